What follows belongs to an exercise in optimizing a design on an open flow for small area, a short achievable clock period and few clock cycles per item; a production flow would make more cautious choices.
The RTL was checked by simulation tests, not by an equivalence proof against the original design.
The runs stand in the order in which they began. Some may have run side by side, so a run need not build on the results above it, and the first need not be the original design.
The series may have gaps, and a smaller design here may also do less where the tests do not look.

--- flow/run.sh ---
#!/bin/bash
# synth_recipe.tcl (not shown) runs the flow's synth.tcl, then flattens the netlist and writes it again
# the make line also repeats each setting of config.mk as NAME=value (left out here)
make -C /OpenROAD-flow-scripts/flow DESIGN_CONFIG=/design/flow/config.mk WORK_HOME=/design/flow/orfs CLKGATE_MAP_FILE= SYNTH_SCRIPT=/design/flow/synth_recipe.tcl finish
--- flow/config.mk ---
export PLATFORM = sky130hd
export DESIGN_NAME = rational_arithmetic_unit
export DESIGN_NICKNAME = rational_arithmetic_unit
export VERILOG_FILES = /design/flow/design.v
export SDC_FILE = /design/flow/constraint.sdc
export NUM_CORES = 4
export LEC_CHECK = 0
export CAP_MARGIN = 20
export CORE_MARGIN = 2
export CORE_UTILIZATION = 40
export SLEW_MARGIN = 20
--- flow/constraint.sdc ---
create_clock -name core_clock -period 12.0 [get_ports {clk_i}]
set_input_delay 2.4000 -clock core_clock [delete_from_list [all_inputs] [get_ports {clk_i}]]
set_output_delay 2.4000 -clock core_clock [all_outputs]
set_load 0.01 [all_outputs]
--- flow/design.v ---
package rau_pkg;
  localparam int unsigned FieldW = 32;
  typedef enum logic [1:0] {
    ACT_ADD = 2'd0,
    ACT_MUL = 2'd1,
    ACT_EQ  = 2'd2,
    ACT_RED = 2'd3
  } action_e;
  typedef struct packed {
    logic start;
  } div_ctl_t;
endpackage
module rau_div #(
  parameter int unsigned W = 32
) (
  input  logic                 clk_i,
  input  logic                 rst_ni,
  input  rau_pkg::div_ctl_t    ctl_i,
  input  logic [W-1:0]         dividend_i,
  input  logic [W-1:0]         divisor_i,
  output logic                 done_o,
  output logic [W-1:0]         quot_o,
  output logic [W-1:0]         rem_o
);
  localparam int unsigned CntW = $clog2(W + 1);
  logic [W-1:0]    rem_q, quo_q, dsr_q;
  logic [CntW-1:0] cnt_q;
  logic            busy_q, qneg_q, rneg_q, zero_q, done_q;
  logic [W-1:0]    dvd_a, dsr_a;
  logic [W:0]      trial;
  logic [W:0]      shifted;
  assign dvd_a   = dividend_i[W-1] ? (~dividend_i + 1'b1) : dividend_i;
  assign dsr_a   = divisor_i[W-1] ? (~divisor_i + 1'b1) : divisor_i;
  assign shifted = {rem_q, quo_q[W-1]};
  assign trial   = shifted - {1'b0, dsr_q};
  always_ff @(posedge clk_i or negedge rst_ni) begin
    if (!rst_ni) begin
      busy_q <= 1'b0;
      done_q <= 1'b0;
      cnt_q  <= '0;
    end else begin
      done_q <= 1'b0;
      if (ctl_i.start) begin
        busy_q <= 1'b1;
        cnt_q  <= CntW'(W);
        rem_q  <= '0;
        quo_q  <= dvd_a;
        dsr_q  <= dsr_a;
        qneg_q <= dividend_i[W-1] ^ divisor_i[W-1];
        rneg_q <= dividend_i[W-1];
        zero_q <= (divisor_i == '0);
      end else if (busy_q) begin
        if (!trial[W]) begin
          rem_q <= trial[W-1:0];
          quo_q <= {quo_q[W-2:0], 1'b1};
        end else begin
          rem_q <= shifted[W-1:0];
          quo_q <= {quo_q[W-2:0], 1'b0};
        end
        cnt_q <= cnt_q - 1'b1;
        if (cnt_q == CntW'(1)) begin
          busy_q <= 1'b0;
          done_q <= 1'b1;
        end
      end
    end
  end
  always_comb begin
    if (zero_q) begin
      quot_o = '0;
      rem_o  = rneg_q ? (~rem_q + 1'b1) : rem_q;
    end else begin
      quot_o = qneg_q ? (~quo_q + 1'b1) : quo_q;
      rem_o  = rneg_q ? (~rem_q + 1'b1) : rem_q;
    end
  end
  assign done_o = done_q;
endmodule
module rational_arithmetic_unit #(
  parameter int unsigned WIDTH = 32
) (
  input  logic              clk_i,
  input  logic              rst_ni,
  input  logic              in_valid,
  output logic              in_ready,
  input  logic [1:0]        in_action,
  input  logic [31:0]       in_a_num,
  input  logic [31:0]       in_a_den,
  input  logic [31:0]       in_b_num,
  input  logic [31:0]       in_b_den,
  output logic              out_valid,
  input  logic              out_ready,
  output logic [31:0]       out_res_num,
  output logic [31:0]       out_res_den,
  output logic              out_is_equal,
  output logic              out_bad_denominator
);
  localparam int unsigned W = WIDTH;
  typedef enum logic [4:0] {
    S_IDLE, S_GCD, S_GCD_W, S_RED_N, S_RED_NW, S_RED_D, S_RED_DW,
    S_ADD_M1, S_ADD_D1, S_ADD_D1W, S_ADD_M2, S_ADD_D2, S_ADD_D2W,
    S_ADD_M3, S_ADD_D3, S_ADD_D3W, S_ADD_FIN, S_MUL, S_OUT
  } state_e;
  typedef enum logic [1:0] {
    R_OUT, R_EQ_B, R_EQ_CMP
  } red_next_e;
  state_e       state_q;
  red_next_e    rnext_q;
  logic [1:0]   act_q;
  logic [W-1:0] an_q, ad_q, bn_q, bd_q;
  logic [W-1:0] m_q, n_q;       
  logic [W-1:0] fn_q, fd_q;     
  logic [W-1:0] g_q, cd_q, t1_q, rn_q, rd_q, ran_q, rad_q, tmp_q;
  logic         bad_q, eq_q, ovalid_q;
  logic [W-1:0] onum_q, oden_q;
  logic         oeq_q, obad_q;
  logic [W-1:0] mul_a, mul_b, mul_p;
  logic [W-1:0] div_n, div_d, div_q, div_r;
  logic         div_done;
  rau_pkg::div_ctl_t div_ctl;
  logic [W-1:0] in_an, in_ad, in_bn, in_bd;
  assign in_an = W'(in_a_num);
  assign in_ad = W'(in_a_den);
  assign in_bn = W'(in_b_num);
  assign in_bd = W'(in_b_den);
  assign mul_p = W'(mul_a * mul_b);
  rau_div #(.W(W)) u_div (
    .clk_i, .rst_ni,
    .ctl_i(div_ctl),
    .dividend_i(div_n),
    .divisor_i(div_d),
    .done_o(div_done),
    .quot_o(div_q),
    .rem_o(div_r)
  );
  always_comb begin
    mul_a = ad_q;
    mul_b = bd_q;
    div_n = m_q;
    div_d = n_q;
    div_ctl.start = 1'b0;
    unique case (state_q)
      S_ADD_M2: begin mul_a = an_q; mul_b = cd_q; end
      S_ADD_M3: begin mul_a = bn_q; mul_b = cd_q; end
      S_MUL:    begin mul_a = an_q; mul_b = bn_q; end
      default: ;
    endcase
    unique case (state_q)
      S_GCD:    begin div_n = m_q;  div_d = n_q;  div_ctl.start = (n_q != '0); end
      S_RED_N:  begin div_n = fn_q; div_d = g_q;  div_ctl.start = 1'b1; end
      S_RED_D:  begin div_n = fd_q; div_d = g_q;  div_ctl.start = 1'b1; end
      S_ADD_D1: begin div_n = tmp_q; div_d = g_q; div_ctl.start = 1'b1; end
      S_ADD_D2: begin div_n = tmp_q; div_d = ad_q; div_ctl.start = 1'b1; end
      S_ADD_D3: begin div_n = tmp_q; div_d = bd_q; div_ctl.start = 1'b1; end
      default: ;
    endcase
  end
  assign in_ready            = (state_q == S_IDLE);
  assign out_valid           = ovalid_q;
  assign out_res_num         = 32'(signed'(onum_q));
  assign out_res_den         = 32'(signed'(oden_q));
  assign out_is_equal        = oeq_q;
  assign out_bad_denominator = obad_q;
  always_ff @(posedge clk_i or negedge rst_ni) begin
    if (!rst_ni) begin
      state_q  <= S_IDLE;
      rnext_q  <= R_OUT;
      ovalid_q <= 1'b0;
      onum_q   <= '0;
      oden_q   <= '0;
      oeq_q    <= 1'b0;
      obad_q   <= 1'b0;
    end else begin
      if ((state_q == S_OUT) && (!ovalid_q || out_ready)) begin
        ovalid_q <= 1'b1;
        onum_q   <= rn_q;
        oden_q   <= rd_q;
        oeq_q    <= eq_q;
        obad_q   <= bad_q;
      end else if (out_valid && out_ready) begin
        ovalid_q <= 1'b0;
      end
      unique case (state_q)
        S_IDLE: if (in_valid) begin
          act_q <= in_action;
          eq_q  <= 1'b0;
          rn_q  <= '0;
          rd_q  <= W'(1);
          bad_q <= (in_ad == '0) ||
                   ((in_action != rau_pkg::ACT_RED) && (in_bd == '0));
          an_q  <= (in_ad == '0) ? '0 : in_an;
          ad_q  <= (in_ad == '0) ? W'(1) : in_ad;
          bn_q  <= (in_bd == '0) ? '0 : in_bn;
          bd_q  <= (in_bd == '0) ? W'(1) : in_bd;
          unique case (in_action)
            rau_pkg::ACT_ADD: begin
              m_q <= (in_ad == '0) ? W'(1) : in_ad;
              n_q <= (in_bd == '0) ? W'(1) : in_bd;
              state_q <= S_GCD;
              rnext_q <= R_OUT;
            end
            rau_pkg::ACT_MUL: state_q <= S_MUL;
            rau_pkg::ACT_EQ, rau_pkg::ACT_RED: begin
              fn_q <= (in_ad == '0) ? '0 : in_an;
              fd_q <= (in_ad == '0) ? W'(1) : in_ad;
              m_q  <= (in_ad == '0) ? '0 : in_an;
              n_q  <= (in_ad == '0) ? W'(1) : in_ad;
              rnext_q <= (in_action == rau_pkg::ACT_EQ) ? R_EQ_B : R_OUT;
              state_q <= S_GCD;
            end
            default: ;
          endcase
        end
        S_MUL: begin
          fn_q <= mul_p;
          m_q  <= mul_p;
          state_q <= S_ADD_FIN;
        end
        S_GCD: begin
          if (n_q == '0) begin
            g_q <= m_q;
            state_q <= (act_q == rau_pkg::ACT_ADD) ? S_ADD_M1 : S_RED_N;
          end else begin
            state_q <= S_GCD_W;
          end
        end
        S_GCD_W: if (div_done) begin
          m_q <= n_q;
          n_q <= div_r;
          state_q <= S_GCD;
        end
        S_RED_N:  state_q <= S_RED_NW;
        S_RED_NW: if (div_done) begin
          tmp_q <= div_q;
          state_q <= S_RED_D;
        end
        S_RED_D:  state_q <= S_RED_DW;
        S_RED_DW: if (div_done) begin
          if (div_q == '0) begin
            bad_q <= 1'b1;
            ran_q <= '0;
            rad_q <= W'(1);
          end else begin
            ran_q <= tmp_q;
            rad_q <= div_q;
          end
          unique case (rnext_q)
            R_EQ_B: begin
              fn_q <= bn_q; fd_q <= bd_q; m_q <= bn_q; n_q <= bd_q;
              rnext_q <= R_EQ_CMP;
              state_q <= S_GCD;
            end
            R_EQ_CMP: begin
              eq_q <= (ran_q == ((div_q == '0) ? '0 : tmp_q)) &&
                      (rad_q == ((div_q == '0) ? W'(1) : div_q));
              state_q <= S_OUT;
            end
            default: begin
              rn_q <= (div_q == '0) ? '0 : tmp_q;
              rd_q <= (div_q == '0) ? W'(1) : div_q;
              state_q <= S_OUT;
            end
          endcase
        end
        S_ADD_M1: begin
          tmp_q <= mul_p;    
          state_q <= S_ADD_D1;
        end
        S_ADD_D1:  state_q <= S_ADD_D1W;
        S_ADD_D1W: if (div_done) begin
          cd_q <= div_q;
          state_q <= S_ADD_M2;
        end
        S_ADD_M2: begin tmp_q <= mul_p; state_q <= S_ADD_D2; end
        S_ADD_D2:  state_q <= S_ADD_D2W;
        S_ADD_D2W: if (div_done) begin
          t1_q <= div_q;
          state_q <= S_ADD_M3;
        end
        S_ADD_M3: begin tmp_q <= mul_p; state_q <= S_ADD_D3; end
        S_ADD_D3:  state_q <= S_ADD_D3W;
        S_ADD_D3W: if (div_done) begin
          if (cd_q == '0) begin
            bad_q <= 1'b1;
            rn_q  <= '0;
            rd_q  <= W'(1);
          end else begin
            rn_q <= t1_q + div_q;
            rd_q <= cd_q;
          end
          state_q <= S_OUT;
        end
        S_ADD_FIN: begin
          if (mul_p == '0) begin
            bad_q <= 1'b1;
            fn_q <= '0; fd_q <= W'(1); m_q <= '0; n_q <= W'(1);
          end else begin
            fd_q <= mul_p; n_q <= mul_p;
          end
          rnext_q <= R_OUT;
          state_q <= S_GCD;
        end
        S_OUT: if (!ovalid_q || out_ready) begin
          state_q <= S_IDLE;
        end
        default: state_q <= S_IDLE;
      endcase
    end
  end
endmodule
==> run_results.csv, run 1 <==
group,metric,value,unit
final_layout,final_cell_mix,"edfxtp_1, nor2_1, inv_1",
setup_path,arrival,11560,ps
synth,syn_area,53200,um^2
setup_path,worstPathRequired,12360,ps
floorplanning,die_y,369,um
synth,ys_types,90,
timing,clock.fmax,89.3,MHz
synth,synth_edf_count,615,
global_routing,antenna_found_initial,16,
cts,ctsResizeCount,0,
floorplanning,rows,133,
final_layout,final_area,60400,um^2
final_layout,nFillCells,12300,
place,placed_cell_area,57700,um^2
global_routing,grt_max_degree,80,
cts,cts_hold_buf,0,
floorplanning,chipWidth,369,um
cts,clock_latency,680,ps
timing,relSlewSlack,0.126,
timing,hold_viol,0,
cts,cts_tree,"built",
cts,htree_levels,3,
global_routing,grt_overflow,0,
timing,fin_worst_skew,31.1,ps
detailed_routing,avgRoutedWirePerCell,30.0,um
floorplanning,core_area,132000,um^2
place,placed_cells,6873,
setup_path,critPathBufInv,8,
detailed_routing,vias,42800,
cts,clock_path_buffers,3,
detailed_routing,postRouteAntennaNets,0,
timing,period_needed,11200,ps
timing,tns,0,ps
global_routing,first_global_vias,41400,
timing,drv_slew,0,
detailed_routing,drt_iter0_markers,5430,
timing,post-route-period-util,0.934,
place,hpwl,161,mm
final_layout,layout_commonest_cell,"edfxtp_1",
synth,ys_warn_count,2,
place,io_buffers,201,
final_layout,fin_util,0.458,
synth,synthCells,5088,
place,place.gp.congestion,1.04,
run,max-cap-violations,0,
final_layout,final_cells,7029,
final_layout,drive_above_1_share,0.114,
cts,postCtsSetupRepairBufs,0,
synth,synth.yosys.seq_area_share,0.386,
global_routing,grt_pass1_wl,300,mm
setup_path,crit_type,"register to register",
timing,rsz0062_at_grt,"false",
cts,cts.reportedPaths.clkPinSlew,60,ps
timing,finalSetupViolations,0,
synth,syn_avg_cell_area,10.5,um^2
detailed_routing,wl,211,mm
setup_path,cpMaxStageDelayCell,"dfrtp_1",
synth,synth_nets,5826,
outcome,status,"finished clean",
setup_path,path_max_fanout,26,
detailed_routing,vias_per_cell,6.08,
synth,ys.flop_type,"edfxtp_1",
global_routing,track_usage,0.307,
timing,worst_pin_slew,1310,ps
setup_path,slowest_delay,790,ps
setup_path,end_kind,"register",
floorplanning,num_io_pins,202,
detailed_routing,dr.pass1.iters,13,
floorplanning,initial_utilization,0.404,
final_layout,syn_to_final_growth,13.5,%
setup_path,cpMostUsedCell,"fa_1",
detailed_routing,drc_errors,0,
setup_path,cp-start-kind,"register",
final_layout,fin_nets,5939,
floorplanning,die_area,136000,um^2
cts,numCtsBuffers,79,
synth,ys_ff_latch,697,
setup_path,crit_family,"adder cells",
hold_path,hp-class,"register to register",
synth,async_flop_share,0.118,
cts,numClockSinks,697,
cts,root_buffer,"clkbuf_16",
[kinds of logic after synthesis]
group	after synthesis	synth area share
AOI/OAI and AO/OA	1006	0.137
xor gates and xnor gates	264	0.0455
adders and majority gates	604	0.200
buffers and inverters	825	0.0586
DFF	697	0.386
muxes	185	0.0373
and+or+nand+nor	1507	0.136
[layout make-up]
| type | instances | area [um^2] | area share |
|---|---|---|---|
| Multi-Input combinational cell | 3566 | 29900 | 0.495 |
| Sequential cell | 697 | 20500 | 0.340 |
| Timing Repair Buffer | 362 | 3250 | 0.0538 |
| Tap cell | 1755 | 2200 | 0.0363 |
| Clock buffer | 101 | 2170 | 0.0360 |
| Inverter | 495 | 1860 | 0.0308 |
| Clock inverter | 46 | 502 | 0.00831 |
| Antenna cell | 7 | 17.5 | 0.000290 |
[synth_stat cells (21+ instances only)]
cell type    n  area [um^2]
edfxtp_1   615        18500
a31oi_1     35          219
fa_1       410         8210
o21ai_0    181          906
a21o_1      66          495
and3_1      31          194
nor2_1     574         2150
nand3_1     49          245
clkbuf_1   299         1120
xor2_1      96          841
dfrtp_1     82         2050
a221oi_1    68          596
or3_1       21          131
o21a_1      22          165
o211ai_1    33          248
inv_1      493         1850
a211oi_1    26          195
a22o_1     160         1400
a222oi_1    28          280
ha_1       194         2430
nand2_1    317         1190
nand2b_1    59          369
o31ai_1     22          165
xnor2_1    160         1400
a22oi_1     40          300
buf_1       25         93.8
mux2_2     105         1180
mux2i_1     80          801
nor3_1      45          225
and2_1      43          269
nor4_1      54          338
a21oi_1    150          751
nand4_1     24          150
nor2b_1     76          475
a221o_1     30          300
or2_2      138          863
[through the flow]
step | hold slack, ps | setup slack [ps]
6_report | 460 | 797
5_1_grt | 459 | 386
3_5_place_dp | 435 | 1110
3_3_place_gp | 443 | 1120
2_1_floorplan | 426 | 711
4_1_cts | 442 | 1070
[path summary, 6_finish.rpt]
path / from / to / slack (ps) / cells after the start
max: state_q[2] / fn_q[31] / 800 / 30
min reg2reg: m_q[20] / g_q[20] / 460 / 0
min: m_q[20] / g_q[20] / 460 / 0
min in group asynchronous: rst_ni / u_div.cnt_q[3] / 1730 / 1
max reg2reg: state_q[2] / fn_q[31] / 800 / 30
max in group asynchronous: rst_ni / oden_q[17] / 9120 / 2
[metal layers]
layer,track usage,up-vias,wire [um]
met4,0.144,18,11500
met1,0.396,21400,80700
li1,-,18100,-
met5,0.00890,-,283
met2,0.458,2724,91600
met3,0.109,558,27100
Testbench counts, summed over its fixed seeds: cycles 528,110, items 960.
Power of run 1 is not shown: default switching activity piles up to over one toggle a cycle in this logic, so the estimate is an artifact.
==> run 2, diff against run 1 <==
==> flow/design.v (replaced) <==
package rau_pkg;
  localparam int unsigned FieldW = 32;
  typedef enum logic [1:0] {
    ACT_ADD = 2'd0,
    ACT_MUL = 2'd1,
    ACT_EQ  = 2'd2,
    ACT_RED = 2'd3
  } action_e;
endpackage
module rau_lzc (
  input  logic [31:0] a_i,
  output logic [5:0]  lz_o
);
  always_comb begin
    lz_o = 6'd32;
    for (int i = 0; i < 32; i++) begin
      if (a_i[i]) lz_o = 6'(31 - i);
    end
  end
endmodule
module rational_arithmetic_unit #(
  parameter int unsigned WIDTH = 32
) (
  input  logic              clk_i,
  input  logic              rst_ni,
  input  logic              in_valid,
  output logic              in_ready,
  input  logic [1:0]        in_action,
  input  logic [31:0]       in_a_num,
  input  logic [31:0]       in_a_den,
  input  logic [31:0]       in_b_num,
  input  logic [31:0]       in_b_den,
  output logic              out_valid,
  input  logic              out_ready,
  output logic [31:0]       out_res_num,
  output logic [31:0]       out_res_den,
  output logic              out_is_equal,
  output logic              out_bad_denominator
);
  localparam logic [1:0] K_NORM = 2'd0, K_EUC = 2'd1, K_DIV = 2'd2, K_MUL = 2'd3;
  localparam logic [2:0] L_NONE = 3'd0, L_AN = 3'd1, L_AD = 3'd2, L_BN = 3'd3,
                         L_BD = 3'd4, L_R1 = 3'd5, L_R2 = 3'd6;
  localparam logic [1:0] M_ABS = 2'd0, M_SGN = 2'd1, M_ADDX = 2'd2;
  localparam logic [2:0] SA_NONE = 3'd0, SA_LD = 3'd1, SA_XOR = 3'd2, SA_LDG = 3'd3,
                         SA_P = 3'd4, SA_PG = 3'd5, SA_S0G = 3'd6, SA_S1G = 3'd7;
  localparam logic [1:0] F_NONE = 2'd0, F_LD = 2'd1, F_P = 2'd2;
  logic        run_q, ls_q, ovalid_q;
  logic [4:0]  pc_q;
  logic [1:0]  act_q;
  logic        abad_q, bbad_q, bad_q, eq_q, eqn_q;
  logic        s0_q, s1_q, sg_q, sacc_q, par_q;
  logic [4:0]  cnt_q;
  logic [31:0] x_q, y_q, d_q, q_q, r1_q, r2_q;
  logic [1:0] u_kind, u_mode, u_fs0, u_fs1;
  logic [2:0] u_dld, u_sa;
  logic       u_wx, u_wy, u_wr1, u_wr2, u_zchk, u_eqn, u_eqf, u_fin, u_exr2;
  always_comb begin
    u_kind = K_NORM; u_dld = L_NONE; u_mode = M_ABS;
    u_wx = 1'b0; u_wy = 1'b0; u_wr1 = 1'b0; u_wr2 = 1'b0;
    u_fs0 = F_NONE; u_fs1 = F_NONE; u_sa = SA_NONE;
    u_zchk = 1'b0; u_eqn = 1'b0; u_eqf = 1'b0; u_fin = 1'b0; u_exr2 = 1'b0;
    unique case (act_q)
      rau_pkg::ACT_ADD: begin
        unique case (pc_q)
          5'd0:  u_dld = L_BD;
          5'd1:  begin u_wy = 1'b1; u_fs1 = F_LD; u_dld = L_AD; end
          5'd2:  begin u_wx = 1'b1; u_fs0 = F_LD; end
          5'd3:  begin u_kind = K_EUC; u_exr2 = 1'b1; u_dld = L_BD; end
          5'd4:  begin u_wy = 1'b1; u_sa = SA_LD; u_dld = L_AD; end
          5'd5:  begin u_wx = 1'b1; u_sa = SA_XOR; end
          5'd6:  u_kind = K_MUL;
          5'd7:  begin u_wx = 1'b1; u_sa = SA_PG; u_dld = L_R2; end
          5'd8:  u_wy = 1'b1;
          5'd9:  u_kind = K_DIV;
          5'd10: begin u_zchk = 1'b1; u_mode = M_SGN; u_wr2 = 1'b1; u_dld = L_AN; end
          5'd11: begin u_wy = 1'b1; u_sa = SA_XOR; u_dld = L_R2; end
          5'd12: u_wx = 1'b1;
          5'd13: u_kind = K_MUL;
          5'd14: begin u_wx = 1'b1; u_sa = SA_P; u_dld = L_AD; end
          5'd15: begin u_wy = 1'b1; u_sa = SA_XOR; end
          5'd16: u_kind = K_DIV;
          5'd17: begin u_mode = M_SGN; u_wr1 = 1'b1; u_dld = L_BN; end
          5'd18: begin u_wy = 1'b1; u_sa = SA_LD; u_dld = L_R2; end
          5'd19: begin u_wx = 1'b1; u_sa = SA_XOR; end
          5'd20: u_kind = K_MUL;
          5'd21: begin u_wx = 1'b1; u_sa = SA_P; u_dld = L_BD; end
          5'd22: begin u_wy = 1'b1; u_sa = SA_XOR; end
          5'd23: u_kind = K_DIV;
          5'd24: begin u_mode = M_SGN; u_wx = 1'b1; u_dld = L_R1; end
          default: begin u_mode = M_ADDX; u_wr1 = 1'b1; u_fin = 1'b1; end
        endcase
      end
      rau_pkg::ACT_MUL: begin
        unique case (pc_q)
          5'd0:  u_dld = L_BN;
          5'd1:  begin u_wy = 1'b1; u_sa = SA_LD; u_dld = L_AN; end
          5'd2:  begin u_wx = 1'b1; u_sa = SA_XOR; end
          5'd3:  u_kind = K_MUL;
          5'd4:  begin u_wr1 = 1'b1; u_fs0 = F_P; u_dld = L_BD; end
          5'd5:  begin u_wy = 1'b1; u_sa = SA_LD; u_dld = L_AD; end
          5'd6:  begin u_wx = 1'b1; u_sa = SA_XOR; end
          5'd7:  u_kind = K_MUL;
          5'd8:  begin u_zchk = 1'b1; u_wy = 1'b1; u_wr2 = 1'b1; u_fs1 = F_P; u_dld = L_R1; end
          5'd9:  u_wx = 1'b1;
          5'd10: begin u_kind = K_EUC; u_dld = L_R1; end
          5'd11: begin u_wx = 1'b1; u_sa = SA_S0G; end
          5'd12: u_kind = K_DIV;
          5'd13: begin u_mode = M_SGN; u_wr1 = 1'b1; u_dld = L_R2; end
          5'd14: begin u_wx = 1'b1; u_sa = SA_S1G; end
          5'd15: u_kind = K_DIV;
          default: begin u_mode = M_SGN; u_wr2 = 1'b1; u_fin = 1'b1; end
        endcase
      end
      rau_pkg::ACT_EQ: begin
        unique case (pc_q)
          5'd0:  u_dld = L_AD;
          5'd1:  begin u_wy = 1'b1; u_fs1 = F_LD; u_dld = L_AN; end
          5'd2:  begin u_wx = 1'b1; u_fs0 = F_LD; end
          5'd3:  begin u_kind = K_EUC; u_dld = L_AN; end
          5'd4:  begin u_wx = 1'b1; u_sa = SA_LDG; end
          5'd5:  u_kind = K_DIV;
          5'd6:  begin u_mode = M_SGN; u_wr1 = 1'b1; u_dld = L_AD; end
          5'd7:  begin u_wx = 1'b1; u_sa = SA_LDG; end
          5'd8:  u_kind = K_DIV;
          5'd9:  begin u_mode = M_SGN; u_wr2 = 1'b1; u_dld = L_BD; end
          5'd10: begin u_wy = 1'b1; u_fs1 = F_LD; u_dld = L_BN; end
          5'd11: begin u_wx = 1'b1; u_fs0 = F_LD; end
          5'd12: begin u_kind = K_EUC; u_dld = L_BN; end
          5'd13: begin u_wx = 1'b1; u_sa = SA_LDG; end
          5'd14: u_kind = K_DIV;
          5'd15: begin u_mode = M_SGN; u_eqn = 1'b1; u_dld = L_BD; end
          5'd16: begin u_wx = 1'b1; u_sa = SA_LDG; end
          5'd17: u_kind = K_DIV;
          default: begin u_mode = M_SGN; u_eqf = 1'b1; u_fin = 1'b1; end
        endcase
      end
      default: begin  
        unique case (pc_q)
          5'd0:  u_dld = L_AD;
          5'd1:  begin u_wy = 1'b1; u_fs1 = F_LD; u_dld = L_AN; end
          5'd2:  begin u_wx = 1'b1; u_fs0 = F_LD; end
          5'd3:  begin u_kind = K_EUC; u_dld = L_AN; end
          5'd4:  begin u_wx = 1'b1; u_sa = SA_LDG; end
          5'd5:  u_kind = K_DIV;
          5'd6:  begin u_mode = M_SGN; u_wr1 = 1'b1; u_dld = L_AD; end
          5'd7:  begin u_wx = 1'b1; u_sa = SA_LDG; end
          5'd8:  u_kind = K_DIV;
          default: begin u_mode = M_SGN; u_wr2 = 1'b1; u_fin = 1'b1; end
        endcase
      end
    endcase
  end
  logic [5:0]  lzx, lzy;
  logic [6:0]  ddiff;
  logic        xshort;           
  logic        yzero, dzero, dlo_zero;
  logic [31:0] dalign;
  logic [31:0] src;
  logic        loop_iter;        
  logic        add_a_x;          
  logic        add_sub;
  logic [32:0] sum;
  logic [31:0] s;
  logic        ge;
  logic        sprod;            
  logic        mul_last;
  logic [31:0] xmul;
  rau_lzc u_lzx (.a_i(x_q), .lz_o(lzx));
  rau_lzc u_lzy (.a_i(y_q), .lz_o(lzy));
  assign ddiff  = {1'b0, lzy} - {1'b0, lzx};
  assign xshort = ddiff[6];
  assign yzero  = lzy[5];
  assign dalign = y_q << ddiff[4:0];
  assign dlo_zero = (d_q[30:0] == '0);
  assign dzero    = dlo_zero && !d_q[31];
  assign sprod    = sacc_q ? (!dzero && (!d_q[31] || dlo_zero)) : d_q[31];
  always_comb begin
    unique case (u_dld)
      L_AN:    src = abad_q ? 32'd0 : in_a_num;
      L_AD:    src = abad_q ? 32'd1 : in_a_den;
      L_BN:    src = bbad_q ? 32'd0 : in_b_num;
      L_BD:    src = bbad_q ? 32'd1 : in_b_den;
      L_R1:    src = r1_q;
      default: src = r2_q;
    endcase
  end
  assign loop_iter = (u_kind != K_NORM) && ls_q;
  always_comb begin
    if (loop_iter) begin
      add_a_x = 1'b1;
      add_sub = (u_kind != K_MUL);
    end else begin
      add_a_x = (u_mode == M_ADDX);
      unique case (u_mode)
        M_ABS:   add_sub = d_q[31];
        M_SGN:   add_sub = sacc_q;
        default: add_sub = 1'b0;
      endcase
    end
  end
  assign sum = {1'b0, (add_a_x ? x_q : 32'd0)} + {1'b0, (d_q ^ {32{add_sub}})} + 33'(add_sub);
  assign s   = sum[31:0];
  assign ge  = sum[32];
  assign mul_last = (q_q[31:1] == '0);
  assign xmul     = q_q[0] ? s : x_q;
  logic fin_now;
  assign fin_now   = run_q && (u_kind == K_NORM) && (u_fin || (u_zchk && dzero));
  assign in_ready  = fin_now;
  assign out_valid = ovalid_q;
  assign out_res_num         = r1_q;
  assign out_res_den         = r2_q;
  assign out_is_equal        = eq_q;
  assign out_bad_denominator = bad_q;
  always_ff @(posedge clk_i or negedge rst_ni) begin
    if (!rst_ni) begin
      run_q    <= 1'b0;
      ovalid_q <= 1'b0;
      pc_q     <= '0;
      ls_q     <= 1'b0;
    end else begin
      if (ovalid_q && out_ready) ovalid_q <= 1'b0;
      if (!run_q) begin
        if (in_valid && (!ovalid_q || out_ready)) begin
          run_q <= 1'b1;
          pc_q  <= '0;
          ls_q  <= 1'b0;
        end
      end else if (fin_now) begin
        run_q    <= 1'b0;
        ovalid_q <= 1'b1;
      end else begin
        unique case (u_kind)
          K_EUC: begin
            if (!ls_q) begin
              if (yzero) pc_q <= pc_q + 5'd1;
              else if (!xshort) ls_q <= 1'b1;
            end else if (cnt_q == '0) begin
              ls_q <= 1'b0;
            end
          end
          K_DIV: begin
            if (!ls_q) begin
              if (xshort) pc_q <= pc_q + 5'd1;
              else ls_q <= 1'b1;
            end else if (cnt_q == '0) begin
              ls_q <= 1'b0;
              pc_q <= pc_q + 5'd1;
            end
          end
          K_MUL: begin
            if (!ls_q) begin
              ls_q <= 1'b1;
            end else if (mul_last) begin
              ls_q <= 1'b0;
              pc_q <= pc_q + 5'd1;
            end
          end
          default: pc_q <= pc_q + 5'd1;
        endcase
      end
    end
  end
  always_ff @(posedge clk_i) begin
    if (!run_q) begin
      if (in_valid && (!ovalid_q || out_ready)) begin
        act_q  <= in_action;
        abad_q <= (in_a_den == '0);
        bbad_q <= (in_b_den == '0) && (in_action != rau_pkg::ACT_RED);
        bad_q  <= (in_a_den == '0) || ((in_b_den == '0) && (in_action != rau_pkg::ACT_RED));
        eq_q   <= 1'b0;
      end
    end else begin
      unique case (u_kind)
        K_NORM: begin
          if (u_dld != L_NONE) d_q <= src;
          if (u_wx)  x_q  <= s;
          if (u_wy)  y_q  <= s;
          if (u_wr1) r1_q <= s;
          if (u_wr2) r2_q <= s;
          if (u_fs0 == F_LD) begin s0_q <= d_q[31]; par_q <= 1'b0; end
          if (u_fs0 == F_P)  begin s0_q <= sprod;   par_q <= 1'b0; end
          if (u_fs1 == F_LD) s1_q <= d_q[31];
          if (u_fs1 == F_P)  s1_q <= sprod;
          unique case (u_sa)
            SA_LD:   sacc_q <= d_q[31];
            SA_XOR:  sacc_q <= sacc_q ^ d_q[31];
            SA_LDG:  sacc_q <= d_q[31] ^ sg_q;
            SA_P:    sacc_q <= sprod;
            SA_PG:   sacc_q <= sprod ^ sg_q;
            SA_S0G:  sacc_q <= s0_q ^ sg_q;
            SA_S1G:  sacc_q <= s1_q ^ sg_q;
            default: ;
          endcase
          if (u_eqn) eqn_q <= (s == r1_q);
          if (u_eqf) begin
            eq_q <= eqn_q && (s == r2_q);
            r1_q <= 32'd0;
            r2_q <= 32'd1;
          end
          if (u_zchk && dzero) begin
            bad_q <= 1'b1;
            r1_q  <= 32'd0;
            r2_q  <= 32'd1;
          end
        end
        K_EUC: begin
          if (!ls_q) begin
            if (yzero) begin
              if (u_exr2) r2_q <= x_q;
              else        y_q  <= x_q;
              sg_q <= par_q ? s1_q : s0_q;
              d_q  <= src;
            end else if (xshort) begin
              x_q   <= y_q;
              y_q   <= x_q;
              par_q <= !par_q;
            end else begin
              d_q   <= dalign;
              cnt_q <= ddiff[4:0];
            end
          end else begin
            d_q <= d_q >> 1;
            if (cnt_q == '0) begin
              y_q   <= ge ? s : x_q;
              x_q   <= y_q;
              par_q <= !par_q;
            end else begin
              if (ge) x_q <= s;
              cnt_q <= cnt_q - 5'd1;
            end
          end
        end
        K_DIV: begin
          if (!ls_q) begin
            if (xshort) begin
              d_q <= 32'd0;
            end else begin
              d_q   <= dalign;
              cnt_q <= ddiff[4:0];
              q_q   <= 32'd0;
            end
          end else begin
            if (ge) x_q <= s;
            q_q <= {q_q[30:0], ge};
            if (cnt_q == '0) begin
              d_q <= {q_q[30:0], ge};
            end else begin
              d_q   <= d_q >> 1;
              cnt_q <= cnt_q - 5'd1;
            end
          end
        end
        default: begin  
          if (!ls_q) begin
            if (!xshort && lzx != lzy) begin
              q_q <= y_q;
              d_q <= x_q;
            end else begin
              q_q <= x_q;
              d_q <= y_q;
            end
            x_q <= 32'd0;
          end else begin
            x_q <= xmul;
            q_q <= q_q >> 1;
            if (mul_last) d_q <= xmul;
            else          d_q <= d_q << 1;
          end
        end
      endcase
    end
  end
endmodule
==> run_results.csv, run 2 <==
group,metric,value,unit
outcome,status,"finished clean",
setup_path,worstPathRequired,12390,ps
setup_path,crit_family,"simple AND/OR/NAND/NOR gates",
place,io_buffers,201,
cts,cts_tree,"built",
cts,numClockSinks,217,
timing,worst_pin_slew,1290,ps
synth,synthCells,2685,
synth,yosysTopAreaCell,"edfxtp_1",
synth,netlist.area_leader.share,0.282,
synth,synth_area_leaders,"edfxtp_1, mux2i_1, a21oi_1",
setup_path,cpMostUsedCell,"nand4_1",
setup_path,path_max_fanout,23,
hold_path,hp-class,"register to register",
cts,cts.reportedPaths.clkPinSlew,60,ps
cts,htree_levels,1,
timing,drv_slew,0,
timing,fin_worst_skew,35.6,ps
synth,synth.yosys.seq_area_share,0.292,
global_routing,grt_overflow,0,
timing,worst_hold_slack,548,ps
detailed_routing,drt_iter0_markers,4280,
cts,cts_hold_buf,0,
setup_path,crit_type,"register to register",
global_routing,grt_max_degree,69,
detailed_routing,dr.pass1.iters,10,
timing,post-route-period-util,0.733,
detailed_routing,vias_per_cell,7.18,
timing,period_needed,8800,ps
floorplanning,core_area,55000,um^2
setup_path,end_kind,"register",
detailed_routing,vias,25400,
global_routing,grt_pass1_wl,185,mm
cts,clock_path_buffers,3,
detailed_routing,wl,136,mm
synth,ys_warn_count,2,
synth,synth_edf_count,209,
detailed_routing,avgRoutedWirePerCell,38.4,um
detailed_routing,postRouteAntennaNets,0,
setup_path,cp-start-kind,"register",
synth,synth_nets,2869,
synth,async_flop_share,0.0369,
global_routing,first_global_vias,23100,
run,max-cap-violations,0,
timing,finalSetupViolations,0,
final_layout,final_cell_mix,"nand2_1, nor2_1, a21oi_1, edfxtp_1, clkdlybuf4s50_1",
place,place.gp.congestion,1.06,
synth,ys.flop_type,"edfxtp_1",
place,hpwl,99.7,mm
cts,ctsResizeCount,0,
final_layout,syn_to_final_growth,17.5,%
setup_path,arrival,9190,ps
floorplanning,die_y,240,um
timing,clock.fmax,114,MHz
synth,syn_avg_cell_area,8.27,um^2
synth,synth_most_common_cell,"nand2_1",
final_layout,drive_above_1_share,0.0970,
floorplanning,rows,86,
floorplanning,die_area,57400,um^2
global_routing,antenna_found_initial,6,
timing,hold_viol,0,
final_layout,final_area,26100,um^2
timing,relSlewSlack,0.128,
floorplanning,chipWidth,240,um
setup_path,slowest_delay,860,ps
floorplanning,num_io_pins,202,
timing,rsz0062_at_grt,"false",
final_layout,fin_nets,2946,
setup_path,critPathBufInv,2,
floorplanning,initial_utilization,0.404,
timing,tns,0,ps
final_layout,layout_commonest_cell,"nand2_1",
synth,ys_types,96,
setup_path,path_cells,"buf_4 -> nor2_1 -> nand4_1 -> o2111a_1 -> mux2_2 -> a211oi_4 -> nor2_4 -> xnor2_1 -> inv_1 -> fa_1 -> xor2_1 -> o2111ai_1 -> or4b_1 -> a2111oi_2 -> o2111ai_1 -> or4_1 -> nor4_1 -> and4_1 -> nand4_1 -> a2111oi_2 -> nand4_1 -> nor4_2",
setup_path,cpMaxStageDelayCell,"fa_1",
synth,syn_area,22200,um^2
global_routing,track_usage,0.460,
cts,clock_latency,620,ps
detailed_routing,drc_errors,0,
place,placed_cell_area,25200,um^2
cts,postCtsSetupRepairBufs,0,
cts,numCtsBuffers,28,
synth,ys_ff_latch,217,
synth,synthTopCellsByCount,"nand2_1, nor2_1, a21oi_1",
cts,root_buffer,"clkbuf_16",
-- run 2: worst min-delay path: cells and delay by family (launching register included) --
kind | cells | cell delay [ps]
simple gates | 2 | 150
flops | 1 | 360
-- run 2: final cells by class --
cell class,instances,area (um^2)
fillers,5367,28900
multi-input cells,2148,14700
flip-flops and latches,217,6480
repair buffers,308,2810
well taps,748,936
clock buffers,39,772
inverters,59,221
clock inverters,13,138
diodes,7,17.5
-- run 2: path summary, 6_finish.rpt --
kind / from / to / slack [ps] / depth (start not counted)
hold reg to reg: ovalid_q / ovalid_q / 550 / 2
setup reg to reg: act_q[0] / eq_q / 3200 / 22
hold / removal: ovalid_q / ovalid_q / 550 / 2
max in group asynchronous: rst_ni / ls_q / 9460 / 1
min in group asynchronous: rst_ni / pc_q[1] / 2130 / 1
setup / recovery: act_q[0] / eq_q / 3200 / 22
-- run 2: cell families after synthesis --
family	share of synthesized area
muxes	0.108
AOI/OAI and AO/OA	0.276
and+or+nand+nor	0.179
buffers and inverters	0.0556
adders and majority gates	0.0288
DFF	0.292
xor gates and xnor gates	0.0614
-- run 2: routing by layer --
| layer | vias up | track usage | wire length (um) |
|---|---|---|---|
| met3 | 532 | 0.142 | 18400 |
| met5 | - | 0 | 0 |
| met4 | 0 | 0.283 | 10500 |
| li1 | 10400 | - | - |
| met1 | 12300 | 0.587 | 50100 |
| met2 | 2158 | 0.679 | 56900 |
-- run 2: stage by stage --
stage               instances  utilization  worst slack (ps)
detailed placement       3479        0.458              3480
global route             3532        0.474              2910
CTS                      3531        0.474              3420
finish                   3539        0.475              3200
global placement         3479        0.458              3660
floorplan                2685            -              5080
Testbench counts for the RTL of run 2, summed over its fixed seeds: cycles 141,071, items 960.
Power of run 2 is left out for the same reason.
==> run 3, diff against run 2 <==
--- a/flow/design.v
+++ b/flow/design.v
@@ -46,46 +46,39 @@
   localparam logic [1:0] F_NONE = 2'd0, F_LD = 2'd1, F_P = 2'd2;
-  logic        run_q, ls_q, ovalid_q;
-  logic [4:0]  pc_q;
-  logic [1:0]  act_q;
-  logic        abad_q, bbad_q, bad_q, eq_q, eqn_q;
-  logic        s0_q, s1_q, sg_q, sacc_q, par_q;
-  logic [4:0]  cnt_q;
-  logic [31:0] x_q, y_q, d_q, q_q, r1_q, r2_q;
-  logic [1:0] u_kind, u_mode, u_fs0, u_fs1;
-  logic [2:0] u_dld, u_sa;
-  logic       u_wx, u_wy, u_wr1, u_wr2, u_zchk, u_eqn, u_eqf, u_fin, u_exr2;
-  always_comb begin
-    u_kind = K_NORM; u_dld = L_NONE; u_mode = M_ABS;
-    u_wx = 1'b0; u_wy = 1'b0; u_wr1 = 1'b0; u_wr2 = 1'b0;
-    u_fs0 = F_NONE; u_fs1 = F_NONE; u_sa = SA_NONE;
-    u_zchk = 1'b0; u_eqn = 1'b0; u_eqf = 1'b0; u_fin = 1'b0; u_exr2 = 1'b0;
-    unique case (act_q)
+  localparam int unsigned UW = 25;
+  function automatic logic [UW-1:0] ucode(logic [1:0] act, logic [4:0] pc);
+    logic [1:0] kind, mode, fs0, fs1;
+    logic [2:0] dld, sa;
+    logic       wx, wy, wr1, wr2, zchk, eqn, eqf, fin, exr2;
+    kind = K_NORM; dld = L_NONE; mode = M_ABS; fs0 = F_NONE; fs1 = F_NONE; sa = SA_NONE;
+    wx = 1'b0; wy = 1'b0; wr1 = 1'b0; wr2 = 1'b0;
+    zchk = 1'b0; eqn = 1'b0; eqf = 1'b0; fin = 1'b0; exr2 = 1'b0;
+    unique case (act)
       rau_pkg::ACT_ADD: begin
-        unique case (pc_q)
-          5'd0:  u_dld = L_BD;
-          5'd1:  begin u_wy = 1'b1; u_fs1 = F_LD; u_dld = L_AD; end
-          5'd2:  begin u_wx = 1'b1; u_fs0 = F_LD; end
-          5'd3:  begin u_kind = K_EUC; u_exr2 = 1'b1; u_dld = L_BD; end
-          5'd4:  begin u_wy = 1'b1; u_sa = SA_LD; u_dld = L_AD; end
-          5'd5:  begin u_wx = 1'b1; u_sa = SA_XOR; end
-          5'd6:  u_kind = K_MUL;
-          5'd7:  begin u_wx = 1'b1; u_sa = SA_PG; u_dld = L_R2; end
-          5'd8:  u_wy = 1'b1;
-          5'd9:  u_kind = K_DIV;
-          5'd10: begin u_zchk = 1'b1; u_mode = M_SGN; u_wr2 = 1'b1; u_dld = L_AN; end
-          5'd11: begin u_wy = 1'b1; u_sa = SA_XOR; u_dld = L_R2; end
-          5'd12: u_wx = 1'b1;
-          5'd13: u_kind = K_MUL;
-          5'd14: begin u_wx = 1'b1; u_sa = SA_P; u_dld = L_AD; end
-          5'd15: begin u_wy = 1'b1; u_sa = SA_XOR; end
-          5'd16: u_kind = K_DIV;
-          5'd17: begin u_mode = M_SGN; u_wr1 = 1'b1; u_dld = L_BN; end
-          5'd18: begin u_wy = 1'b1; u_sa = SA_LD; u_dld = L_R2; end
-          5'd19: begin u_wx = 1'b1; u_sa = SA_XOR; end
-          5'd20: u_kind = K_MUL;
-          5'd21: begin u_wx = 1'b1; u_sa = SA_P; u_dld = L_BD; end
-          5'd22: begin u_wy = 1'b1; u_sa = SA_XOR; end
-          5'd23: u_kind = K_DIV;
-          5'd24: begin u_mode = M_SGN; u_wx = 1'b1; u_dld = L_R1; end
-          default: begin u_mode = M_ADDX; u_wr1 = 1'b1; u_fin = 1'b1; end
+        unique case (pc)
+          5'd0:  dld = L_BD;
+          5'd1:  begin wy = 1'b1; fs1 = F_LD; dld = L_AD; end
+          5'd2:  begin wx = 1'b1; fs0 = F_LD; end
+          5'd3:  begin kind = K_EUC; exr2 = 1'b1; dld = L_BD; end
+          5'd4:  begin wy = 1'b1; sa = SA_LD; dld = L_AD; end
+          5'd5:  begin wx = 1'b1; sa = SA_XOR; end
+          5'd6:  kind = K_MUL;
+          5'd7:  begin wx = 1'b1; sa = SA_PG; dld = L_R2; end
+          5'd8:  wy = 1'b1;
+          5'd9:  kind = K_DIV;
+          5'd10: begin zchk = 1'b1; mode = M_SGN; wr2 = 1'b1; dld = L_AN; end
+          5'd11: begin wy = 1'b1; sa = SA_XOR; dld = L_R2; end
+          5'd12: wx = 1'b1;
+          5'd13: kind = K_MUL;
+          5'd14: begin wx = 1'b1; sa = SA_P; dld = L_AD; end
+          5'd15: begin wy = 1'b1; sa = SA_XOR; end
+          5'd16: kind = K_DIV;
+          5'd17: begin mode = M_SGN; wr1 = 1'b1; dld = L_BN; end
+          5'd18: begin wy = 1'b1; sa = SA_LD; dld = L_R2; end
+          5'd19: begin wx = 1'b1; sa = SA_XOR; end
+          5'd20: kind = K_MUL;
+          5'd21: begin wx = 1'b1; sa = SA_P; dld = L_BD; end
+          5'd22: begin wy = 1'b1; sa = SA_XOR; end
+          5'd23: kind = K_DIV;
+          5'd24: begin mode = M_SGN; wx = 1'b1; dld = L_R1; end
+          default: begin mode = M_ADDX; wr1 = 1'b1; fin = 1'b1; end
         endcase
@@ -93,20 +86,20 @@
       rau_pkg::ACT_MUL: begin
-        unique case (pc_q)
-          5'd0:  u_dld = L_BN;
-          5'd1:  begin u_wy = 1'b1; u_sa = SA_LD; u_dld = L_AN; end
-          5'd2:  begin u_wx = 1'b1; u_sa = SA_XOR; end
-          5'd3:  u_kind = K_MUL;
-          5'd4:  begin u_wr1 = 1'b1; u_fs0 = F_P; u_dld = L_BD; end
-          5'd5:  begin u_wy = 1'b1; u_sa = SA_LD; u_dld = L_AD; end
-          5'd6:  begin u_wx = 1'b1; u_sa = SA_XOR; end
-          5'd7:  u_kind = K_MUL;
-          5'd8:  begin u_zchk = 1'b1; u_wy = 1'b1; u_wr2 = 1'b1; u_fs1 = F_P; u_dld = L_R1; end
-          5'd9:  u_wx = 1'b1;
-          5'd10: begin u_kind = K_EUC; u_dld = L_R1; end
-          5'd11: begin u_wx = 1'b1; u_sa = SA_S0G; end
-          5'd12: u_kind = K_DIV;
-          5'd13: begin u_mode = M_SGN; u_wr1 = 1'b1; u_dld = L_R2; end
-          5'd14: begin u_wx = 1'b1; u_sa = SA_S1G; end
-          5'd15: u_kind = K_DIV;
-          default: begin u_mode = M_SGN; u_wr2 = 1'b1; u_fin = 1'b1; end
+        unique case (pc)
+          5'd0:  dld = L_BN;
+          5'd1:  begin wy = 1'b1; sa = SA_LD; dld = L_AN; end
+          5'd2:  begin wx = 1'b1; sa = SA_XOR; end
+          5'd3:  kind = K_MUL;
+          5'd4:  begin wr1 = 1'b1; fs0 = F_P; dld = L_BD; end
+          5'd5:  begin wy = 1'b1; sa = SA_LD; dld = L_AD; end
+          5'd6:  begin wx = 1'b1; sa = SA_XOR; end
+          5'd7:  kind = K_MUL;
+          5'd8:  begin zchk = 1'b1; wy = 1'b1; wr2 = 1'b1; fs1 = F_P; dld = L_R1; end
+          5'd9:  wx = 1'b1;
+          5'd10: begin kind = K_EUC; dld = L_R1; end
+          5'd11: begin wx = 1'b1; sa = SA_S0G; end
+          5'd12: kind = K_DIV;
+          5'd13: begin mode = M_SGN; wr1 = 1'b1; dld = L_R2; end
+          5'd14: begin wx = 1'b1; sa = SA_S1G; end
+          5'd15: kind = K_DIV;
+          default: begin mode = M_SGN; wr2 = 1'b1; fin = 1'b1; end
         endcase
@@ -114,22 +107,23 @@
       rau_pkg::ACT_EQ: begin
-        unique case (pc_q)
-          5'd0:  u_dld = L_AD;
-          5'd1:  begin u_wy = 1'b1; u_fs1 = F_LD; u_dld = L_AN; end
-          5'd2:  begin u_wx = 1'b1; u_fs0 = F_LD; end
-          5'd3:  begin u_kind = K_EUC; u_dld = L_AN; end
-          5'd4:  begin u_wx = 1'b1; u_sa = SA_LDG; end
-          5'd5:  u_kind = K_DIV;
-          5'd6:  begin u_mode = M_SGN; u_wr1 = 1'b1; u_dld = L_AD; end
-          5'd7:  begin u_wx = 1'b1; u_sa = SA_LDG; end
-          5'd8:  u_kind = K_DIV;
-          5'd9:  begin u_mode = M_SGN; u_wr2 = 1'b1; u_dld = L_BD; end
-          5'd10: begin u_wy = 1'b1; u_fs1 = F_LD; u_dld = L_BN; end
-          5'd11: begin u_wx = 1'b1; u_fs0 = F_LD; end
-          5'd12: begin u_kind = K_EUC; u_dld = L_BN; end
-          5'd13: begin u_wx = 1'b1; u_sa = SA_LDG; end
-          5'd14: u_kind = K_DIV;
-          5'd15: begin u_mode = M_SGN; u_eqn = 1'b1; u_dld = L_BD; end
-          5'd16: begin u_wx = 1'b1; u_sa = SA_LDG; end
-          5'd17: u_kind = K_DIV;
-          default: begin u_mode = M_SGN; u_eqf = 1'b1; u_fin = 1'b1; end
+        unique case (pc)
+          5'd0:  dld = L_AD;
+          5'd1:  begin wy = 1'b1; fs1 = F_LD; dld = L_AN; end
+          5'd2:  begin wx = 1'b1; fs0 = F_LD; end
+          5'd3:  begin kind = K_EUC; dld = L_AN; end
+          5'd4:  begin wx = 1'b1; sa = SA_LDG; end
+          5'd5:  kind = K_DIV;
+          5'd6:  begin mode = M_SGN; wr1 = 1'b1; dld = L_AD; end
+          5'd7:  begin wx = 1'b1; sa = SA_LDG; end
+          5'd8:  kind = K_DIV;
+          5'd9:  begin mode = M_SGN; wr2 = 1'b1; dld = L_BD; end
+          5'd10: begin wy = 1'b1; fs1 = F_LD; dld = L_BN; end
+          5'd11: begin wx = 1'b1; fs0 = F_LD; end
+          5'd12: begin kind = K_EUC; dld = L_BN; end
+          5'd13: begin wx = 1'b1; sa = SA_LDG; end
+          5'd14: kind = K_DIV;
+          5'd15: begin mode = M_SGN; wx = 1'b1; dld = L_BD; end
+          5'd16: begin eqn = 1'b1; wx = 1'b1; sa = SA_LDG; end
+          5'd17: kind = K_DIV;
+          5'd18: begin mode = M_SGN; wx = 1'b1; end
+          default: begin eqf = 1'b1; fin = 1'b1; end
         endcase
@@ -137,13 +131,13 @@
       default: begin  
-        unique case (pc_q)
-          5'd0:  u_dld = L_AD;
-          5'd1:  begin u_wy = 1'b1; u_fs1 = F_LD; u_dld = L_AN; end
-          5'd2:  begin u_wx = 1'b1; u_fs0 = F_LD; end
-          5'd3:  begin u_kind = K_EUC; u_dld = L_AN; end
-          5'd4:  begin u_wx = 1'b1; u_sa = SA_LDG; end
-          5'd5:  u_kind = K_DIV;
-          5'd6:  begin u_mode = M_SGN; u_wr1 = 1'b1; u_dld = L_AD; end
-          5'd7:  begin u_wx = 1'b1; u_sa = SA_LDG; end
-          5'd8:  u_kind = K_DIV;
-          default: begin u_mode = M_SGN; u_wr2 = 1'b1; u_fin = 1'b1; end
+        unique case (pc)
+          5'd0:  dld = L_AD;
+          5'd1:  begin wy = 1'b1; fs1 = F_LD; dld = L_AN; end
+          5'd2:  begin wx = 1'b1; fs0 = F_LD; end
+          5'd3:  begin kind = K_EUC; dld = L_AN; end
+          5'd4:  begin wx = 1'b1; sa = SA_LDG; end
+          5'd5:  kind = K_DIV;
+          5'd6:  begin mode = M_SGN; wr1 = 1'b1; dld = L_AD; end
+          5'd7:  begin wx = 1'b1; sa = SA_LDG; end
+          5'd8:  kind = K_DIV;
+          default: begin mode = M_SGN; wr2 = 1'b1; fin = 1'b1; end
         endcase
@@ -151,3 +145,18 @@
     endcase
-  end
+    ucode = {kind, dld, mode, wx, wy, wr1, wr2, fs0, fs1, sa, zchk, eqn, eqf, fin, exr2};
+  endfunction
+  logic        run_q, ls_q, ovalid_q;
+  logic [4:0]  pc_q;
+  logic [1:0]  act_q;
+  logic        abad_q, bbad_q, bad_q, eq_q, eqn_q;
+  logic        s0_q, s1_q, sg_q, sacc_q, par_q;
+  logic [4:0]  cnt_q;
+  logic [31:0] x_q, y_q, d_q, q_q, r1_q, r2_q;
+  logic [UW-1:0] u, u_next;
+  logic       u_wx, u_wy, u_wr1, u_wr2, u_zchk, u_eqn, u_eqf, u_fin, u_exr2;
+  logic [1:0] u_kind, u_mode, u_fs0, u_fs1;
+  logic [2:0] u_dld, u_sa;
+  assign {u_kind, u_dld, u_mode, u_wx, u_wy, u_wr1, u_wr2, u_fs0, u_fs1, u_sa,
+          u_zchk, u_eqn, u_eqf, u_fin, u_exr2} = u;
+  assign u_next = ucode(act_q, pc_q + 5'd1);
   logic [5:0]  lzx, lzy;
@@ -213,2 +222,12 @@
   assign out_bad_denominator = bad_q;
+  logic go, adv;
+  assign go = !run_q && in_valid && (!ovalid_q || out_ready);
+  always_comb begin
+    unique case (u_kind)
+      K_EUC: adv = !ls_q && yzero;
+      K_DIV: adv = ls_q ? (cnt_q == '0) : xshort;
+      K_MUL: adv = ls_q && mul_last;
+      default:        adv = 1'b1;
+    endcase
+  end
   always_ff @(posedge clk_i or negedge rst_ni) begin
@@ -221,8 +240,6 @@
       if (ovalid_q && out_ready) ovalid_q <= 1'b0;
-      if (!run_q) begin
-        if (in_valid && (!ovalid_q || out_ready)) begin
-          run_q <= 1'b1;
-          pc_q  <= '0;
-          ls_q  <= 1'b0;
-        end
+      if (go) begin
+        run_q <= 1'b1;
+        pc_q  <= '0;
+        ls_q  <= 1'b0;
       end else if (fin_now) begin
@@ -230,31 +247,12 @@
         ovalid_q <= 1'b1;
-      end else begin
-        unique case (u_kind)
-          K_EUC: begin
-            if (!ls_q) begin
-              if (yzero) pc_q <= pc_q + 5'd1;
-              else if (!xshort) ls_q <= 1'b1;
-            end else if (cnt_q == '0) begin
-              ls_q <= 1'b0;
-            end
-          end
-          K_DIV: begin
-            if (!ls_q) begin
-              if (xshort) pc_q <= pc_q + 5'd1;
-              else ls_q <= 1'b1;
-            end else if (cnt_q == '0) begin
-              ls_q <= 1'b0;
-              pc_q <= pc_q + 5'd1;
-            end
-          end
-          K_MUL: begin
-            if (!ls_q) begin
-              ls_q <= 1'b1;
-            end else if (mul_last) begin
-              ls_q <= 1'b0;
-              pc_q <= pc_q + 5'd1;
-            end
-          end
-          default: pc_q <= pc_q + 5'd1;
-        endcase
+      end else if (run_q) begin
+        if (adv) begin
+          pc_q <= pc_q + 5'd1;
+          ls_q <= 1'b0;
+        end else begin
+          unique case (u_kind)
+            K_EUC: ls_q <= !ls_q ? !xshort : (cnt_q != '0);
+            default:        ls_q <= 1'b1;
+          endcase
+        end
       end
@@ -263,4 +261,8 @@
   always_ff @(posedge clk_i) begin
+    if (go)                u <= ucode(in_action, 5'd0);
+    else if (run_q && adv) u <= u_next;
+  end
+  always_ff @(posedge clk_i) begin
     if (!run_q) begin
-      if (in_valid && (!ovalid_q || out_ready)) begin
+      if (go) begin
         act_q  <= in_action;
@@ -293,5 +295,5 @@
           endcase
-          if (u_eqn) eqn_q <= (s == r1_q);
+          if (u_eqn) eqn_q <= (x_q == r1_q);
           if (u_eqf) begin
-            eq_q <= eqn_q && (s == r2_q);
+            eq_q <= eqn_q && (x_q == r2_q);
             r1_q <= 32'd0;
==> run_results.csv, run 3 <==
group,metric,value,unit
outcome,status,"finished clean",
setup_path,arrival,6660,ps
setup_path,cp-start-kind,"register",
cts,root_buffer,"clkbuf_16",
cts,ctsResizeCount,0,
synth,ys.flop_type,"edfxtp_1",
detailed_routing,vias_per_cell,6.91,
timing,clock.fmax,158,MHz
final_layout,syn_to_final_growth,16.8,%
cts,cts_tree,"built",
setup_path,crit_type,"register to register",
global_routing,antenna_found_initial,2,
synth,synth_area_leaders,"edfxtp_1, nand2_1, mux2i_1",
timing,tns,0,ps
final_layout,layout_commonest_cell,"nand2_1",
timing,relSlewSlack,0.197,
cts,clock_path_buffers,3,
run,max-cap-violations,0,
place,place.gp.congestion,1.05,
setup_path,worstPathRequired,12320,ps
cts,htree_levels,2,
floorplanning,chipWidth,240,um
timing,drv_slew,0,
detailed_routing,wl,115,mm
synth,async_flop_share,0.0333,
synth,netlist.area_leader.share,0.285,
synth,synthCells,2734,
synth,syn_area,22300,um^2
cts,postCtsSetupRepairBufs,0,
floorplanning,rows,86,
floorplanning,num_io_pins,202,
timing,worst_pin_slew,1190,ps
timing,finalSetupViolations,0,
final_layout,fin_nets,2974,
synth,ys_types,98,
global_routing,grt_max_degree,65,
detailed_routing,avgRoutedWirePerCell,32.4,um
cts,clock_latency,570,ps
timing,hold_viol,0,
final_layout,diodes,0,
timing,period_needed,6340,ps
synth,syn_avg_cell_area,8.16,um^2
global_routing,grt_overflow,0,
timing,rsz0062_at_grt,"false",
detailed_routing,postRouteAntennaNets,0,
synth,yosysTopAreaCell,"edfxtp_1",
global_routing,first_global_vias,23200,
cts,numCtsBuffers,34,
floorplanning,die_y,240,um
final_layout,drive_above_1_share,0.0838,
final_layout,final_cell_mix,"nand2_1, a21oi_1, edfxtp_1",
synth,ys_warn_count,2,
place,hpwl,85.0,mm
synth,ys_ff_latch,240,
floorplanning,die_area,57700,um^2
synth,synthTopCellsByCount,"nand2_1, a21oi_1, edfxtp_1",
detailed_routing,drt_iter0_markers,3844,
global_routing,track_usage,0.394,
final_layout,nFillCells,5491,
cts,cts.reportedPaths.clkPinSlew,60,ps
place,io_buffers,201,
detailed_routing,vias,24600,
timing,post-route-period-util,0.529,
synth,synth_nets,2917,
global_routing,grt_pass1_wl,166,mm
floorplanning,initial_utilization,0.405,
timing,fin_worst_skew,22.8,ps
synth,synth_most_common_cell,"nand2_1",
synth,synth.yosys.seq_area_share,0.312,
detailed_routing,drc_errors,0,
synth,synth_edf_count,212,
setup_path,path_max_fanout,43,
detailed_routing,dr.pass1.iters,10,
floorplanning,core_area,55100,um^2
hold_path,hp-class,"register to register",
cts,cts_hold_buf,0,
setup_path,end_kind,"register",
cts,numClockSinks,240,
-- run 3: cell types whose count changed in the layout (fill, tap and decap cells not counted), sizes merged, moves of 27 or more --
cell / previous run / this run
buf: 107 / 80
a21oi: 214 / 250
nor2b: 44 / 12
mux2i: 169 / 129
o21ai: 166 / 221
nand2: 276 / 374
nor2: 240 / 213
-- run 3: logic make-up after synthesis --
family / after synthesis / synth area share
buffers and inverters: 318 / 0.0575
AO/OA/AOI/OAI: 952 / 0.283
XOR/XNOR: 144 / 0.0565
AND/OR/NAND/NOR: 853 / 0.172
adder cells (fa/ha/maj): 49 / 0.0281
flip-flops: 240 / 0.312
multiplexers: 178 / 0.0912
-- run 3: through the flow --
stage	cell area, um^2	worst slack (ps)	cells	hold slack [ps]	util
floorplan	22300	5480	2734	440	-
global placement	24900	5800	3499	456	0.452
detailed placement	24900	5750	3500	464	0.453
CTS	26000	5740	3561	472	0.472
global route	26100	5320	3564	498	0.473
finish	26100	5660	3564	465	0.473
-- run 3: layout make-up --
cell class              count  area (um^2)  share of cell area
multi-input cells        2176        14200               0.545
flip-flops and latches    240         6970               0.268
repair buffers            281         2660               0.102
clock buffers              49          938              0.0360
well taps                 748          936              0.0359
inverters                  58          218             0.00835
clock inverters            12          125             0.00480
-- run 3: worst paths after layout --
check | from | end | slack, ps | cells after the start
min in group asynchronous | rst_ni | pc_q[3] | 2130 | 1
setup / recovery | u[21] | d_q[18] | 5660 | 18
hold reg to reg | u[9] | u[9] | 460 | 2
max in group asynchronous | rst_ni | ls_q | 9540 | 1
setup reg to reg | u[21] | d_q[18] | 5660 | 18
hold / removal | u[9] | u[9] | 460 | 2
-- run 3: metal layers --
layer / up-vias / wire, um / GRT usage
met5: - / 11 / 0
met4: 2 / 9050 / 0.255
met3: 412 / 12700 / 0.0910
met2: 1759 / 49900 / 0.593
met1: 12000 / 43800 / 0.506
li1: 10500 / - / -
-- run 3: worst max-delay path: stages (launching register included) --
cell      delay (ps)
dfxtp_1          300
buf_4            510
and2_1           820
nand2_2          120
nand2_2           90
buf_4            480
xnor2_1          240
inv_1             90
fa_1             440
nor2b_1          180
o31a_1           250
o211ai_2         150
o21ai_2          420
a211oi_1         200
o211a_1          250
nor3_1           710
o21ai_0          300
o21ai_0          380
a21oi_1          110
Testbench counts for the RTL of run 3, summed over its fixed seeds: cycles 141,286, items 960.
Power of run 3 is left out for the same reason.
==> run 4, diff against run 3 <==
--- a/flow/design.v
+++ b/flow/design.v
@@ -46,3 +46,3 @@
   localparam logic [1:0] F_NONE = 2'd0, F_LD = 2'd1, F_P = 2'd2;
-  localparam int unsigned UW = 25;
+  localparam int unsigned UW = 26;
   function automatic logic [UW-1:0] ucode(logic [1:0] act, logic [4:0] pc);
@@ -145,3 +145,4 @@
     endcase
-    ucode = {kind, dld, mode, wx, wy, wr1, wr2, fs0, fs1, sa, zchk, eqn, eqf, fin, exr2};
+    ucode = {kind, dld, mode, wx, wy, wr1, wr2, fs0, fs1, sa, zchk, eqn, eqf, fin, exr2,
+             (kind == K_EUC) || (kind == K_DIV)};
   endfunction
@@ -153,5 +154,6 @@
   logic [4:0]  cnt_q;
+  logic        dy_q;             
   logic [31:0] x_q, y_q, d_q, q_q, r1_q, r2_q;
   logic [UW-1:0] u, u_next;
-  logic       u_wx, u_wy, u_wr1, u_wr2, u_zchk, u_eqn, u_eqf, u_fin, u_exr2;
+  logic       u_wx, u_wy, u_wr1, u_wr2, u_zchk, u_eqn, u_eqf, u_fin, u_exr2, u_sub;
   logic [1:0] u_kind, u_mode, u_fs0, u_fs1;
@@ -159,3 +161,3 @@
   assign {u_kind, u_dld, u_mode, u_wx, u_wy, u_wr1, u_wr2, u_fs0, u_fs1, u_sa,
-          u_zchk, u_eqn, u_eqf, u_fin, u_exr2} = u;
+          u_zchk, u_eqn, u_eqf, u_fin, u_exr2, u_sub} = u;
   assign u_next = ucode(act_q, pc_q + 5'd1);
@@ -167,5 +169,2 @@
   logic [31:0] src;
-  logic        loop_iter;        
-  logic        add_a_x;          
-  logic        add_sub;
   logic [32:0] sum;
@@ -175,3 +174,6 @@
   logic        mul_last;
-  logic [31:0] xmul;
+  logic        last1;            
+  logic        c1, c2, ge2;
+  logic [31:0] x1, x2, b2;
+  logic [32:0] sum2;
   rau_lzc u_lzx (.a_i(x_q), .lz_o(lzx));
@@ -195,21 +197,26 @@
   end
-  assign loop_iter = (u_kind != K_NORM) && ls_q;
+  logic [31:0] src0;
   always_comb begin
-    if (loop_iter) begin
-      add_a_x = 1'b1;
-      add_sub = (u_kind != K_MUL);
-    end else begin
-      add_a_x = (u_mode == M_ADDX);
-      unique case (u_mode)
-        M_ABS:   add_sub = d_q[31];
-        M_SGN:   add_sub = sacc_q;
-        default: add_sub = 1'b0;
-      endcase
-    end
+    unique case (in_action)
+      rau_pkg::ACT_ADD: src0 = (in_b_den == '0) ? 32'd1 : in_b_den;
+      rau_pkg::ACT_MUL: src0 = (in_b_den == '0) ? 32'd0 : in_b_num;
+      default:          src0 = (in_a_den == '0) ? 32'd1 : in_a_den;
+    endcase
   end
-  assign sum = {1'b0, (add_a_x ? x_q : 32'd0)} + {1'b0, (d_q ^ {32{add_sub}})} + 33'(add_sub);
-  assign s   = sum[31:0];
+  assign sum = {1'b0, x_q} + {1'b0, (d_q ^ {32{u_sub}})} + 33'(u_sub);
   assign ge  = sum[32];
-  assign mul_last = (q_q[31:1] == '0);
-  assign xmul     = q_q[0] ? s : x_q;
+  logic        nneg;
+  logic [31:0] sn;
+  assign nneg = (u_mode == M_ABS) ? d_q[31] : sacc_q;
+  assign sn   = (d_q ^ {32{nneg}}) + 32'(nneg);
+  assign s    = (u_mode == M_ADDX) ? sum[31:0] : sn;
+  assign last1    = (cnt_q[4:1] == '0);
+  assign mul_last = (q_q[31:2] == '0);
+  assign c1   = (u_kind == K_MUL) ? q_q[0] : ge;
+  assign x1   = c1 ? sum[31:0] : x_q;
+  assign b2   = (u_kind == K_MUL) ? {d_q[30:0], 1'b0} : ~{1'b0, d_q[31:1]};
+  assign sum2 = {1'b0, x1} + {1'b0, b2} + 33'(u_kind != K_MUL);
+  assign ge2  = sum2[32];
+  assign c2   = (u_kind == K_MUL) ? q_q[1] : (ge2 && (cnt_q != '0 || !ls_q));
+  assign x2   = c2 ? sum2[31:0] : x1;
   logic fin_now;
@@ -224,2 +231,4 @@
   assign go = !run_q && in_valid && (!ovalid_q || out_ready);
+  logic euc_fast;
+  assign euc_fast = dy_q && !xshort && (ddiff[5:1] == '0);
   always_comb begin
@@ -227,3 +236,3 @@
       K_EUC: adv = !ls_q && yzero;
-      K_DIV: adv = ls_q ? (cnt_q == '0) : xshort;
+      K_DIV: adv = ls_q ? last1 : xshort;
       K_MUL: adv = ls_q && mul_last;
@@ -242,3 +251,3 @@
         run_q <= 1'b1;
-        pc_q  <= '0;
+        pc_q  <= 5'd1;
         ls_q  <= 1'b0;
@@ -253,3 +262,3 @@
           unique case (u_kind)
-            K_EUC: ls_q <= !ls_q ? !xshort : (cnt_q != '0);
+            K_EUC: ls_q <= !ls_q ? !(xshort || euc_fast) : !last1;
             default:        ls_q <= 1'b1;
@@ -261,3 +270,3 @@
   always_ff @(posedge clk_i) begin
-    if (go)                u <= ucode(in_action, 5'd0);
+    if (go)                u <= ucode(in_action, 5'd1);
     else if (run_q && adv) u <= u_next;
@@ -272,2 +281,3 @@
         eq_q   <= 1'b0;
+        d_q    <= src0;
       end
@@ -276,2 +286,3 @@
         K_NORM: begin
+          dy_q <= 1'b0;
           if (u_dld != L_NONE) d_q <= src;
@@ -318,2 +329,8 @@
               par_q <= !par_q;
+              dy_q  <= 1'b0;
+            end else if (euc_fast) begin
+              y_q   <= x2;
+              x_q   <= y_q;
+              d_q   <= {x2[30:0], 1'b0};
+              par_q <= !par_q;
             end else begin
@@ -321,12 +338,15 @@
               cnt_q <= ddiff[4:0];
+              dy_q  <= 1'b0;
             end
           end else begin
-            d_q <= d_q >> 1;
-            if (cnt_q == '0) begin
-              y_q   <= ge ? s : x_q;
+            d_q <= d_q >> 2;
+            if (last1) begin
+              y_q   <= x2;
               x_q   <= y_q;
+              d_q   <= {x2[30:0], 1'b0};
+              dy_q  <= 1'b1;
               par_q <= !par_q;
             end else begin
-              if (ge) x_q <= s;
-              cnt_q <= cnt_q - 5'd1;
+              x_q   <= x2;
+              cnt_q <= cnt_q - 5'd2;
             end
@@ -344,9 +364,11 @@
           end else begin
-            if (ge) x_q <= s;
-            q_q <= {q_q[30:0], ge};
+            x_q <= x2;
             if (cnt_q == '0) begin
+              q_q <= {q_q[30:0], ge};
               d_q <= {q_q[30:0], ge};
             end else begin
-              d_q   <= d_q >> 1;
-              cnt_q <= cnt_q - 5'd1;
+              q_q <= {q_q[29:0], ge, ge2};
+              if (last1) d_q <= {q_q[29:0], ge, ge2};
+              else       d_q <= d_q >> 2;
+              cnt_q <= cnt_q - 5'd2;
             end
@@ -365,6 +387,6 @@
           end else begin
-            x_q <= xmul;
-            q_q <= q_q >> 1;
-            if (mul_last) d_q <= xmul;
-            else          d_q <= d_q << 1;
+            x_q <= x2;
+            q_q <= q_q >> 2;
+            if (mul_last) d_q <= x2;
+            else          d_q <= d_q << 2;
           end
--- a/flow/config.mk
+++ b/flow/config.mk
@@ -10,2 +10,3 @@
 export CORE_UTILIZATION = 40
+export SETUP_SLACK_MARGIN = 5
 export SLEW_MARGIN = 20
==> run_results.csv, run 4 <==
group,metric,value,unit
outcome,status,"finished clean",
timing,worst_pin_slew,1230,ps
global_routing,grt_use_met2,0.655,
timing,tns,0,ps
timing,post-route-period-util,0.583,
synth,async_flop_share,0.0331,
cts,root_buffer,"clkbuf_16",
hold_path,holdCritStartpoint,"u[12]",
synth,synthCells,3582,
final_layout,fin_nets,3865,
hold_path,hp-class,"register to register",
synth,ys_warn_count,2,
synth,synthTopCellsByCount,"nand2_1, a21oi_1, nor2_1",
setup_path,path_max_fanout,37,
final_layout,final_cell_mix,"nand2_1, a21oi_1, nor2_1",
detailed_routing,vias,33200,
setup_path,worstPathRequired,12370,ps
global_routing,use_met1,0.583,
timing,relSlewSlack,0.169,
cts,numCtsBuffers,30,
setup_path,r2r-end,"d_q[25]",
place,hpwl,128,mm
setup_path,cpMaxStageDelayCell,"o21ai_0",
global_routing,grt_max_degree,85,
setup_path,arrival,7370,ps
final_layout,layout_commonest_cell,"nand2_1",
run,max-cap-violations,0,
floorplanning,num_io_pins,202,
synth,ys_types,108,
synth,synth.yosys.seq_area_share,0.255,
setup_path,timing.rr.start,"y_q[1]",
timing,clock.fmax,143,MHz
synth,synth_area_leaders,"edfxtp_1, mux2i_1, a21oi_1",
global_routing,first_global_vias,29800,
global_routing,antenna_found_initial,14,
setup_path,ff2ff_path_depth,21,
detailed_routing,drc_errors,0,
final_layout,drive_above_1_share,0.112,
synth,synth_edf_count,218,
timing,rsz0062_at_grt,"true",
timing,drv_slew,0,
synth,synth_nets,3799,
final_layout,nFillCells,6867,
global_routing,use_met3,0.199,
detailed_routing,dr.pass1.iters,11,
floorplanning,die_y,267,um
floorplanning,rows,96,
detailed_routing,avgRoutedWirePerCell,37.7,um
detailed_routing,postRouteAntennaNets,0,
detailed_routing,wl,174,mm
floorplanning,initial_utilization,0.404,
setup_path,end_kind,"register",
cts,clock_latency,620,ps
synth,synth_most_common_cell,"nand2_1",
floorplanning,core_area,68600,um^2
hold_path,min_delay_path_depth,2,
cts,cts_hold_buf,0,
setup_path,cp-start-kind,"register",
global_routing,track_usage,0.471,
global_routing,grt_overflow,0,
synth,syn_avg_cell_area,7.74,um^2
setup_path,slowest_delay,940,ps
detailed_routing,vias_per_cell,7.19,
setup_path,crit_type,"register to register",
final_layout,final_area,32300,um^2
hold_path,min_to,"u[12]",
timing,finalSetupViolations,0,
synth,ys_ff_latch,242,
cts,clock_path_buffers,3,
cts,htree_levels,1,
global_routing,grt_pass1_wl,237,mm
timing,period_needed,7000,ps
detailed_routing,drt_iter0_markers,6236,
timing,worst_hold_slack,476,ps
synth,yosysTopAreaCell,"edfxtp_1",
synth,syn_area,27700,um^2
floorplanning,die_area,71400,um^2
place,place.gp.congestion,1.13,
synth,ys.flop_type,"edfxtp_1",
setup_path,path_cells,"nand2b_1 -> a21oi_1 -> o21bai_1 -> a21oi_1 -> o21bai_1 -> a21oi_1 -> o21ai_0 -> a311o_1 -> a221oi_1 -> a21oi_1 -> ha_1 -> fa_2 -> buf_6 -> mux4_2 -> nand2_1 -> nand2_1 -> o21ai_0 -> o21ai_0 -> a221oi_1 -> o21ai_0 -> a31o_2",
floorplanning,chipWidth,267,um
synth,netlist.area_leader.share,0.236,
final_layout,syn_to_final_growth,16.6,%
timing,hold_viol,0,
cts,numClockSinks,242,
place,placed_cell_area,30700,um^2
place,io_buffers,201,
cts,cts_tree,"built",
global_routing,grt-busiest-layer,"met2",
cts,cts.reportedPaths.clkPinSlew,70,ps
timing,fin_worst_skew,37.7,ps
setup_path,reg2reg_setup_slack,5000,ps
==> run 4: cell count changes in the layout (fill, tap and decap cells not counted), moves of 45 or more <==
cell and delta:
a21oi_1 +99, nand2_1 +68, mux2i_1 +50, nor2_1 +119, xor2_1 +45, o21ai_0 +95
buf_4 +94
==> run 4: area by class of cell <==
cell class              instances  area, um^2  area share
well taps                     931        1160      0.0360
diodes                          9        22.5    0.000697
repair buffers                378        3390       0.105
inverters                      52         196     0.00608
flip-flops and latches        242        7070       0.219
clock inverters                20         169     0.00523
multi-input cells            2944       19500       0.604
clock buffers                  35         791      0.0245
==> run 4: kinds of logic (layout without fill, tap and decap cells) <==
logic type	count (synthesis)	after routing	share of synthesized area
compound gates	1284	1286	0.302
xor+xnor	204	204	0.0645
mux	246	246	0.100
simple gates	1125	1125	0.183
fa+ha+maj	83	83	0.0386
flops	242	242	0.255
buf+inv	398	485	0.0573
other cells	0	9	0
==> run 4: through the flow <==
stage | std cells | util | worst slack [ps]
after CTS | 4573 | 0.465 | 4980
final | 4611 | 0.471 | 5000
after floorplan | 3582 | - | 5650
after detailed placement | 4507 | 0.448 | 4350
after global routing | 4605 | 0.471 | 4860
after global placement | 4506 | 0.448 | 4370
==> run 4: worst max-delay path by stage <==
| stage | slack, ps | to | start |
|---|---|---|---|
| final | 5000 | d_q[25] | y_q[1] |
| after floorplan | 5650 | r2_q[0] | d_q[7] |
| after detailed placement | 4350 | d_q[30] | u[0] |
| after global placement | 4370 | d_q[5] | u[0] |
| after CTS | 4980 | d_q[5] | d_q[1] |
| after global routing | 4860 | d_q[28] | y_q[1] |
==> run 4: what timing repair did <==
action | in CTS | in global routing
resized for setup | 18 | 33
setup buffers | 10 | 26
pin swaps | 2 | 8
hold endpoints to repair | 0 | 0
cloned | 1 | 1
endpoints found under the setup margin | 84 | 77
==> run 4: layer usage <==
metal	vias up	share of wire
li1	13600	-
met1	15700	0.36
met2	2985	0.39
met3	773	0.15
met4	12	0.092
met5	-	0.0020
==> run 4: critical path, delay by kind of cell, from the launching register on <==
kind	cells	cell delay, ps
compound gates	14	4120
fa+ha+maj	2	850
buf+inv	1	350
flops	1	610
mux	1	400
simple gates	3	420
Testbench counts for the RTL of run 4, summed over its fixed seeds: cycles 82,978, items 960.
Power of run 4 is left out for the same reason.
==> run 5, diff against run 4 <==
==> flow/design.v (replaced) <==
package rau_pkg;
  localparam int unsigned FieldW = 32;
  typedef enum logic [1:0] {
    ACT_ADD = 2'd0,
    ACT_MUL = 2'd1,
    ACT_EQ  = 2'd2,
    ACT_RED = 2'd3
  } action_e;
endpackage
module rau_lzc (
  input  logic [31:0] a_i,
  output logic [5:0]  lz_o
);
  always_comb begin
    lz_o = 6'd32;
    for (int i = 0; i < 32; i++) begin
      if (a_i[i]) lz_o = 6'(31 - i);
    end
  end
endmodule
module rational_arithmetic_unit #(
  parameter int unsigned WIDTH = 32
) (
  input  logic              clk_i,
  input  logic              rst_ni,
  input  logic              in_valid,
  output logic              in_ready,
  input  logic [1:0]        in_action,
  input  logic [31:0]       in_a_num,
  input  logic [31:0]       in_a_den,
  input  logic [31:0]       in_b_num,
  input  logic [31:0]       in_b_den,
  output logic              out_valid,
  input  logic              out_ready,
  output logic [31:0]       out_res_num,
  output logic [31:0]       out_res_den,
  output logic              out_is_equal,
  output logic              out_bad_denominator
);
  localparam logic [1:0] K_NORM = 2'd0, K_EUC = 2'd1, K_DIV = 2'd2, K_MUL = 2'd3;
  localparam logic [2:0] L_NONE = 3'd0, L_AN = 3'd1, L_AD = 3'd2, L_BN = 3'd3,
                         L_BD = 3'd4, L_R1 = 3'd5;
  localparam logic [2:0] V_D = 3'd0, V_Q = 3'd1, V_X = 3'd2, V_R1 = 3'd3, V_R2 = 3'd4;
  localparam logic [1:0] M_ABS = 2'd0, M_SGN = 2'd1, M_ADDX = 2'd2;
  localparam logic [2:0] SA_NONE = 3'd0, SA_LD = 3'd1, SA_XOR = 3'd2, SA_LDG = 3'd3,
                         SA_P = 3'd4, SA_PG = 3'd5, SA_S0G = 3'd6, SA_S1G = 3'd7;
  localparam logic [1:0] F_NONE = 2'd0, F_LD = 2'd1, F_P = 2'd2;
  localparam int unsigned UW = 29;
  function automatic logic [UW-1:0] ucode(logic [1:0] act, logic [4:0] pc);
    logic [1:0] kind, mode, fs0, fs1;
    logic [2:0] dld, sa, vs;
    logic       wx, wy, wr1, wr2, zchk, eqn, eqf, fin, exr2;
    kind = K_NORM; dld = L_NONE; vs = V_D; mode = M_ABS; fs0 = F_NONE; fs1 = F_NONE;
    sa = SA_NONE; wx = 1'b0; wy = 1'b0; wr1 = 1'b0; wr2 = 1'b0;
    zchk = 1'b0; eqn = 1'b0; eqf = 1'b0; fin = 1'b0; exr2 = 1'b0;
    unique case (act)
      rau_pkg::ACT_ADD: begin
        unique case (pc)
          5'd1:  begin wy = 1'b1; fs1 = F_LD; dld = L_AD; end
          5'd2:  begin wx = 1'b1; fs0 = F_LD; end
          5'd3:  begin kind = K_EUC; exr2 = 1'b1; dld = L_BD; end
          5'd4:  begin wy = 1'b1; sa = SA_LD; dld = L_AD; end
          5'd5:  begin wx = 1'b1; sa = SA_XOR; end
          5'd6:  kind = K_MUL;
          5'd7:  begin vs = V_X; wx = 1'b1; sa = SA_PG; end
          5'd8:  begin vs = V_R2; wy = 1'b1; end
          5'd9:  kind = K_DIV;
          5'd10: begin vs = V_Q; zchk = 1'b1; mode = M_SGN; wr2 = 1'b1; dld = L_AN; end
          5'd11: begin wy = 1'b1; sa = SA_XOR; end
          5'd12: begin vs = V_R2; wx = 1'b1; end
          5'd13: kind = K_MUL;
          5'd14: begin vs = V_X; wx = 1'b1; sa = SA_P; dld = L_AD; end
          5'd15: begin wy = 1'b1; sa = SA_XOR; end
          5'd16: kind = K_DIV;
          5'd17: begin vs = V_Q; mode = M_SGN; wr1 = 1'b1; dld = L_BN; end
          5'd18: begin wy = 1'b1; sa = SA_LD; end
          5'd19: begin vs = V_R2; wx = 1'b1; sa = SA_XOR; end
          5'd20: kind = K_MUL;
          5'd21: begin vs = V_X; wx = 1'b1; sa = SA_P; dld = L_BD; end
          5'd22: begin wy = 1'b1; sa = SA_XOR; end
          5'd23: kind = K_DIV;
          5'd24: begin vs = V_Q; mode = M_SGN; wx = 1'b1; dld = L_R1; end
          default: begin mode = M_ADDX; wr1 = 1'b1; fin = 1'b1; end
        endcase
      end
      rau_pkg::ACT_MUL: begin
        unique case (pc)
          5'd1:  begin wy = 1'b1; sa = SA_LD; dld = L_AN; end
          5'd2:  begin wx = 1'b1; sa = SA_XOR; end
          5'd3:  kind = K_MUL;
          5'd4:  begin vs = V_X; wr1 = 1'b1; fs0 = F_P; dld = L_BD; end
          5'd5:  begin wy = 1'b1; sa = SA_LD; dld = L_AD; end
          5'd6:  begin wx = 1'b1; sa = SA_XOR; end
          5'd7:  kind = K_MUL;
          5'd8:  begin vs = V_X; zchk = 1'b1; wy = 1'b1; wr2 = 1'b1; fs1 = F_P; end
          5'd9:  begin vs = V_R1; wx = 1'b1; end
          5'd10: kind = K_EUC;
          5'd11: begin vs = V_R1; wx = 1'b1; sa = SA_S0G; end
          5'd12: kind = K_DIV;
          5'd13: begin vs = V_Q; mode = M_SGN; wr1 = 1'b1; end
          5'd14: begin vs = V_R2; wx = 1'b1; sa = SA_S1G; end
          5'd15: kind = K_DIV;
          default: begin vs = V_Q; mode = M_SGN; wr2 = 1'b1; fin = 1'b1; end
        endcase
      end
      rau_pkg::ACT_EQ: begin
        unique case (pc)
          5'd1:  begin wy = 1'b1; fs1 = F_LD; dld = L_AN; end
          5'd2:  begin wx = 1'b1; fs0 = F_LD; end
          5'd3:  begin kind = K_EUC; dld = L_AN; end
          5'd4:  begin wx = 1'b1; sa = SA_LDG; end
          5'd5:  kind = K_DIV;
          5'd6:  begin vs = V_Q; mode = M_SGN; wr1 = 1'b1; dld = L_AD; end
          5'd7:  begin wx = 1'b1; sa = SA_LDG; end
          5'd8:  kind = K_DIV;
          5'd9:  begin vs = V_Q; mode = M_SGN; wr2 = 1'b1; dld = L_BD; end
          5'd10: begin wy = 1'b1; fs1 = F_LD; dld = L_BN; end
          5'd11: begin wx = 1'b1; fs0 = F_LD; end
          5'd12: begin kind = K_EUC; dld = L_BN; end
          5'd13: begin wx = 1'b1; sa = SA_LDG; end
          5'd14: kind = K_DIV;
          5'd15: begin vs = V_Q; mode = M_SGN; wx = 1'b1; dld = L_BD; end
          5'd16: begin eqn = 1'b1; wx = 1'b1; sa = SA_LDG; end
          5'd17: kind = K_DIV;
          5'd18: begin vs = V_Q; mode = M_SGN; wx = 1'b1; end
          default: begin eqf = 1'b1; fin = 1'b1; end
        endcase
      end
      default: begin  
        unique case (pc)
          5'd1:  begin wy = 1'b1; fs1 = F_LD; dld = L_AN; end
          5'd2:  begin wx = 1'b1; fs0 = F_LD; end
          5'd3:  begin kind = K_EUC; dld = L_AN; end
          5'd4:  begin wx = 1'b1; sa = SA_LDG; end
          5'd5:  kind = K_DIV;
          5'd6:  begin vs = V_Q; mode = M_SGN; wr1 = 1'b1; dld = L_AD; end
          5'd7:  begin wx = 1'b1; sa = SA_LDG; end
          5'd8:  kind = K_DIV;
          default: begin vs = V_Q; mode = M_SGN; wr2 = 1'b1; fin = 1'b1; end
        endcase
      end
    endcase
    ucode = {kind, dld, vs, mode, wx, wy, wr1, wr2, fs0, fs1, sa, zchk, eqn, eqf, fin, exr2,
             (kind == K_EUC) || (kind == K_DIV)};
  endfunction
  logic        run_q, ls_q, ovalid_q;
  logic [4:0]  pc_q;
  logic [1:0]  act_q;
  logic        bad_q, eq_q, eqn_q;
  logic        s0_q, s1_q, sg_q, sacc_q, par_q;
  logic [4:0]  cnt_q;
  logic        dy_q;             
  logic [31:0] x_q, y_q, q_q, r1_q, r2_q;
  logic [32:0] d_q;              
  logic [UW-1:0] u, u_next;
  logic       u_wx, u_wy, u_wr1, u_wr2, u_zchk, u_eqn, u_eqf, u_fin, u_exr2, u_sub;
  logic [1:0] u_kind, u_mode, u_fs0, u_fs1;
  logic [2:0] u_dld, u_vs, u_sa;
  assign {u_kind, u_dld, u_vs, u_mode, u_wx, u_wy, u_wr1, u_wr2, u_fs0, u_fs1, u_sa,
          u_zchk, u_eqn, u_eqf, u_fin, u_exr2, u_sub} = u;
  assign u_next = ucode(act_q, pc_q + 5'd1);
  logic [5:0]  lzx, lzy;
  logic [6:0]  ddiff;
  logic [4:0]  dsh;
  logic        xshort;           
  logic        xlong;            
  logic        yzero;
  logic [32:0] dalign;
  logic [31:0] src;
  rau_lzc u_lzx (.a_i(x_q), .lz_o(lzx));
  rau_lzc u_lzy (.a_i(y_q), .lz_o(lzy));
  assign ddiff  = {1'b0, lzy} - {1'b0, lzx};
  assign xshort = ddiff[6];
  assign xlong  = !ddiff[6] && (ddiff[5:0] != '0);
  assign yzero  = lzy[5];
  assign dsh    = ddiff[4:0] | 5'd1;
  assign dalign = {1'b0, y_q} << dsh;
  logic       a_zero, b_zero;
  logic [2:0] dsel;
  assign a_zero = (in_a_den == '0);
  assign b_zero = (in_b_den == '0);
  always_comb begin
    if (run_q) begin
      dsel = u_dld;
    end else begin
      unique case (in_action)
        rau_pkg::ACT_ADD: dsel = L_BD;
        rau_pkg::ACT_MUL: dsel = L_BN;
        default:          dsel = L_AD;
      endcase
    end
    unique case (dsel)
      L_AN:    src = a_zero ? 32'd0 : in_a_num;
      L_AD:    src = a_zero ? 32'd1 : in_a_den;
      L_BN:    src = b_zero ? 32'd0 : in_b_num;
      L_BD:    src = b_zero ? 32'd1 : in_b_den;
      default: src = r1_q;
    endcase
  end
  logic [31:0] v, sn, s;
  logic        vzero, vlo_zero, nneg, sprod;
  always_comb begin
    unique case (u_vs)
      V_Q:     v = q_q;
      V_X:     v = x_q;
      V_R1:    v = r1_q;
      V_R2:    v = r2_q;
      default: v = d_q[31:0];
    endcase
  end
  assign vlo_zero = (v[30:0] == '0);
  assign vzero    = vlo_zero && !v[31];
  assign sprod    = sacc_q ? (!vzero && (!v[31] || vlo_zero)) : v[31];
  assign nneg     = (u_mode == M_ABS) ? v[31] : sacc_q;
  assign sn       = (v ^ {32{nneg}}) + 32'(nneg);
  logic [33:0] sum, sum2, b2;
  logic        ge, ge2, c1, c2;
  logic [31:0] x1, x2;
  assign sum = {2'b0, x_q} + ({1'b0, d_q} ^ {34{u_sub}}) + 34'(u_sub);
  assign ge  = !sum[33];
  assign s   = (u_mode == M_ADDX) ? sum[31:0] : sn;
  logic mul_last, last1;
  assign last1    = (cnt_q[4:1] == '0);
  assign mul_last = (q_q[31:2] == '0);
  assign c1   = (u_kind == K_MUL) ? q_q[0] : ge;
  assign x1   = c1 ? sum[31:0] : x_q;
  assign b2   = (u_kind == K_MUL) ? {d_q, 1'b0} : ~{2'b0, d_q[32:1]};
  assign sum2 = {2'b0, x1} + b2 + 34'(u_kind != K_MUL);
  assign ge2  = !sum2[33];
  assign c2   = (u_kind == K_MUL) ? q_q[1] : ge2;
  assign x2   = c2 ? sum2[31:0] : x1;
  logic fin_now;
  assign fin_now   = run_q && (u_kind == K_NORM) && (u_fin || (u_zchk && vzero));
  assign in_ready  = fin_now;
  assign out_valid = ovalid_q;
  assign out_res_num         = r1_q;
  assign out_res_den         = r2_q;
  assign out_is_equal        = eq_q;
  assign out_bad_denominator = bad_q;
  logic go, adv;
  assign go = !run_q && in_valid && (!ovalid_q || out_ready);
  logic euc_fast;
  assign euc_fast = dy_q && !xshort && (ddiff[5:1] == '0);
  always_comb begin
    unique case (u_kind)
      K_EUC:   adv = !ls_q && yzero;
      K_DIV:   adv = ls_q ? last1 : xshort;
      K_MUL:   adv = ls_q && mul_last;
      default: adv = 1'b1;
    endcase
  end
  always_ff @(posedge clk_i or negedge rst_ni) begin
    if (!rst_ni) begin
      run_q    <= 1'b0;
      ovalid_q <= 1'b0;
      pc_q     <= '0;
      ls_q     <= 1'b0;
    end else begin
      if (ovalid_q && out_ready) ovalid_q <= 1'b0;
      if (go) begin
        run_q <= 1'b1;
        pc_q  <= 5'd1;
        ls_q  <= 1'b0;
      end else if (fin_now) begin
        run_q    <= 1'b0;
        ovalid_q <= 1'b1;
      end else if (run_q) begin
        if (adv) begin
          pc_q <= pc_q + 5'd1;
          ls_q <= 1'b0;
        end else begin
          unique case (u_kind)
            K_EUC:   ls_q <= !ls_q ? !(xshort || euc_fast) : !last1;
            K_MUL:   ls_q <= ls_q || !xlong;
            default: ls_q <= 1'b1;
          endcase
        end
      end
    end
  end
  always_ff @(posedge clk_i) begin
    if (go)                u <= ucode(in_action, 5'd1);
    else if (run_q && adv) u <= u_next;
  end
  always_ff @(posedge clk_i) begin
    if (!run_q) begin
      if (go) begin
        act_q  <= in_action;
        bad_q  <= a_zero || (b_zero && (in_action != rau_pkg::ACT_RED));
        eq_q   <= 1'b0;
        d_q    <= {1'b0, src};
      end
    end else begin
      unique case (u_kind)
        K_NORM: begin
          dy_q <= 1'b0;
          if (u_dld != L_NONE) d_q <= {1'b0, src};
          if (u_wx)  x_q  <= s;
          if (u_wy)  y_q  <= s;
          if (u_wr1) r1_q <= s;
          if (u_wr2) r2_q <= s;
          if (u_fs0 == F_LD) begin s0_q <= v[31]; par_q <= 1'b0; end
          if (u_fs0 == F_P)  begin s0_q <= sprod; par_q <= 1'b0; end
          if (u_fs1 == F_LD) s1_q <= v[31];
          if (u_fs1 == F_P)  s1_q <= sprod;
          unique case (u_sa)
            SA_LD:   sacc_q <= v[31];
            SA_XOR:  sacc_q <= sacc_q ^ v[31];
            SA_LDG:  sacc_q <= v[31] ^ sg_q;
            SA_P:    sacc_q <= sprod;
            SA_PG:   sacc_q <= sprod ^ sg_q;
            SA_S0G:  sacc_q <= s0_q ^ sg_q;
            SA_S1G:  sacc_q <= s1_q ^ sg_q;
            default: ;
          endcase
          if (u_eqn) eqn_q <= (x_q == r1_q);
          if (u_eqf) begin
            eq_q <= eqn_q && (x_q == r2_q);
            r1_q <= 32'd0;
            r2_q <= 32'd1;
          end
          if (u_zchk && vzero) begin
            bad_q <= 1'b1;
            r1_q  <= 32'd0;
            r2_q  <= 32'd1;
          end
        end
        K_EUC: begin
          if (!ls_q) begin
            if (yzero) begin
              if (u_exr2) r2_q <= x_q;
              else        y_q  <= x_q;
              sg_q <= par_q ? s1_q : s0_q;
              if (u_dld != L_NONE) d_q <= {1'b0, src};
            end else if (xshort) begin
              x_q   <= y_q;
              y_q   <= x_q;
              par_q <= !par_q;
              dy_q  <= 1'b0;
            end else if (euc_fast) begin
              y_q   <= x2;
              x_q   <= y_q;
              d_q   <= {x2, 1'b0};
              par_q <= !par_q;
            end else begin
              d_q   <= dalign;
              cnt_q <= dsh;
              dy_q  <= 1'b0;
            end
          end else begin
            d_q <= d_q >> 2;
            if (last1) begin
              y_q   <= x2;
              x_q   <= y_q;
              d_q   <= {x2, 1'b0};
              dy_q  <= 1'b1;
              par_q <= !par_q;
            end else begin
              x_q   <= x2;
              cnt_q <= cnt_q - 5'd2;
            end
          end
        end
        K_DIV: begin
          if (!ls_q) begin
            q_q <= 32'd0;
            if (!xshort) begin
              d_q   <= dalign;
              cnt_q <= dsh;
            end
          end else begin
            x_q   <= x2;
            q_q   <= {q_q[29:0], ge, ge2};
            d_q   <= d_q >> 2;
            cnt_q <= cnt_q - 5'd2;
          end
        end
        default: begin  
          if (!ls_q) begin
            if (xlong) begin
              x_q <= y_q;
              y_q <= x_q;
            end else begin
              q_q <= x_q;
              d_q <= {1'b0, y_q};
              x_q <= 32'd0;
            end
          end else begin
            x_q <= x2;
            q_q <= q_q >> 2;
            d_q <= d_q << 2;
          end
        end
      endcase
    end
  end
endmodule
--- a/flow/config.mk
+++ b/flow/config.mk
@@ -7,2 +7,3 @@
 export LEC_CHECK = 0
+export ABC_AREA = 1
 export CAP_MARGIN = 20
==> run_results.csv, run 5 <==
group,metric,value,unit
outcome,status,"finished clean",
final_layout,largest_reg_flops,33,
synth,netlist.area_leader.share,0.242,
setup_path,end_kind,"output port",
cts,cts.reportedPaths.clkPinSlew,60,ps
timing,post-route-period-util,0.589,
global_routing,grt_max_degree,65,
synth,synth.yosys.seq_area_share,0.264,
final_layout,drive_above_1_share,0.0774,
cts,root_buffer,"clkbuf_16",
setup_path,arrival,4670,ps
place,dp_slack,3830,ps
timing,tns,0,ps
final_layout,final_cell_mix,"nand2_1, o21ai_0, inv_1",
cts,numCtsBuffers,34,
synth,synth_nets,4293,
timing,relSlewSlack,0.0827,
final_layout,final_area,31600,um^2
synth,synthCells,4066,
floorplanning,initial_utilization,0.406,
synth,ys.flop_type,"edfxtp_1",
final_layout,layout_commonest_cell,"nand2_1",
cts,clock_path_buffers,3,
timing,clock.fmax,141,MHz
synth,synth_most_common_cell,"nand2_1",
run,max-cap-violations,0,
timing,worst_pin_slew,1360,ps
timing,fin_worst_skew,21.3,ps
global_routing,grt_overflow,0,
setup_path,path_max_fanout,8,
final_layout,nFillCells,7018,
global_routing,track_usage,0.460,
synth,synth_edf_count,216,
detailed_routing,vias,33800,
global_routing,antenna_found_initial,7,
floorplanning,rows,94,
cts,htree_levels,2,
timing,rsz0062_at_grt,"false",
cts,cts_tree,"built",
synth,ys_types,70,
final_layout,final_cells,5110,
place,hpwl,127,mm
floorplanning,die_area,69100,um^2
detailed_routing,vias_per_cell,6.61,
synth,syn_area,26800,um^2
global_routing,grt_pass1_wl,229,mm
detailed_routing,drc_errors,0,
cts,numClockSinks,243,
place,io_buffers,201,
floorplanning,core_area,66000,um^2
place,place.gp.congestion,1.10,
synth,ys_warn_count,2,
place,placed_cell_area,29800,um^2
synth,synth_area_leaders,"edfxtp_1, nand2_1, o21ai_0",
detailed_routing,avgRoutedWirePerCell,32.7,um
hold_path,hp-class,"register to register",
synth,synthTopCellsByCount,"nand2_1, o21ai_0, inv_1",
setup_path,crit_type,"register to output port",
synth,ys_ff_latch,243,
timing,period_needed,7070,ps
synth,yosysTopAreaCell,"edfxtp_1",
floorplanning,chipWidth,263,um
timing,finalSetupViolations,0,
detailed_routing,dr.pass1.iters,7,
setup_path,worstPathRequired,9600,ps
place,placed_cells,5006,
global_routing,first_global_vias,30700,
timing,hold_viol,0,
cts,clock_latency,590,ps
synth,syn_avg_cell_area,6.59,um^2
final_layout,syn_to_final_growth,18.0,%
synth,async_flop_share,0.0329,
floorplanning,num_io_pins,202,
floorplanning,die_y,263,um
detailed_routing,drt_iter0_markers,5705,
timing,fin_ws,4930,ps
final_layout,regMostFlops,"d_q",
timing,drv_slew,0,
cts,cts_hold_buf,0,
setup_path,cp-start-kind,"register",
detailed_routing,postRouteAntennaNets,0,
detailed_routing,wl,167,mm
final_layout,fin_nets,4443,
## run 5: cell types whose count changed after synthesis, moves of 56 or more
cell	delta
clkbuf_1	-91
a21oi_1	-118
o22ai_1	+56
o21ai_0	+231
nand2_1	+456
mux2i_1	-187
inv_1	+360
nand3_1	+118
## run 5: cell type report
type | instances | area (um^2) | area share
diodes | 6 | 15.0 | 0.000475
clock buffers | 43 | 936 | 0.0296
clock inverters | 17 | 150 | 0.00475
well taps | 864 | 1080 | 0.0342
repair buffers | 334 | 3160 | 0.100
flip-flops and latches | 243 | 7070 | 0.224
inverters | 431 | 1660 | 0.0525
multi-input cells | 3170 | 17500 | 0.554
repair inverters | 2 | 12.5 | 0.000396
## run 5: timing repair
item	4_1_cts	5_1_grt
setup buffers	5	28
pin swaps	1	4
endpoints found under the setup margin	253	220
gates resized for setup	47	66
gates cloned	1	4
hold endpoints to repair	0	0
## run 5: critical path, stage by stage, from the launching register on
cell and delay, ps:
edfxtp_1 960, clkinvlp_4 720, o22ai_1 370, nor3_1 110
a31oi_1 320, nor4_1 120, nand3_1 140, nor3_4 70
ha_1 190, nand2_1 220, inv_1 90, nor2_1 170
nor2_2 80, clkdlybuf4s50_1 520
## run 5: worst paths after layout
check	start	to	slack [ps]	depth (start not counted)
min in group asynchronous	rst_ni	run_q	2230	1
worst min register to register	u[4]	u[4]	480	2
worst max-delay path	x_q[25]	in_ready	4930	13
worst max register to register	d_q[18]	d_q[31]	5160	33
worst min-delay path	u[4]	u[4]	480	2
max in group asynchronous	rst_ni	ls_q	9300	1
## run 5: metrics by stage
stage | utilization | hold slack (ps)
global route | 0.479 | 506
CTS | 0.472 | 473
floorplan | - | 429
detailed placement | 0.452 | 465
finish | 0.479 | 478
global placement | 0.451 | 458
## run 5: kinds of logic after synthesis
kind of cell / share of synthesized area
buffers and inverters: 0.0950
AND/OR/NAND/NOR: 0.258
XOR/XNOR: 0.0613
flip-flops: 0.264
AO/OA/AOI/OAI: 0.277
adder cells (fa/ha/maj): 0.0446
## run 5: metal layers
metal | vias to the layer above | track usage | share of wire
met5 | - | 0 | 0.00044
met4 | 6 | 0.314 | 0.083
met3 | 581 | 0.141 | 0.14
met2 | 2704 | 0.648 | 0.40
met1 | 16000 | 0.599 | 0.38
li1 | 14500 | - | -
Testbench counts for the RTL of run 5, summed over its fixed seeds: cycles 83,679, items 960.
Power of run 5 is left out for the same reason.
==> run 6, diff against run 5 <==
--- a/flow/design.v
+++ b/flow/design.v
@@ -176,3 +176,15 @@
   assign dsh    = ddiff[4:0] | 5'd1;
-  assign dalign = {1'b0, y_q} << dsh;
+  logic        ypow2, rsh;
+  logic [31:0] xrev, shq;
+  logic [32:0] shout;
+  assign ypow2 = ((y_q & (y_q - 32'd1)) == '0);
+  assign rsh   = (u_kind == K_DIV) && ypow2;
+  always_comb begin
+    for (int i = 0; i < 32; i++) begin
+      xrev[i] = x_q[31 - i];
+      shq[i]  = shout[31 - i];
+    end
+  end
+  assign shout  = (rsh ? {1'b0, xrev} : {1'b0, y_q}) << (rsh ? ~lzy[4:0] : dsh);
+  assign dalign = shout;
   logic       a_zero, b_zero;
@@ -246,3 +258,3 @@
       K_EUC:   adv = !ls_q && yzero;
-      K_DIV:   adv = ls_q ? last1 : xshort;
+      K_DIV:   adv = ls_q ? last1 : (xshort || ypow2);
       K_MUL:   adv = ls_q && mul_last;
@@ -365,3 +377,3 @@
           if (!ls_q) begin
-            q_q <= 32'd0;
+            q_q <= ypow2 ? shq : 32'd0;
             if (!xshort) begin
==> run_results.csv, run 6 <==
group,metric,value,unit
outcome,status,"finished clean",
cts,htree_levels,2,
cts,clock_path_buffers,3,
detailed_routing,postRouteAntennaNets,0,
setup_path,cpMaxStageDelayCell,"o21ai_0",
global_routing,grt_max_degree,83,
cts,cts.reportedPaths.clkPinSlew,60,ps
place,place.gp.congestion,1.08,
synth,synth_area_leaders,"edfxtp_1, nand2_1, o21ai_0",
floorplanning,initial_utilization,0.403,
final_layout,final_cell_mix,"nand2_1, inv_1, o21ai_0",
timing,worst_pin_slew,1330,ps
synth,syn_area,28200,um^2
synth,ys_types,87,
hold_path,holdCritStartpoint,"u[5]",
detailed_routing,avgRoutedWirePerCell,31.6,um
global_routing,track_usage,0.467,
cts,numCtsBuffers,35,
setup_path,slowest_delay,660,ps
timing,relSlewSlack,0.106,
run,max-cap-violations,0,
synth,yosysTopAreaCell,"edfxtp_1",
hold_path,hp-class,"register to register",
final_layout,nFillCells,7350,
floorplanning,num_io_pins,202,
floorplanning,die_area,72500,um^2
detailed_routing,dr.pass1.iters,8,
global_routing,first_global_vias,33600,
timing,drv_slew,0,
timing,fin_worst_skew,24.6,ps
cts,cts_tree,"built",
setup_path,critPathBufInv,7,
synth,synth.yosys.seq_area_share,0.251,
synth,synth_nets,4633,
synth,synth_edf_count,216,
floorplanning,core_area,69900,um^2
synth,ys.flop_type,"edfxtp_1",
setup_path,timing.rr.start,"x_q[3]",
final_layout,drive_above_1_share,0.127,
global_routing,antenna_found_initial,10,
setup_path,cpMostUsedCell,"nand2_1",
setup_path,cp-start-kind,"register",
place,hpwl,129,mm
cts,clock_latency,610,ps
detailed_routing,drc_errors,0,
setup_path,startpoint,"x_q[3]",
setup_path,path_max_fanout,35,
synth,synth_most_common_cell,"nand2_1",
setup_path,reg2reg_setup_slack,4790,ps
place,io_buffers,201,
synth,synthCells,4410,
detailed_routing,vias_per_cell,6.57,
detailed_routing,drt_iter0_markers,6082,
timing,rsz0062_at_grt,"true",
synth,synthTopCellsByCount,"nand2_1, o21ai_0, inv_1",
synth,syn_avg_cell_area,6.39,um^2
timing,clock.fmax,139,MHz
timing,post-route-period-util,0.601,
synth,async_flop_share,0.0329,
final_layout,largest_reg_flops,33,
global_routing,grt_pass1_wl,247,mm
final_layout,fin_nets,4868,
timing,finalSetupViolations,0,
setup_path,arrival,7690,ps
setup_path,end_kind,"register",
cts,cts_hold_buf,0,
synth,netlist.area_leader.share,0.230,
synth,ys_ff_latch,243,
setup_path,crit_family,"compound AO/OA/AOI/OAI gates",
final_layout,regMostFlops,"d_q",
cts,numClockSinks,243,
timing,tns,0,ps
detailed_routing,wl,178,mm
setup_path,worstPathRequired,12480,ps
setup_path,crit_type,"register to register",
final_layout,layout_commonest_cell,"nand2_1",
synth,ys_warn_count,2,
detailed_routing,vias,37000,
floorplanning,chipWidth,269,um
global_routing,grt_overflow,0,
timing,period_needed,7210,ps
floorplanning,die_y,269,um
timing,hold_viol,0,
cts,root_buffer,"clkbuf_16",
floorplanning,rows,97,
final_layout,syn_to_final_growth,23.0,%
-- run 6: cell count changes in the layout (fill, tap and decap cells not counted), sizes merged, moves of 17 or more --
cell | before | now
o21ai | 570 | 481
o221ai | 56 | 23
buf | 130 | 235
nand3 | 175 | 387
a21oi | 233 | 263
o2111ai | 6 | 60
xnor2 | 61 | 43
nor3 | 67 | 38
or2 | 29 | 51
inv | 412 | 449
a22oi | 61 | 5
o211ai | 68 | 51
nand2 | 903 | 1071
-- run 6: area by class of cell --
class                      instances  area (um^2)  share of cell area
antenna                           11         27.5            0.000794
clock buffer                      43          937              0.0270
clock inverter                    21          159             0.00459
inverter                         478         1840              0.0532
multi-input combinational       3443        19200               0.553
sequential                       243         7080               0.204
tap                              940         1180              0.0339
timing repair buffer             441         4230               0.122
timing repair inverter             3         20.0            0.000578
-- run 6: cell families after synthesis --
logic type	Yosys count	synth area share
DFF	243	0.251
xor gates and xnor gates	159	0.0513
adders and majority gates	91	0.0414
and+or+nand+nor	2021	0.310
AOI/OAI and AO/OA	1166	0.246
muxes	2	0.000755
buffers and inverters	728	0.0996
-- run 6: metal layers --
metal	vias to the layer above	part of all wire	global-route usage
met5	-	0.0019	0.0276
met4	12	0.098	0.356
met3	814	0.15	0.182
met2	3101	0.39	0.642
met1	17300	0.36	0.582
li1	15800	-	-
-- run 6: stage by stage --
stage                      util  instances  instance area, um^2  hold WS [ps]  worst slack [ps]
after floorplan               -       4410                28200           426              5010
after global placement    0.447       5408                31300           440              3010
after detailed placement  0.447       5408                31300           442              2700
after CTS                 0.480       5552                33600           452              5000
after global routing      0.495       5613                34600           482              4450
final                     0.496       5623                34700           453              4790
-- run 6: final timing paths --
check,end,depth (start not counted)
setup / recovery,d_q[7],36
hold / removal,u[5],2
setup reg to reg,d_q[7],36
hold reg to reg,u[5],2
max in group asynchronous,ls_q,1
min in group asynchronous,ls_q,1
-- run 6: worst register-to-register path, delay by kind of cell (launching register included) --
family	cells	cell delay [ps]
simple gates	12	1510
flops	1	360
compound gates	15	3110
fa+ha+maj	2	800
buf+inv	7	1330
-- run 6: timing repair --
action | in CTS | in global routing
setup buffers | 70 | 53
hold endpoints to repair | 0 | 0
resized for setup | 166 | 131
pin swaps | 35 | 64
gates cloned | 10 | 5
endpoints found under the setup margin | 305 | 295
Testbench counts for the RTL of run 6, summed over its fixed seeds: cycles 67,703, items 960.
Power of run 6 is left out for the same reason.
==> run 7, diff against run 6 <==
--- a/flow/design.v
+++ b/flow/design.v
@@ -176,15 +176,14 @@
   assign dsh    = ddiff[4:0] | 5'd1;
-  logic        ypow2, rsh;
-  logic [31:0] xrev, shq;
-  logic [32:0] shout;
-  assign ypow2 = ((y_q & (y_q - 32'd1)) == '0);
-  assign rsh   = (u_kind == K_DIV) && ypow2;
+  logic        ypow2;
+  logic [31:0] shq;
+  assign ypow2 = ((y_q & (y_q - 32'd1)) == '0) && (lzy[4:2] == 3'b111);
   always_comb begin
-    for (int i = 0; i < 32; i++) begin
-      xrev[i] = x_q[31 - i];
-      shq[i]  = shout[31 - i];
-    end
+    unique case (lzy[1:0])
+      2'd3:    shq = x_q;
+      2'd2:    shq = {1'b0, x_q[31:1]};
+      2'd1:    shq = {2'b0, x_q[31:2]};
+      default: shq = {3'b0, x_q[31:3]};
+    endcase
   end
-  assign shout  = (rsh ? {1'b0, xrev} : {1'b0, y_q}) << (rsh ? ~lzy[4:0] : dsh);
-  assign dalign = shout;
+  assign dalign = {1'b0, y_q} << dsh;
   logic       a_zero, b_zero;
==> run_results.csv, run 7 <==
group,metric,value,unit
setup_path,slowest_delay,970,ps
setup_path,critPathBufInv,5,
floorplanning,rows,98,
synth,synth.yosys.seq_area_share,0.247,
setup_path,path_max_fanout,9,
timing,rsz0062_at_grt,"true",
synth,ys.flop_type,"edfxtp_1",
synth,synthTopCellsByCount,"nand2_1, o21ai_0, inv_1",
global_routing,first_global_vias,31800,
global_routing,grt_max_degree,70,
final_layout,final_cell_mix,"nand2_1, o21ai_0, inv_1",
detailed_routing,vias,36100,
global_routing,grt_pass1_wl,236,mm
setup_path,crit_family,"compound AO/OA/AOI/OAI gates",
floorplanning,die_area,73600,um^2
final_layout,regMostFlops,"d_q",
detailed_routing,dr.pass1.iters,9,
timing,relSlewSlack,0.178,
setup_path,worstPathRequired,12350,ps
synth,netlist.area_leader.share,0.227,
timing,post-route-period-util,0.586,
global_routing,track_usage,0.442,
synth,synth_area_leaders,"edfxtp_1, nand2_1, o21ai_0",
timing,tns,0,ps
final_layout,syn_to_final_growth,20.9,%
setup_path,reg2reg_setup_slack,4970,ps
place,place.gp.congestion,1.02,
setup_path,arrival,7380,ps
setup_path,cpMaxStageDelayCell,"edfxtp_1",
cts,cts_hold_buf,0,
synth,synth_most_common_cell,"nand2_1",
final_layout,drive_above_1_share,0.108,
run,max-cap-violations,0,
detailed_routing,vias_per_cell,6.52,
global_routing,antenna_found_initial,13,
timing,drv_slew,0,
synth,synth_nets,4626,
synth,yosysTopAreaCell,"edfxtp_1",
cts,root_buffer,"clkbuf_16",
setup_path,cpMostUsedCell,"nand2_1",
detailed_routing,avgRoutedWirePerCell,31.4,um
cts,clock_latency,580,ps
final_layout,nFillCells,7499,
final_layout,layout_commonest_cell,"nand2_1",
outcome,status,"finished clean",
cts,numCtsBuffers,34,
floorplanning,chipWidth,271,um
timing,fin_worst_skew,41.7,ps
floorplanning,core_area,71100,um^2
place,hpwl,127,mm
cts,clock_path_buffers,3,
timing,period_needed,7030,ps
timing,worst_pin_slew,1220,ps
setup_path,end_kind,"register",
synth,ys_types,78,
synth,syn_area,28600,um^2
synth,ys_warn_count,2,
synth,async_flop_share,0.0329,
synth,synth_edf_count,216,
floorplanning,num_io_pins,202,
cts,cts.reportedPaths.clkPinSlew,70,ps
synth,synthCells,4399,
final_layout,largest_reg_flops,33,
floorplanning,initial_utilization,0.402,
global_routing,grt_overflow,0,
cts,numClockSinks,243,
detailed_routing,wl,174,mm
setup_path,crit_type,"register to register",
place,io_buffers,201,
detailed_routing,drc_errors,0,
detailed_routing,postRouteAntennaNets,0,
setup_path,cp-start-kind,"register",
synth,syn_avg_cell_area,6.50,um^2
final_layout,fin_nets,4794,
synth,ys_ff_latch,243,
timing,hold_viol,0,
hold_path,hp-class,"register to register",
timing,clock.fmax,142,MHz
timing,finalSetupViolations,0,
floorplanning,die_y,271,um
cts,htree_levels,2,
cts,cts_tree,"built",
detailed_routing,drt_iter0_markers,6142,
[run 7: logic make-up (layout without fill, tap and decap cells)]
family | after synthesis | count (layout) | share of synthesized area
muxes | 5 | 5 | 0.00175
AOI/OAI and AO/OA | 1413 | 1413 | 0.296
adders and majority gates | 93 | 93 | 0.0418
xor gates and xnor gates | 173 | 173 | 0.0560
and+or+nand+nor | 1694 | 1695 | 0.253
DFF | 243 | 243 | 0.247
other | 0 | 4 | 0
buffers and inverters | 778 | 968 | 0.105
[run 7: timing repair]
item / CTS / global route
resized for setup: 133 / 98
setup buffers: 19 / 77
endpoints found under the setup margin: 274 / 260
gates cloned: 6 / 11
pin swaps: 12 / 27
[run 7: final cells by class]
| type | instances | area [um^2] | area share |
|---|---|---|---|
| Multi-Input combinational cell | 3379 | 19200 | 0.555 |
| Sequential cell | 243 | 7070 | 0.205 |
| Timing Repair Buffer | 422 | 4110 | 0.119 |
| Inverter | 483 | 1870 | 0.0541 |
| Tap cell | 950 | 1190 | 0.0344 |
| Clock buffer | 38 | 887 | 0.0257 |
| Clock inverter | 21 | 211 | 0.00612 |
| Timing Repair inverter | 4 | 31.3 | 0.000905 |
| Antenna cell | 4 | 10.0 | 0.000290 |
[run 7: worst paths after layout]
kind / start / end / cells past startpoint
setup / recovery: x_q[1] / x_q[27] / 31
hold / removal: u[5] / u[5] / 2
setup reg to reg: x_q[1] / x_q[27] / 31
hold reg to reg: u[5] / u[5] / 2
max in group asynchronous: rst_ni / ls_q / 1
min in group asynchronous: rst_ni / ls_q / 1
[run 7: per-stage QoR]
| stage | std cells | util | cell area (um^2) | setup slack, ps | hold slack (ps) |
|---|---|---|---|---|---|
| after detailed placement | 5368 | 0.444 | 31600 | 2670 | 459 |
| after global routing | 5540 | 0.486 | 34600 | 4930 | 512 |
| after floorplan | 4399 | - | 28600 | 5040 | 438 |
| after CTS | 5452 | 0.470 | 33400 | 5000 | 468 |
| final | 5544 | 0.486 | 34600 | 4970 | 469 |
| after global placement | 5368 | 0.444 | 31600 | 2740 | 456 |
[run 7: per-layer routing]
layer	vias to the layer above	GRT usage	wire (um)
met5	-	0	75
met4	12	0.297	14600
met3	620	0.116	23000
met2	2847	0.629	70200
met1	17000	0.585	65900
li1	15700	-	-
[run 7: worst register-to-register path: cells and delay by family, from the launching register on]
kind                       cells  cell delay [ps]
buffers and inverters          5              740
and+or+nand+nor               13             1590
DFF                            1              970
AOI/OAI and AO/OA             10             2500
adders and majority gates      2              810
xor gates and xnor gates       1              200
Testbench counts for the RTL of run 7, summed over its fixed seeds: cycles 68,785, items 960.
Power of run 7 is left out for the same reason.
==> run 8, diff against run 7 <==
--- a/flow/design.v
+++ b/flow/design.v
@@ -68,4 +68,4 @@
           5'd10: begin vs = V_Q; zchk = 1'b1; mode = M_SGN; wr2 = 1'b1; dld = L_AN; end
-          5'd11: begin wy = 1'b1; sa = SA_XOR; end
-          5'd12: begin vs = V_R2; wx = 1'b1; end
+          5'd11: begin wx = 1'b1; sa = SA_XOR; end
+          5'd12: begin vs = V_R2; wy = 1'b1; end
           5'd13: kind = K_MUL;
@@ -75,4 +75,4 @@
           5'd17: begin vs = V_Q; mode = M_SGN; wr1 = 1'b1; dld = L_BN; end
-          5'd18: begin wy = 1'b1; sa = SA_LD; end
-          5'd19: begin vs = V_R2; wx = 1'b1; sa = SA_XOR; end
+          5'd18: begin wx = 1'b1; sa = SA_LD; end
+          5'd19: begin vs = V_R2; wy = 1'b1; sa = SA_XOR; end
           5'd20: kind = K_MUL;
==> run_results.csv, run 8 <==
group,metric,value,unit
outcome,status,"finished clean",
cts,cts.reportedPaths.clkPinSlew,50,ps
hold_path,min_delay_path_depth,2,
timing,fin_worst_skew,18.3,ps
timing,post-route-period-util,0.563,
run,max-cap-violations,0,
floorplanning,die_y,271,um
detailed_routing,drt_iter0_markers,6211,
detailed_routing,avgRoutedWirePerCell,28.7,um
timing,drv_slew,0,
cts,htree_levels,2,
synth,ys_warn_count,2,
floorplanning,die_area,73600,um^2
final_layout,nFillCells,7368,
final_layout,largest_reg_flops,33,
timing,clock.fmax,148,MHz
hold_path,min_to,"u[1]",
synth,synth_area_leaders,"edfxtp_1, nand2_1, o21ai_0",
synth,ys_types,66,
detailed_routing,drc_errors,0,
setup_path,worstPathRequired,12290,ps
setup_path,crit_type,"register to register",
global_routing,grt_max_degree,90,
cts,root_buffer,"clkbuf_16",
cts,numClockSinks,243,
hold_path,holdCritStartpoint,"u[1]",
synth,ys.flop_type,"edfxtp_1",
global_routing,grt-busiest-layer,"met2",
place,dp_slack,3600,ps
cts,cts_hold_buf,0,
final_layout,fin_nets,4796,
cts,clock_path_buffers,3,
timing,rsz0062_at_grt,"true",
global_routing,track_usage,0.412,
final_layout,drive_above_1_share,0.0799,
detailed_routing,vias,35700,
setup_path,end_kind,"register",
detailed_routing,dr.pass1.iters,7,
detailed_routing,postRouteAntennaNets,0,
synth,async_flop_share,0.0329,
global_routing,use_met3,0.140,
place,placed_cells,5410,
cts,clock_latency,560,ps
global_routing,grt_overflow,0,
setup_path,arrival,7040,ps
final_layout,regMostFlops,"d_q",
floorplanning,num_io_pins,202,
floorplanning,initial_utilization,0.406,
setup_path,r2r-end,"q_q[22]",
place,hpwl,117,mm
setup_path,critPathBufInv,7,
timing,relSlewSlack,0.218,
global_routing,grt_use_met2,0.591,
synth,syn_avg_cell_area,6.38,um^2
floorplanning,rows,97,
floorplanning,core_area,70400,um^2
synth,ys_ff_latch,243,
setup_path,cpMaxStageDelayCell,"edfxtp_1",
timing,hold_viol,0,
timing,finalSetupViolations,0,
timing,period_needed,6750,ps
global_routing,antenna_found_initial,11,
synth,synth_nets,4704,
global_routing,grt_pass1_wl,225,mm
cts,cts_tree,"built",
setup_path,slowest_delay,760,ps
place,place.gp.congestion,1.06,
setup_path,ff2ff_path_depth,34,
setup_path,reg2reg_setup_slack,5250,ps
floorplanning,chipWidth,271,um
timing,tns,0,ps
synth,synth_edf_count,216,
final_layout,final_cell_mix,"nand2_1, o21ai_0, nor2_1",
timing,fin_ws,5250,ps
synth,syn_area,28600,um^2
synth,synth_most_common_cell,"nand2_1",
detailed_routing,vias_per_cell,6.44,
synth,synthTopCellsByCount,"nand2_1, o21ai_0, nor2_1",
final_layout,final_cells,5545,
setup_path,path_max_fanout,32,
setup_path,timing.rr.start,"x_q[7]",
detailed_routing,wl,159,mm
setup_path,cp-start-kind,"register",
final_layout,syn_to_final_growth,17.9,%
synth,yosysTopAreaCell,"edfxtp_1",
synth,synthCells,4478,
timing,worst_pin_slew,1140,ps
synth,netlist.area_leader.share,0.227,
global_routing,first_global_vias,32500,
final_layout,layout_commonest_cell,"nand2_1",
synth,synth.yosys.seq_area_share,0.247,
place,io_buffers,201,
hold_path,hp-class,"register to register",
global_routing,use_met1,0.539,
cts,numCtsBuffers,34,
setup_path,crit_family,"compound AO/OA/AOI/OAI gates",
## run 8: cell count changes in the layout (fill, tap and decap cells not counted), sizes merged, moves of 22 or more
cell    change
nor2       +29
o221ai     -31
nand4      +32
a21oi      +26
buf        -66
a22oi      -63
nand2      +71
nand3      +45
o21ai      -22
## run 8: logic make-up after synthesis
family,count (synthesis),share of synthesized area
and+or+nand+nor,1845,0.273
DFF,243,0.247
muxes,9,0.00315
adders and majority gates,92,0.0414
AOI/OAI and AO/OA,1336,0.274
buffers and inverters,783,0.106
xor gates and xnor gates,170,0.0551
## run 8: cell type report
type	count	area [um^2]	area share
Antenna cell	10	25.0	0.000743
Clock buffer	44	962	0.0286
Clock inverter	17	134	0.00398
Inverter	485	1880	0.0558
Multi-Input combinational cell	3453	18900	0.563
Sequential cell	243	7070	0.210
Tap cell	940	1180	0.0349
Timing Repair Buffer	352	3470	0.103
Timing Repair inverter	1	5.00	0.000149
## run 8: how the worst max path moves through the flow
stage	start	to	slack (ps)	cells past startpoint
3_5_place_dp	y_q[1]	q_q[30]	3600	53
2_1_floorplan	y_q[1]	x_q[0]	5170	45
3_3_place_gp	y_q[1]	q_q[24]	3480	53
6_report	x_q[7]	q_q[22]	5250	34
5_1_grt	y_q[1]	d_q[19]	4920	49
4_1_cts	u[21]	in_ready	4880	14
## run 8: stage by stage
stage / hold WS (ps) / util / area [um^2]
final: 484 / 0.478 / 33700
after floorplan: 444 / - / 28600
after CTS: 480 / 0.467 / 32800
after global placement: 461 / 0.445 / 31300
after detailed placement: 468 / 0.445 / 31300
after global routing: 514 / 0.478 / 33700
## run 8: repair_timing
item,4_1_cts,5_1_grt
setup buffers,13,41
endpoints found under the setup margin,240,251
hold endpoints to repair,0,0
gates cloned,3,7
pin swaps,4,20
resized for setup,85,93
## run 8: worst reg2reg max path, delay by kind of cell (launching register included)
kind	cells	cell delay, ps
buffers and inverters	7	1340
XOR/XNOR	1	200
adder cells (fa/ha/maj)	2	730
flip-flops	1	760
AND/OR/NAND/NOR	9	1070
AO/OA/AOI/OAI	15	2320
## run 8: routing by layer
layer	up-vias	wire length, um
met5	-	57
met4	8	11000
met3	586	24200
met2	2829	64000
met1	16600	59700
li1	15700	-
Testbench counts for the RTL of run 8, summed over its fixed seeds: cycles 68,581, items 960.
Power of run 8 is not shown: the default activity estimate is doubtful for this run.

port drivers added, routing unchanged:
No port has a modelled driver above. Below, the same layouts with a new extraction and two added sets of constraints.
Step 1 (the two cells are an assumption about what drives the block):
set clk [get_ports {clk_i}]
set_driving_cell -lib_cell sky130_fd_sc_hd__clkbuf_16 $clk
set_driving_cell -lib_cell sky130_fd_sc_hd__buf_2 [delete_from_list [all_inputs] $clk]
Step 2 times the ports against the registers' clock, not the clock port: input delays grow and output delays shrink by t, the midpoint of the rising clock arrivals with the driver on.
a / b / c = no drivers / after step 1 / after step 2; a / b = the first two.
run | t (ns) | setup slack, ns | worst register clock-pin slew, ns | pins driven straight from the clock port
run 1 | 0.744 | 0.797 / 0.797 / 0.797 | 0.07 / 0.07 | 1
run 2 | 0.665 | 3.202 / 3.202 / 3.202 | 0.07 / 0.07 | 1
run 3 | 0.626 | 5.655 / 5.655 / 5.655 | 0.06 / 0.06 | 1
run 4 | 0.680 | 5.005 / 4.938 / 5.005 | 0.08 / 0.08 | 1
run 5 | 0.641 | 4.932 / 4.866 / 4.643 | 0.07 / 0.07 | 1
run 6 | 0.676 | 4.787 / 4.787 / 4.787 | 0.07 / 0.07 | 1
run 7 | 0.635 | 4.973 / 4.973 / 4.655 | 0.07 / 0.07 | 1
run 8 | 0.620 | 5.249 / 5.239 / 5.176 | 0.07 / 0.07 | 1
After both steps every run listed still meets setup and hold. For run 7, which loses most, drivers alone change the setup slack by 0.000 ns; drivers and shift together by -0.318 ns.
